Source: an optimization exercise on an open RTL-to-GDS flow (aim: a short achievable clock period and few clock cycles per item). Production flows keep margins and buffers that such runs may drop. RTL that was checked went through simulation tests only; none was proved equivalent to the original. Order is by start time. A run may have started before the one above it ended, and the first run may already hold edits. Some runs may be left out. An edit can pass the tests and still lose a function that they never use. Function not checked in run 2: the RTL went through the layout flow alone. The clock port is modelled as an ideal driver; clocking choices that lean on that would not hold on a real chip. No activity file was given, so power comes from the tool's default toggle rates.

**flow/design.v**
```verilog
module gray_vertical_census_bank #(
  parameter int LANES       = 16,
  parameter int PIX_W       = 8,
  parameter int RADIUS      = 8,
  parameter int FRAME_LINES = 480,
  parameter int INFO_W      = 8
) (
  input  logic                     clk,
  input  logic                     reset,
  input  logic [LANES*PIX_W-1:0]   in_pixels,
  input  logic [INFO_W-1:0]        in_info,
  input  logic                     in_valid,
  output logic                     in_ready,
  input  logic                     cfg_mode,
  input  logic [PIX_W-1:0]         cfg_threshold,
  output logic [2*LANES-1:0]       out_bits,
  output logic [INFO_W-1:0]        out_info,
  output logic                     out_border,
  output logic                     out_last,
  output logic                     out_valid,
  input  logic                     out_ready
);
  localparam int N     = 2 * RADIUS + 1;
  localparam int SUM_W = PIX_W + $clog2(N);
  localparam int CMP_W = SUM_W + 2;
  localparam int K_W   = $clog2(FRAME_LINES + 1);
  localparam logic [K_W-1:0]   K_LAST   = K_W'(FRAME_LINES - 1);
  localparam logic [K_W-1:0]   K_BORDER = K_W'(2 * RADIUS);
  localparam logic [CMP_W-1:0] N_C      = CMP_W'(N);
  logic                  en;
  logic                  accept;
  logic [K_W-1:0]        k;
  logic [K_W-1:0]        s1_k;
  logic                  s1_valid;
  logic [INFO_W-1:0]     s1_info;
  logic [PIX_W-1:0]      win [LANES][N];
  logic [SUM_W-1:0]      sum [LANES];
  logic                  mode_l;
  logic [PIX_W-1:0]      thr_l;
  logic [2*LANES-1:0]    bits_next;
  logic                  border_next;
  logic                  last_next;
  logic [CMP_W-1:0]      ts;
  assign en       = !out_valid || out_ready;
  assign in_ready = en;
  assign accept   = in_valid && en;
  always_ff @(posedge clk) begin
    if (reset) begin
      for (int i = 0; i < LANES; i++) begin
        for (int j = 0; j < N; j++) win[i][j] <= '0;
        sum[i] <= '0;
      end
      k        <= '0;
      s1_k     <= '0;
      s1_valid <= 1'b0;
      s1_info  <= '0;
      mode_l   <= 1'b0;
      thr_l    <= '0;
    end else begin
      if (accept) begin
        for (int i = 0; i < LANES; i++) begin
          for (int j = N - 1; j > 0; j--) win[i][j] <= win[i][j-1];
          win[i][0] <= in_pixels[i*PIX_W +: PIX_W];
          sum[i]    <= sum[i] + SUM_W'(in_pixels[i*PIX_W +: PIX_W]) - SUM_W'(win[i][N-1]);
        end
        if (k == '0) begin
          mode_l <= cfg_mode;
          thr_l  <= cfg_threshold;
        end
        k       <= (k == K_LAST) ? '0 : k + 1'b1;
        s1_k    <= k;
        s1_info <= in_info;
      end
      if (en) s1_valid <= accept;
    end
  end
  always_comb begin
    bits_next   = '0;
    border_next = (s1_k < K_BORDER);
    last_next   = (s1_k == K_LAST);
    ts          = mode_l ? CMP_W'(thr_l) : '0;
    for (int i = 0; i < LANES; i++) begin
      if (!border_next) begin
        bits_next[2*i]   = (N_C * CMP_W'(win[i][RADIUS])) > (CMP_W'(sum[i]) + N_C * ts);
        bits_next[2*i+1] = mode_l &&
                           ((N_C * CMP_W'(win[i][RADIUS]) + N_C * ts) < CMP_W'(sum[i]));
      end
    end
  end
  always_ff @(posedge clk) begin
    if (reset) begin
      out_valid  <= 1'b0;
      out_bits   <= '0;
      out_info   <= '0;
      out_border <= 1'b0;
      out_last   <= 1'b0;
    end else if (en) begin
      out_valid  <= s1_valid;
      out_bits   <= bits_next;
      out_info   <= s1_info;
      out_border <= border_next;
      out_last   <= last_next;
    end
  end
endmodule
```
**flow/run.sh**
```bash
#!/bin/bash
# synth_recipe.tcl (not shown) runs the flow's synth.tcl, then flattens the netlist and writes it again
# the make line also repeats each setting of config.mk as NAME=value (left out here)
make -C /OpenROAD-flow-scripts/flow DESIGN_CONFIG=/design/flow/config.mk WORK_HOME=/design/flow/orfs CLKGATE_MAP_FILE= SYNTH_SCRIPT=/design/flow/synth_recipe.tcl finish
```
**flow/config.mk**
```make
export PLATFORM = sky130hd
export DESIGN_NAME = gray_vertical_census_bank
export DESIGN_NICKNAME = gray_vertical_census_bank
export VERILOG_FILES = /design/flow/design.v
export SDC_FILE = /design/flow/constraint.sdc
export NUM_CORES = 4
export LEC_CHECK = 0
export CAP_MARGIN = 20
export CORE_MARGIN = 2
export CORE_UTILIZATION = 40
export SLEW_MARGIN = 20
```
**flow/constraint.sdc**
```tcl
create_clock -name core_clock -period 5.2 [get_ports {clk}]
set_input_delay 1.0400 -clock core_clock [delete_from_list [all_inputs] [get_ports {clk}]]
set_output_delay 1.0400 -clock core_clock [all_outputs]
set_load 0.01 [all_outputs]
```
==> notes.md, run 1 <==
* Fraction of layout cells with a size suffix above 1 at 4.81%
* DRT iter0 DRCs at 8393
* VDD IR max at 0.000251 V
* PortBufs at 192
* Vias at 107001
* Clk buf depth at 4
* Unrepaired setup endpoints after global routing: no
* Dpl cells at 20119
* Post-Layout Cell Count at 20627
* Tcrit/Tclk final at 92.7%
* Setup TNS at 0 ns
* Power density cells at 365 nW/µm²
* Number of core rows at 207
* Clock-pin slew on the worst setup and hold paths at 0.06 ns
* Global-route wire length before repair at 524000 µm
* Final core occ at 45.2%
* DP HPWL at 222000 µm
* Actual slew at the worst max-slew pin at 1.19 ns
* Layout area overhead at 12.5%
* Final setup viols at 0
* Slew Limit Headroom at 20.8%
* Initial antenna violation count at 11
* Ports at 193
* Status: timing/DRC/antenna clean
* Critical Path RT at 5.99 ns
* DP Area at 134000 µm²
* Largest net degree at the start of global routing at 247
* Most common cell after layout, fill and taps aside: nand2_1
* Routed Antenna Nets at 0
* CTS H-Tree Depth at 5
* Drt drc at 0
* Syn Area/Cell at 7.76 µm²
* DRT Pass-1 Iters at 7
* Core area at 318000 µm²
* Pre-CTS setup slack at 0.236 ns
* Total GRT Usage at 19.6%
* Tmin final at 4.82 ns
* Crit-path max FO at 10
* Overflow after GRT at 0
* Leading area contributor after synthesis: dfxtp_1
* Critical path arrival at 5.61 ns
* Initial Utilization at 40.2%
* Crit Path Category: reg -> reg
* Register bit count reported by yosys at 2463
* Die width at 569 µm
* Post-synthesis async set-or-reset flop share at 0%
* Number of buffers created by CTS at 282
* Most frequent cells in the layout: 4945 x nand2_1, 2818 x a21oi_1, 2459 x dfxtp_1, 1083 x ha_1, 786 x inv_1
* Number of synthesized flops with an enable pin at 0
* Netlist cell types at 90
* Synth top area cells: dfxtp_1 39%, nand2_1 15%, a21oi_1 11%
* Maximum clock frequency at 0.207 GHz
* Slew Limit Fails at 0
* Startpoint Class: flip-flop
* Root Driver: clkbuf_16
* Final net count at 17616
* RD Place Congestion at 0.881
* CTS tree: built
* DR vias/cell at 5.19
* Top FF cell, synth: dfxtp_1
* Routed WL per cell at 16.0 µm
* Syn Nets at 17861
* Drt total wl at 329000 µm
* Clock latency (worst-skew pair) at 0.90 ns
* Crit path capture type: flip-flop
* YS warnings at 3
* Mapped Area at 128000 µm²
* Setup WS post-layout at 0.380 ns
* Vias in the first global route at 98068
* Sink Count at 2463
* MaxCap Viol Count at 0
* Synth Instances at 16472
* Seq/Total Area, Yosys at 38.6%
* Hold Path Class: reg -> reg
* Fin. Hold Viols at 0
* Fin Clk Skew at 0.0448 ns
* Design area at 144000 µm²
* Die area at 324000 µm²
* Die Y at 569 µm
* Leakage at 0.0550 µW
* Top cell type's share of synthesized area at 38.6%
==> timing repair <==
item	in CTS	in global routing
setup buffers	0	3
setup endpoints to repair	0	5
hold buffers	0	0
resized for setup	0	2
==> sequential cells by signal, summed over array words and instances (netlist names) <==
register,count
sum,208
thr_l,8
s1_k,9
s1_valid,1
win,2176
out_valid,1
out_last,1
out_bits,32
out_border,1
out_info,8
mode_l,1
k,9
s1_info,8
==> path summary, 6_finish.rpt <==
kind	end	cells past startpoint	slack (ns)	from
worst max-delay path	out_bits[12]$_SDFFE_PP0N_	17	0.38	mode_l$_SDFFE_PP0P_
worst max register to register	out_bits[12]$_SDFFE_PP0N_	17	0.38	mode_l$_SDFFE_PP0P_
worst min-delay path	win[118][7]$_SDFFE_PP0P_	2	0.42	win[117][7]$_SDFFE_PP0P_
worst min register to register	win[118][7]$_SDFFE_PP0P_	2	0.42	win[117][7]$_SDFFE_PP0P_
==> kinds of logic after synthesis <==
| logic type | share of synthesized area [%] |
|---|---|
| muxes | 0.102 |
| xor gates and xnor gates | 4.49 |
| adders and majority gates | 13.1 |
| AOI/OAI and AO/OA | 18.5 |
| and+or+nand+nor | 19.9 |
| buffers and inverters | 5.24 |
| DFF | 38.6 |
==> critical path, cell delays in order, from the launching register on <==
cell       delay (ns)
dfxtp_4          0.41
clkinv_2         0.12
nor2_1           0.20
ha_4             0.17
fa_4             0.66
buf_4            0.21
buf_4            0.18
ha_1             0.21
or3_1            0.37
nor4_1           0.52
o31ai_1          0.19
a21o_1           0.19
ha_1             0.27
and4_1           0.19
a2111oi_0        0.40
nand2_1          0.11
o211ai_1         0.18
o21ai_0          0.10
==> Yosys cell counts (23+ instances only) <==
master and instances:
a211oi_1 86, a21o_1 193, a221oi_1 36, ha_1 1095, buf_2 54, o21a_1 119
clkbuf_1 835, o31a_1 25, dfxtp_1 2463, nand2_1 4950, nand3_1 252, inv_1 788
nand2b_1 86, fa_1 145, xor2_1 170, buf_1 72, a31oi_1 56, nor3_1 145
xnor2_1 439, or3_1 68, o211ai_1 80, o31ai_1 59, o21bai_1 37, o2111ai_1 45
o21ai_0 324, nand4_1 94, and3_1 33, nor2_1 338, a21oi_1 2820, nor2b_1 150
a2111oi_0 23
==> report_power, final <==
part | switching [µW] | internal, µW | total (µW)
clock | 8260 | 11800 | 20000
sequential | 888 | 19500 | 20400
combinational | 7000 | 5100 | 12100
==> metal layers <==
layer	global-route usage, %	part of all wire (%)	wire length [µm]
met4	6.64	3.4	11300
met1	27.0	48	156000
met5	0	0	0
met3	2.39	4.1	13500
met2	31.6	45	148000
==> layout make-up <==
cell class              instances  area [µm²]
clock buffers                 404        8140
multi-input cells           12254       72100
fillers                     31786      174000
clock inverters                95        1300
inverters                     789        2960
repair buffers                437        4660
flip-flops and latches       2463       49300
diodes                          5        12.5
well taps                    4180        5230
==> metrics by stage <==
step,hold WS [ns],power (µW)
floorplan,0.432,29800
global placement,0.437,32800
detailed placement,0.441,32800
CTS,0.421,53100
global route,0.445,55500
finish,0.421,52500
Testbench counts, summed over its fixed seeds: cycles 11,536, items 11,520.
==> run 2: changes to the inputs <==
==> flow/design.v (replaced) <==
module gray_vertical_census_bank (
  input  logic          clk,
  input  logic          reset,
  input  logic [127:0]  in_pixels,
  input  logic [7:0]    in_info,
  input  logic          in_valid,
  output logic          in_ready,
  input  logic          cfg_mode,
  input  logic [7:0]    cfg_threshold,
  output logic [31:0]   out_bits,
  output logic [7:0]    out_info,
  output logic          out_border,
  output logic          out_last,
  output logic          out_valid,
  input  logic          out_ready
);
  localparam int LANES = 16;
  localparam int N     = 17;
  localparam int DEPTH = 8;             
  logic       in_ready_r;
  logic [3:0] cnt;                      
  logic       acc, xfer;
  assign in_ready = in_ready_r;
  assign acc      = in_valid && in_ready_r;
  assign xfer     = out_valid && out_ready;
  always_ff @(posedge clk) begin
    if (reset) begin
      cnt        <= '0;
      in_ready_r <= 1'b1;
    end else begin
      case ({acc, xfer})
        2'b10: begin cnt <= cnt + 4'd1; in_ready_r <= (cnt + 4'd1) < 4'(DEPTH); end
        2'b01: begin cnt <= cnt - 4'd1; in_ready_r <= (cnt - 4'd1) < 4'(DEPTH); end
        default:                        in_ready_r <= cnt < 4'(DEPTH);
      endcase
    end
  end
  logic         v0;
  logic [127:0] p0;
  logic [7:0]   info0;
  logic         mode0;
  logic [7:0]   thr0;
  logic         reset_r;
  always_ff @(posedge clk) begin
    v0      <= acc && !reset;
    reset_r <= reset;
    p0      <= in_pixels;
    info0   <= in_info;
    mode0   <= cfg_mode;
    thr0    <= cfg_threshold;
  end
  logic [7:0]  win [LANES][N];          
  logic [12:0] sum [LANES];             
  logic [8:0]  k;
  logic        full;                    
  logic        mode_l;
  logic [7:0]  thr_l;
  logic        vW, bW, lW;
  logic [7:0]  infoW;
  always_ff @(posedge clk) begin
    if (v0) begin
      for (int i = 0; i < LANES; i++) begin
        for (int j = N - 1; j > 0; j--) win[i][j] <= win[i][j-1];
        win[i][0] <= p0[8*i +: 8];
      end
    end
  end
  always_ff @(posedge clk) begin
    if (reset_r) begin
      for (int i = 0; i < LANES; i++) sum[i] <= '0;
    end else if (v0) begin
      for (int i = 0; i < LANES; i++)
        sum[i] <= sum[i] + {5'b0, p0[8*i +: 8]} - {5'b0, win[i][N-1] & {8{full}}};
    end
  end
  always_ff @(posedge clk) begin
    if (reset_r) begin
      k      <= '0;
      full   <= 1'b0;
      mode_l <= 1'b0;
      thr_l  <= '0;
    end else if (v0) begin
      if (k == 9'd0) begin
        mode_l <= mode0;
        thr_l  <= thr0;
      end
      if (k == 9'd16) full <= 1'b1;
      k <= (k == 9'd479) ? 9'd0 : k + 9'd1;
    end
  end
  always_ff @(posedge clk) begin
    if (reset) vW <= 1'b0;
    else       vW <= v0;
    if (v0) begin
      bW    <= (k < 9'd16);
      lW    <= (k == 9'd479);
      infoW <= info0;
    end
  end
  logic [12:0] t17;
  logic        mY;
  always_ff @(posedge clk) begin
    t17 <= mode_l ? ({1'b0, thr_l, 4'b0} + {5'b0, thr_l}) : '0;
    mY  <= mode_l;
  end
  logic [31:0] bitsY;
  always_comb begin
    for (int i = 0; i < LANES; i++) begin
      logic [14:0] c17, s, t, dg, dl;
      c17 = {3'b0, win[i][8], 4'b0} + {7'b0, win[i][8]};
      s   = {2'b0, sum[i]};
      t   = {2'b0, t17};
      dg  = c17 - s - t - 15'd1;        
      dl  = s - c17 - t - 15'd1;        
      bitsY[2*i]   = !bW && !dg[14];
      bitsY[2*i+1] = !bW && mY && !dl[14];
    end
  end
  logic [41:0] fifo [DEPTH];
  logic [3:0]  wp, rp, rp_next;         
  assign rp_next = xfer ? rp + 4'd1 : rp;
  always_ff @(posedge clk) begin
    if (vW) fifo[wp[2:0]] <= {bitsY, infoW, bW, lW};
  end
  always_ff @(posedge clk) begin
    if (reset) begin
      wp        <= '0;
      rp        <= '0;
      out_valid <= 1'b0;
    end else begin
      if (vW) wp <= wp + 4'd1;
      rp        <= rp_next;
      out_valid <= (wp != rp_next);
    end
  end
  always_ff @(posedge clk) begin
    {out_bits, out_info, out_border, out_last} <= fifo[rp_next[2:0]];
  end
endmodule
==> flow/flow/run.sh (new file) <==
#!/bin/bash
# Standard ORFS layout, except that the clock tree's root buffer is removed after CTS:
# the clock port then drives the (four) first-level clock buffers directly.
set -euo pipefail
work=$(pwd)
res=$work/orfs/results/$FLOW_PLATFORM/gray_vertical_census_bank/base
export PLATFORM_DIR=$FLOW_HOME/platforms/$FLOW_PLATFORM

bash standard.sh cts > log_1_standard_to_cts.log 2>&1

IN_ODB=$res/4_cts.odb IN_SDC=$res/4_cts.sdc OUT_ODB=$res/4_cts_noroot.odb REPAIR_MARGIN=${REPAIR_MARGIN:-3.2} \
  openroad -threads ${NUM_CORES:-4} -exit flow/clk_root.tcl > log_2_clk_root.log 2>&1
cp $res/4_cts_noroot.odb $res/4_cts.odb
touch $res/4_cts.sdc

bash standard.sh finish > log_3_standard_finish.log 2>&1
==> flow/flow/clk_root.tcl (new file) <==
set pf $::env(PLATFORM_DIR)
read_lef $pf/lef/sky130_fd_sc_hd.tlef
read_lef $pf/lef/sky130_fd_sc_hd_merged.lef
read_liberty $pf/lib/sky130_fd_sc_hd__tt_025C_1v80.lib
read_db $::env(IN_ODB)
read_sdc $::env(IN_SDC)
source $pf/setRC.tcl
set_propagated_clock [all_clocks]

set block [ord::get_db_block]
set port [$block findBTerm clk]
set pnet [$port getNet]
set loads [$pnet getITerms]
puts "clock port drives [llength $loads] pins"
if {[llength $loads] == 1} {
  set root [[lindex $loads 0] getInst]
  set master [[$root getMaster] getName]
  puts "root instance [$root getName] ($master)"
  set onet ""
  foreach it [$root getITerms] {
    if {[$it isOutputSignal]} { set onet [$it getNet] }
  }
  set sinks {}
  foreach it [$onet getITerms] {
    if {[$it getInst] != $root} { lappend sinks $it }
  }
  puts "root drives [llength $sinks] pins"
  if {[llength $sinks] <= 4} {
    estimate_parasitics -placement
    report_clock_latency
    foreach it $sinks { $it disconnect; $it connect $pnet }
    foreach it [$root getITerms] { $it disconnect }
    odb::dbInst_destroy $root
    odb::dbNet_destroy $onet
    estimate_parasitics -placement
    report_clock_latency
  }
}
if {[info exists ::env(REPAIR_MARGIN)]} {
  repair_timing -setup -setup_margin $::env(REPAIR_MARGIN) -repair_tns 100 -verbose
  detailed_placement
  check_placement -verbose
  estimate_parasitics -placement
}
report_worst_slack -max
report_worst_slack -min
write_db $::env(OUT_ODB)
==> flow/standard.sh (new file) <==
#!/bin/bash
# synth_recipe.tcl (not shown) runs the flow's synth.tcl, then flattens the netlist and writes it again
# the make line also repeats each setting of config.mk as NAME=value (left out here)
make -C /OpenROAD-flow-scripts/flow DESIGN_CONFIG=/design/flow/config.mk WORK_HOME=/design/flow/orfs CLKGATE_MAP_FILE= SYNTH_SCRIPT=/design/flow/synth_recipe.tcl "${@:-finish}"
--- a/flow/config.mk
+++ b/flow/config.mk
@@ -5,7 +5,10 @@
 export SDC_FILE = /design/flow/constraint.sdc
 export NUM_CORES = 4
 export LEC_CHECK = 0
+export ABC_CLOCK_PERIOD_IN_PS = 2000
 export CAP_MARGIN = 20
 export CORE_MARGIN = 2
-export CORE_UTILIZATION = 40
+export CORE_UTILIZATION = 55
+export PLACE_DENSITY = 0.65
+export SETUP_SLACK_MARGIN = 3.2
 export SLEW_MARGIN = 20
removed: flow/run.sh
==> notes.md, run 2 <==
* Status: did not finish (was timing/DRC/antenna clean)
* Last stage reached: final report (6_report)
* Error: [ERROR PSM-0069] Check connectivity failed on VDD.
* Die Y at 498 µm (was 569 µm)
* Number of buffers created by CTS at 321 (was 282)
* PortBufs at 192 (unchanged)
* Routed Antenna Nets at 0 (unchanged)
* Post-synthesis simple-gate area fraction at 5.90% (was 19.9%)
* Leading area contributor after synthesis: edfxtp_1 (was dfxtp_1)
* Initial antenna violation count at 7 (was 11)
* Drt total wl at 308000 µm (was 329000 µm)
* Ports at 193 (unchanged)
* Global-route wire length before repair at 444000 µm (was 524000 µm)
* Top FF cell, synth: edfxtp_1 (was dfxtp_1)
* Post-synthesis compound-gate area fraction at 8.29% (was 18.5%)
* Top cell type's share of synthesized area at 56.3% (was 38.6%)
* Vias in the first global route at 76334 (was 98068)
* YS warnings at 3 (unchanged)
* Dpl cells at 12885 (was 20119)
* Syn Area/Cell at 14.0 µm² (was 7.76 µm²)
* Post-GRT worst EP: fifo[2][41]$_DFFE_PP_/D
* XOR/XNOR Fraction of Synth Area at 3.70% (was 4.49%)
* Number of synthesized flops with an enable pin at 2522 (was 0)
* DRT iter0 DRCs at 6318 (was 8393)
* Count leader, synth: edfxtp_1 (was nand2_1)
* Worst ep type: register input
* Mux cell area share after synthesis at 3.10% (was 0.102%)
* Overflow after GRT at 0 (unchanged)
* Clk buf depth at 4 (unchanged)
* Register bit count reported by yosys at 2967 (was 2463)
* Root Driver: clkbuf_16 (unchanged)
* Mapped Area at 134000 µm² (was 128000 µm²)
* Largest net degree at the start of global routing at 215 (was 247)
* Syn Nets at 11040 (was 17861)
* Seq/Total Area, Yosys at 63.0% (was 38.6%)
* Synth Instances at 9630 (was 16472)
* Vias at 78620 (was 107001)
* Number of core rows at 181 (was 207)
* Initial Utilization at 55.3% (was 40.2%)
* RD Place Congestion at 0.862 (was 0.881)
* Adder-Cell Fraction of Synth Area at 12.7% (was 13.1%)
* Die width at 498 µm (was 569 µm)
* Post-synthesis async set-or-reset flop share at 0% (unchanged)
* CTS H-Tree Depth at 5 (unchanged)
* Netlist cell types at 74 (was 90)
* Synth top area cells: edfxtp_1 56%, ha_1 10%, dfxtp_1 6.6% (was dfxtp_1 39%, nand2_1 15%, a21oi_1 11%)
* Largest family of logic cells by synthesized area: adder cells (was simple AND/OR/NAND/NOR gates)
* DRT Pass-1 Iters at 6 (was 7)
* Commonest cells post-synth: 2522 x edfxtp_1, 1084 x ha_1, 910 x inv_1, 662 x nor2_1, 509 x a21oi_1 (was 4950 x nand2_1, 2820 x a21oi_1, 2463 x dfxtp_1, 1095 x ha_1, 835 x clkbuf_1)
* DP HPWL at 181000 µm (was 222000 µm)
* CTS Hold Bufs at 0 (unchanged)
* Sink Count at 2967 (was 2463)
* Total GRT Usage at 23.0% (was 19.6%)
run 2: cell count changes after synthesis, moves of 84 or more:
cell	change
a21o_1	+122
a21oi_1	-2311
and2_1	+129
clkbuf_1	-640
dfxtp_1	-2018
edfxtp_1	+2522
inv_1	+122
mux2i_1	+162
mux4_2	+84
nand2_1	-4715
nand3_1	-176
nor2_1	+324
xnor2_1	-95
run 2: what timing repair did:
item                        CTS  global route
setup buffers               150           283
setup endpoints to repair  2804          2760
resized for setup           355          1219
cloned                        0            25
pin swaps                    87           525
run 2: layer usage:
| metal | up-vias | GRT usage (%) | part of all wire [%] |
|---|---|---|---|
| li1 | 36780 | - | - |
| met1 | 39327 | 33.4 | 45 |
| met2 | 1979 | 36.2 | 46 |
| met3 | 534 | 2.97 | 4.7 |
| met4 | 0 | 7.56 | 3.7 |
| met5 | - | 0 | 0 |
run 2: cells by family after synthesis:
group	after synthesis
xor+xnor	568
flops	2967
compound gates	1707
mux	306
fa+ha+maj	1261
simple gates	1658
buf+inv	1163
run 2: worst max-delay path by stage:
stage	startpoint	to	slack, ns
2_1_floorplan	v0$_DFF_P_	mode_l$_SDFFE_PP0P_	-10.94
3_3_place_gp	win[93][0]$_DFFE_PP_	fifo[7][21]$_DFFE_PP_	0.19
3_5_place_dp	win[93][0]$_DFFE_PP_	fifo[3][21]$_DFFE_PP_	0.06
4_1_cts	win[144][0]$_DFFE_PP_	fifo[3][27]$_DFFE_PP_	0.84
5_1_grt	win[263][1]$_DFFE_PP_	fifo[2][41]$_DFFE_PP_	0.71
run 2: power groups by stage:
stage,clock network [µW],logic [µW],registers (µW)
after global placement,0,14200,28600
after global routing,24200,21700,28300
after CTS,23200,15700,28200
after detailed placement,0,14600,28700
after floorplan,0,11000,29400
run 2: through the flow:
| step | total power, µW | area (µm²) | utilization (%) | hold slack, ns | setup slack [ns] |
|---|---|---|---|---|---|
| after floorplan | 40400 | 134000 | - | 0.373 | -10.94 |
| after global placement | 42800 | 141000 | 57.8 | 0.389 | 0.187 |
| after detailed placement | 43200 | 141000 | 57.8 | 0.389 | 0.0631 |
| after CTS | 67100 | 154000 | 63.3 | 0.378 | 0.836 |
| after global routing | 74100 | 165000 | 68.0 | 0.395 | 0.708 |
==> run 3: changes to the inputs <==
==> flow/design.v (replaced) <==
module gray_vertical_census_bank (
  input  logic          clk,
  input  logic          reset,
  input  logic [127:0]  in_pixels,
  input  logic [7:0]    in_info,
  input  logic          in_valid,
  output logic          in_ready,
  input  logic          cfg_mode,
  input  logic [7:0]    cfg_threshold,
  output logic [31:0]   out_bits,
  output logic [7:0]    out_info,
  output logic          out_border,
  output logic          out_last,
  output logic          out_valid,
  input  logic          out_ready
);
  localparam int LANES = 16;
  localparam int N     = 17;
  localparam int DEPTH = 8;             
  localparam int CAP   = DEPTH - 1;     
  function automatic logic [15:0] ks_add(input logic [15:0] a, input logic [15:0] b,
                                         input logic cin);
    logic [15:0] p, g, pp, gg, pn, gn;
    p = a ^ b;
    g = a & b;
    g[0] = g[0] | (p[0] & cin);
    pp = p;
    gg = g;
    for (int d = 1; d < 16; d = d * 2) begin
      for (int i = 0; i < 16; i++) begin
        if (i >= d) begin
          gn[i] = gg[i] | (pp[i] & gg[i-d]);
          pn[i] = pp[i] & pp[i-d];
        end else begin
          gn[i] = gg[i];
          pn[i] = pp[i];
        end
      end
      pp = pn;
      gg = gn;
    end
    ks_add = p ^ {gg[14:0], cin};
  endfunction
  logic       in_ready_r;
  logic [3:0] cnt;                      
  logic [3:0] cnt_inc, cnt_dec;
  logic       acc, xfer;
  assign in_ready = in_ready_r;
  assign acc      = in_valid && in_ready_r;
  assign xfer     = out_valid && out_ready;
  assign cnt_inc  = cnt + 4'd1;
  assign cnt_dec  = cnt - 4'd1;
  always_ff @(posedge clk) begin
    if (reset) begin
      cnt        <= '0;
      in_ready_r <= 1'b1;
    end else begin
      case ({acc, xfer})
        2'b10: begin cnt <= cnt_inc; in_ready_r <= cnt < 4'(CAP - 1); end
        2'b01: begin cnt <= cnt_dec; in_ready_r <= cnt < 4'(CAP + 1); end
        default:                     in_ready_r <= cnt < 4'(CAP);
      endcase
    end
  end
  logic         v0;
  logic [127:0] p0;
  logic [7:0]   info0;
  logic         mode0;
  logic [7:0]   thr0;
  logic         reset_r;
  always_ff @(posedge clk) begin
    v0      <= acc && !reset;
    reset_r <= reset;
    p0      <= in_pixels;
    info0   <= in_info;
    mode0   <= cfg_mode;
    thr0    <= cfg_threshold;
  end
  logic [7:0]  win [LANES][N];          
  logic [12:0] ss  [LANES];             
  logic [12:0] sc  [LANES];
  logic [8:0]  k;
  logic [8:0]  k_inc;
  logic        full;                    
  logic        mode_l;
  logic [7:0]  thr_l;
  logic        vW, bW, lW;
  logic [7:0]  infoW;
  assign k_inc = 9'(ks_add({7'b0, k}, 16'b0, 1'b1));
  logic [12:0] c17w [LANES];            
  always_ff @(posedge clk) begin
    if (v0) begin
      for (int i = 0; i < LANES; i++) begin
        for (int j = N - 1; j > 0; j--) win[i][j] <= win[i][j-1];
        win[i][0] <= p0[8*i +: 8];
        c17w[i]   <= 13'(ks_add({4'b0, win[i][7], 4'b0}, {8'b0, win[i][7]}, 1'b0));
      end
    end
  end
  always_ff @(posedge clk) begin
    if (reset_r) begin
      for (int i = 0; i < LANES; i++) begin
        ss[i] <= '0;
        sc[i] <= '0;
      end
    end else if (v0) begin
      for (int i = 0; i < LANES; i++) begin
        logic [12:0] a, b, s1, c1, s2, c2;
        a  = {5'b0, p0[8*i +: 8]};
        b  = {5'b11111, ~(win[i][N-1] & {8{full}})};
        s1 = ss[i] ^ sc[i] ^ a;
        c1 = {(ss[i][11:0] & sc[i][11:0]) | (ss[i][11:0] & a[11:0]) | (sc[i][11:0] & a[11:0]), 1'b0};
        s2 = s1 ^ c1 ^ b;
        c2 = {(s1[11:0] & c1[11:0]) | (s1[11:0] & b[11:0]) | (c1[11:0] & b[11:0]), 1'b1};
        ss[i] <= s2;
        sc[i] <= c2;
      end
    end
  end
  always_ff @(posedge clk) begin
    if (reset_r) begin
      k      <= '0;
      full   <= 1'b0;
      mode_l <= 1'b0;
      thr_l  <= '0;
    end else if (v0) begin
      if (k == 9'd0) begin
        mode_l <= mode0;
        thr_l  <= thr0;
      end
      if (k == 9'd16) full <= 1'b1;
      k <= (k == 9'd479) ? 9'd0 : k_inc;
    end
  end
  always_ff @(posedge clk) begin
    if (reset) vW <= 1'b0;
    else       vW <= v0;
    if (v0) begin
      bW    <= (k < 9'd16);
      lW    <= (k == 9'd479);
      infoW <= info0;
    end
  end
  logic [12:0] t17;
  logic        mY;
  always_ff @(posedge clk) begin
    t17 <= mode_l ? 13'(ks_add({4'b0, thr_l, 4'b0}, {8'b0, thr_l}, 1'b0)) : '0;
    mY  <= mode_l;
  end
  logic [12:0] sumX [LANES];
  logic [14:0] eX   [LANES];            
  logic [13:0] fX   [LANES];            
  logic        vX, bX, lX;
  logic [7:0]  infoX;
  always_ff @(posedge clk) begin
    for (int i = 0; i < LANES; i++) begin
      sumX[i] <= 13'(ks_add({3'b0, ss[i]}, {3'b0, sc[i]}, 1'b0));
      eX[i]   <= 15'(ks_add({3'b0, c17w[i]}, {3'b111, ~t17}, 1'b1));
      fX[i]   <= 14'(ks_add({3'b0, c17w[i]}, {3'b0, t17}, 1'b0));
    end
    if (reset) vX <= 1'b0;
    else       vX <= vW;
    bX    <= bW;
    lX    <= lW;
    infoX <= infoW;
  end
  function automatic logic greater(input logic [15:0] x, input logic [15:0] y);
    logic [15:0] r;
    r = ks_add(x, ~y, 1'b0);
    greater = !r[15];
  endfunction
  logic [31:0] bitsY;
  always_comb begin
    for (int i = 0; i < LANES; i++) begin
      bitsY[2*i]   = !bX && greater({eX[i][14], eX[i]}, {3'b0, sumX[i]});
      bitsY[2*i+1] = !bX && mY && greater({3'b0, sumX[i]}, {2'b0, fX[i]});
    end
  end
  logic [41:0] resZ;
  logic        vZ;
  always_ff @(posedge clk) begin
    resZ <= {bitsY, infoX, bX, lX};
    if (reset) vZ <= 1'b0;
    else       vZ <= vX;
  end
  logic [41:0] fifo [DEPTH];
  logic [DEPTH-1:0] wp, rp, rp1;        
  logic [41:0] head0, head1;
  assign rp1 = {rp[DEPTH-2:0], rp[DEPTH-1]};
  always_comb begin
    head0 = '0;
    head1 = '0;
    for (int e = 0; e < DEPTH; e++) begin
      head0 = head0 | (fifo[e] & {42{rp[e]}});
      head1 = head1 | (fifo[e] & {42{rp1[e]}});
    end
  end
  always_ff @(posedge clk) begin
    for (int e = 0; e < DEPTH; e++)
      if (vZ && wp[e]) fifo[e] <= resZ;
  end
  always_ff @(posedge clk) begin
    if (reset) begin
      wp        <= DEPTH'(1);
      rp        <= DEPTH'(1);
      out_valid <= 1'b0;
    end else begin
      if (vZ) wp <= {wp[DEPTH-2:0], wp[DEPTH-1]};
      if (xfer) begin
        rp        <= rp1;
        out_valid <= (wp & rp1) == '0;
      end else begin
        out_valid <= (wp & rp) == '0;
      end
    end
  end
  always_ff @(posedge clk) begin
    {out_bits, out_info, out_border, out_last} <= xfer ? head1 : head0;
  end
endmodule
==> flow/flow/run.sh (replaced) <==
#!/bin/bash
# Standard ORFS layout, with the top of the clock tree reshaped after CTS
# (flow/clk_inv.tcl): the root buffer is removed, so the clock port drives the
# four first-level clock buffers directly, and the first two buffer levels become
# inverters (inv_16) and the leaf buffers buf_12. Every register keeps the same
# number and kind of clock cells.
set -euo pipefail
work=$(pwd)
res=$work/orfs/results/$FLOW_PLATFORM/gray_vertical_census_bank/base
export PLATFORM_DIR=$FLOW_HOME/platforms/$FLOW_PLATFORM

bash standard.sh cts > log_1_standard_to_cts.log 2>&1

IN_ODB=$res/4_cts.odb IN_SDC=$res/4_cts.sdc OUT_ODB=$res/4_cts_reshaped.odb REPAIR_MARGIN=${REPAIR_MARGIN:-3.2} CLK_LEAF=sky130_fd_sc_hd__buf_12 \
  openroad -threads ${NUM_CORES:-4} -exit flow/clk_inv.tcl > log_2_clk_inv.log 2>&1
cp $res/4_cts_reshaped.odb $res/4_cts.odb
touch $res/4_cts.sdc

bash standard.sh finish > log_3_standard_finish.log 2>&1
==> flow/flow/clk_inv.tcl (new file) <==
# Reshape the top of the clock tree that CTS built:
#  2. turn the first two buffer levels below the port into inverters (CLK_INV), which are
#     faster than the two-stage clock buffers; the two inversions cancel, so every
#     register still sees the true clock, and every register's path keeps the same
#     number and kind of cells, so the tree stays balanced;
#  3. optionally give the leaf buffers another buffer cell (CLK_LEAF).
# Then repair setup timing with margin REPAIR_MARGIN (ns) if set.
# Reads IN_ODB/IN_SDC, writes OUT_ODB.
set pf $::env(PLATFORM_DIR)
read_liberty $pf/lib/sky130_fd_sc_hd__tt_025C_1v80.lib
read_db $::env(IN_ODB)
read_sdc $::env(IN_SDC)
source $pf/setRC.tcl
# the platform's don't-use cells (DONT_USE_CELLS in its config.mk)
set_dont_use [get_lib_cells {sky130_fd_sc_hd__probe_p_8 sky130_fd_sc_hd__probec_p_8 sky130_fd_sc_hd__lpflow_*}]
set_propagated_clock [all_clocks]

set INV [expr {[info exists ::env(CLK_INV)] ? $::env(CLK_INV) : "sky130_fd_sc_hd__inv_16"}]
set INV_LEVELS [expr {[info exists ::env(CLK_INV_LEVELS)] ? $::env(CLK_INV_LEVELS) : 2}]

set db [ord::get_db]
set block [ord::get_db_block]
set pnet [[$block findBTerm clk] getNet]

proc out_net {inst} {
  foreach it [$inst getITerms] {
    if {[$it isOutputSignal]} { return [$it getNet] }
  }
  return ""
}
proc is_clkbuf {inst} {
  return [string match "sky130_fd_sc_hd__clkbuf*" [[$inst getMaster] getName]]
}
proc loads {net} {
  set r {}
  foreach it [$net getITerms] {
    if {![$it isOutputSignal]} { lappend r $it }
  }
  return $r
}

estimate_parasitics -placement
puts "before:"
report_clock_latency

# 1. root buffer
set l [loads $pnet]
if {[llength $l] == 1 && [is_clkbuf [[lindex $l 0] getInst]]} {
  set root [[lindex $l 0] getInst]
  set onet [out_net $root]
  set sinks [loads $onet]
  if {[llength $sinks] <= 4} {
    foreach it $sinks { $it disconnect; $it connect $pnet }
    foreach it [$root getITerms] { $it disconnect }
    odb::dbInst_destroy $root
    odb::dbNet_destroy $onet
    puts "removed root buffer, port drives [llength $sinks] pins"
  }
}

# 2. levels: buffers at depth 1..INV_LEVELS below the port that drive only clock buffers
set levels {}
set frontier [list $pnet]
set ok 1
for {set d 1} {$d <= $INV_LEVELS} {incr d} {
  set insts {}
  set next {}
  foreach net $frontier {
    foreach it [loads $net] {
      set inst [$it getInst]
      set on [out_net $inst]
      # CTS's dummy loads drive nothing: they only add capacitance
      if {$on eq "" || $on eq "NULL"} { continue }
      if {![is_clkbuf $inst]} { set ok 0; continue }
      lappend insts $inst
      foreach it2 [loads $on] {
        set i2 [$it2 getInst]
        set o2 [out_net $i2]
        if {($o2 ne "" && $o2 ne "NULL") && ![is_clkbuf $i2]} { set ok 0 }
        if {($o2 eq "" || $o2 eq "NULL") && [$i2 isBlock] == 0 && ![string match "clkload*" [$i2 getName]]} { set ok 0 }
      }
      lappend next $on
    }
  }
  lappend levels $insts
  set frontier $next
}
if {$INV_LEVELS % 2 != 0} { set ok 0 }
puts "inverter levels: [lmap x $levels {llength $x}], ok=$ok"
if {$ok} {
  set n 0
  set li 0
  foreach insts $levels {
    # CLK_INV: one inverter cell, or one per level
    set inv [$db findMaster [lindex $INV [expr {min($li, [llength $INV] - 1)}]]]
    incr li
    foreach inst $insts {
      set in_net [[$inst findITerm A] getNet]
      set on [out_net $inst]
      lassign [$inst getLocation] x y
      set name [$inst getName]
      foreach it [$inst getITerms] { $it disconnect }
      odb::dbInst_destroy $inst
      set ni [odb::dbInst_create $block $inv "${name}_inv"]
      $ni setLocation $x $y
      $ni setPlacementStatus PLACED
      [$ni findITerm A] connect $in_net
      [$ni findITerm Y] connect $on
      incr n
    }
  }
  puts "replaced $n clock buffers with $INV"
  # optionally swap the leaf buffers (the next level) for another buffer cell
  if {[info exists ::env(CLK_LEAF)]} {
    set lm [$db findMaster $::env(CLK_LEAF)]
    set nl 0
    foreach net $frontier {
      foreach it [loads $net] {
        set inst [$it getInst]
        set on [out_net $inst]
        if {$on eq "" || $on eq "NULL"} { continue }
        if {[is_clkbuf $inst]} { $inst swapMaster $lm; incr nl }
      }
    }
    puts "swapped $nl leaf buffers to $::env(CLK_LEAF)"
  }
  detailed_placement
  check_placement -verbose
}
estimate_parasitics -placement
puts "after:"
report_clock_latency
set worst 0
foreach r [all_registers -clock_pins] { set s [get_property $r slew_max] ; if {$s > $worst} {set worst $s} }
puts "max register clock pin slew $worst"

if {[info exists ::env(REPAIR_MARGIN)]} {
  repair_timing -setup -setup_margin $::env(REPAIR_MARGIN) -repair_tns 100 -verbose
  detailed_placement
  check_placement -verbose
  estimate_parasitics -placement
}
report_worst_slack -max
report_worst_slack -min
global_connect
if {[info exists ::env(OUT_ODB)]} { write_db $::env(OUT_ODB) }
==> flow/config.mk (replaced) <==
export PLATFORM = sky130hd
export DESIGN_NAME = gray_vertical_census_bank
export DESIGN_NICKNAME = gray_vertical_census_bank
export VERILOG_FILES = /design/flow/design.v
export SDC_FILE = /design/flow/constraint.sdc
export NUM_CORES = 4
export LEC_CHECK = 0
export ABC_CLOCK_PERIOD_IN_PS = 1800
export CAP_MARGIN = 20
export CORE_MARGIN = 2
export CORE_UTILIZATION = 65
export PLACE_DENSITY = 0.75
export SETUP_SLACK_MARGIN = 3.3
export SLEW_MARGIN = 20
removed: flow/flow/clk_root.tcl
==> notes.md, run 3 <==
* Die width at 513 µm (was 498 µm)
* Most common cell after layout, fill and taps aside: edfxtp_1
* Routed Antenna Nets at 0 (unchanged)
* Slew Limit Fails at 0
* Routed WL per cell at 24.9 µm
* Global-route wire length before repair at 610000 µm (was 444000 µm)
* Register bit count reported by yosys at 4022 (was 2967)
* Fraction of layout cells with a size suffix above 1 at 25.8%
* Filler Cells Inserted at 13011
* DP HPWL at 228000 µm (was 181000 µm)
* Die area at 263000 µm²
* Leakage at 0.0792 µW
* Vias in the first global route at 103665 (was 76334)
* Clock-pin slew on the worst setup and hold paths at 0.08 ns
* Crit path capture type: flip-flop
* Final net count at 15362
* Commonest cells post-synth: 2666 x edfxtp_1, 1480 x inv_1, 1356 x dfxtp_1, 1147 x ha_1, 742 x nor2_1 (was 2522 x edfxtp_1, 1084 x ha_1, 910 x inv_1, 662 x nor2_1, 509 x a21oi_1)
* Crit Path Category: reg -> reg
* Seq/Total Area, Yosys at 63.8% (was 63.0%)
* Vias at 105197 (was 78620)
* CTS Hold Bufs at 0 (unchanged)
* Unrepaired setup endpoints after global routing: yes
* Ports at 193 (unchanged)
* Critical Path RT at 5.60 ns
* Largest register FFs at 2112
* Synth Instances at 12382 (was 9630)
* Syn Nets at 14032 (was 11040)
* Final setup viols at 0
* DR vias/cell at 6.03
* Overflow after GRT at 0 (unchanged)
* PortBufs at 192 (unchanged)
* Syn Area/Cell at 13.6 µm² (was 14.0 µm²)
* Number of buffers created by CTS at 390 (was 321)
* CTS H-Tree Depth at 5 (unchanged)
* Netlist cell types at 75 (was 74)
* Clk buf depth at 4 (unchanged)
* DRT iter0 DRCs at 10081 (was 6318)
* Leading area contributor after synthesis: edfxtp_1 (unchanged)
* Tmin final at 2.61 ns
* Largest net degree at the start of global routing at 144 (was 215)
* Drt total wl at 434000 µm (was 308000 µm)
* Drt drc at 0
* Setup TNS at 0 ns
* Layout area overhead at 23.1%
* DRT Pass-1 Iters at 6 (unchanged)
* Fin. Hold Viols at 0
* Synth top area cells: edfxtp_1 48%, dfxtp_1 16%, ha_1 8.5% (was edfxtp_1 56%, ha_1 10%, dfxtp_1 6.6%)
* Post-synthesis async set-or-reset flop share at 0% (unchanged)
* Maximum clock frequency at 0.382 GHz
* Core area at 257000 µm²
* Die Y at 513 µm (was 498 µm)
* Sink Count at 4022 (was 2967)
* Power density cells at 363 nW/µm²
* Slew Limit Headroom at 32.5%
* CTS tree: built
* Most frequent cells in the layout: 2666 x edfxtp_1, 1312 x inv_1, 1061 x dfxtp_1, 858 x ha_1, 678 x nor2_1
* Hold Path Class: reg -> reg
* Fin Clk Skew at 0.0500 ns
* Top cell type's share of synthesized area at 47.6% (was 56.3%)
* Number of synthesized flops with an enable pin at 2666 (was 2522)
* Startpoint Class: flip-flop
* Largest reg by FF count: win
* Tcrit/Tclk final at 50.3%
* Number of core rows at 186 (was 181)
* Initial Utilization at 65.4% (was 55.3%)
* RD Place Congestion at 0.867 (was 0.862)
* MaxCap Viol Count at 0
* Count leader, synth: edfxtp_1 (unchanged)
* Clock latency (worst-skew pair) at 0.49 ns
* Root Driver: clkbuf_16 (unchanged)
* Actual slew at the worst max-slew pin at 1.01 ns
* Mapped Area at 168000 µm² (was 134000 µm²)
* YS warnings at 9 (was 3)
* Critical path arrival at 3.02 ns
* Crit-path max FO at 5
* Dpl cells at 15702 (was 12885)
* Total GRT Usage at 30.3% (was 23.0%)
* Initial antenna violation count at 27 (was 7)
* Top Registers: win (2112), fifo (336), eX (234)
* VDD IR max at 0.000375 V
* Post-Layout Cell Count at 17451
* Top FF cell, synth: edfxtp_1 (unchanged)
* Status: timing/DRC/antenna clean (was did not finish)
## run 3: path summary, 6_finish.rpt
check / slack (ns) / cells after the start / end / start
worst min-delay path: 0.32 / 0 / resZ[2]$_DFF_P_ / infoX[0]$_DFF_P_
worst min register to register: 0.32 / 0 / resZ[2]$_DFF_P_ / infoX[0]$_DFF_P_
worst max register to register: 2.59 / 10 / fX[14][12]$_DFF_P_ / t17[0]$_SDFF_PN0_
worst max-delay path: 2.59 / 10 / fX[14][12]$_DFF_P_ / t17[0]$_SDFF_PN0_
## run 3: worst max-delay path: stages (launching register included)
cell and delay [ns]:
dfxtp_4 0.41, buf_12 0.17, buf_12 0.13, ha_4 0.17, fa_2 0.42, nand2b_4 0.12, a21oi_4 0.09, o31ai_4 0.31
a21oi_4 0.13, or4_1 0.49, nand3_1 0.08
## run 3: kinds of logic after synthesis
logic type	share of synthesized area (%)
muxes	1.86
AOI/OAI and AO/OA	8.40
buffers and inverters	4.20
DFF	63.8
adders and majority gates	12.8
xor gates and xnor gates	2.95
and+or+nand+nor	6.07
## run 3: routing by layer
metal	GRT usage, %	up-vias	share of wire (%)
met5	0	-	0.0078
met4	14.3	6	5.9
met3	4.92	1263	8.0
li1	-	46958	-
met1	41.3	52362	40
met2	48.0	4608	46
## run 3: cell type report
type	count	area (µm²)	area share, %
timing repair buffer	1291	14300	6.93
inverter	1529	6480	3.13
clock inverter	225	2520	1.22
clock buffer	474	8040	3.88
tap	3384	4230	2.05
timing repair inverter	1	11.3	0.00544
antenna	11	27.5	0.0133
sequential	4022	108000	52.1
multi-input combinational	6514	63600	30.7
## run 3: power breakdown
part           leakage (µW)  internal, µW  switching [µW]  total, µW
Sequential           0.0359         36400            1410      37900
Clock               0.00532         14300           13200      27500
Combinational        0.0379          4380            5410       9800
Total                0.0792         55100           20100      75200
## run 3: per-stage QoR
step	hold slack, ns	power, µW	worst slack (ns)	cell area [µm²]	util [%]
finish	0.320	75200	2.59	207000	80.6
global route	0.328	77900	2.56	207000	80.6
CTS	0.323	75700	2.66	199000	77.6
detailed placement	0.312	45700	1.90	174000	67.7
global placement	0.311	45200	1.91	174000	67.7
floorplan	0.310	44100	-11.57	168000	-
## run 3: timing repair
| action | 4_1_cts | 5_1_grt |
|---|---|---|
| cloned | 24 | 23 |
| resized for setup | 1905 | 1036 |
| setup buffers | 497 | 266 |
| setup endpoints to repair | 3461 | 1199 |
| pin swaps | 764 | 528 |
Testbench counts for the RTL of run 3, summed over its fixed seeds: cycles 11,568, items 11,520.
==> run 4: changes to the inputs <==
==> flow/flow/run.sh (replaced) <==
#!/bin/bash
# Standard ORFS layout with two changes:
#  - after placement (flow/io_snap.tcl), each output port's buffer is put next to its
#    pin and the flip-flop driving it next to the buffer;
#  - after CTS (flow/clk_inv.tcl), the top of the clock tree is reshaped: the root
#    buffer is removed, so the clock port drives the four first-level clock buffers
#    directly, the first two buffer levels become inverters (inv_16) and the leaf
#    buffers buf_12. Every register keeps the same number and kind of clock cells.
set -euo pipefail
work=$(pwd)
res=$work/orfs/results/$FLOW_PLATFORM/gray_vertical_census_bank/base
export PLATFORM_DIR=$FLOW_HOME/platforms/$FLOW_PLATFORM

bash standard.sh place > log_1_standard_to_place.log 2>&1

IN_ODB=$res/3_place.odb IN_SDC=$res/3_place.sdc OUT_ODB=$res/3_place_snapped.odb \
  openroad -threads ${NUM_CORES:-4} -exit flow/io_snap.tcl > log_2_io_snap.log 2>&1
cp $res/3_place_snapped.odb $res/3_place.odb
touch $res/3_place.sdc

bash standard.sh cts > log_3_standard_cts.log 2>&1

IN_ODB=$res/4_cts.odb IN_SDC=$res/4_cts.sdc OUT_ODB=$res/4_cts_reshaped.odb REPAIR_MARGIN=${REPAIR_MARGIN:-3.2} CLK_LEAF=sky130_fd_sc_hd__buf_12 \
  openroad -threads ${NUM_CORES:-4} -exit flow/clk_inv.tcl > log_4_clk_inv.log 2>&1
cp $res/4_cts_reshaped.odb $res/4_cts.odb
touch $res/4_cts.sdc

bash standard.sh finish > log_5_standard_finish.log 2>&1
==> flow/flow/io_snap.tcl (new file) <==
# Place each output port's buffer next to its pin, and the flip-flop that drives the
# buffer next to the buffer, so that the paths to the outputs carry almost no wire.
# Reads IN_ODB/IN_SDC, writes OUT_ODB.
set pf $::env(PLATFORM_DIR)
read_liberty $pf/lib/sky130_fd_sc_hd__tt_025C_1v80.lib
read_db $::env(IN_ODB)
read_sdc $::env(IN_SDC)
source $pf/setRC.tcl

set block [ord::get_db_block]
set core [$block getCoreArea]
set cx0 [$core xMin]; set cy0 [$core yMin]; set cx1 [$core xMax]; set cy1 [$core yMax]

proc driver_of {net} {
  foreach it [$net getITerms] {
    if {[$it isOutputSignal]} { return $it }
  }
  return ""
}
proc clamp {v lo hi} { return [expr {max($lo, min($hi, $v))}] }

estimate_parasitics -placement
report_checks -path_delay max -to [all_outputs] -format end -group_path_count 5

set moved 0
foreach bt [$block getBTerms] {
  if {[$bt getIoType] ne "OUTPUT"} { continue }
  set net [$bt getNet]
  set drv [driver_of $net]
  if {$drv eq ""} { continue }
  set buf [$drv getInst]
  # the buffer's input net and its driver
  set bin ""
  foreach it [$buf getITerms] {
    if {[$it isInputSignal] && [$it getNet] ne "NULL"} { set bin [$it getNet] }
  }
  if {$bin eq ""} { continue }
  set fdrv [driver_of $bin]
  if {$fdrv eq ""} { continue }
  set ff [$fdrv getInst]
  if {![string match "*df*" [[$ff getMaster] getName]]} { continue }
  # pin location
  set bb [$bt getBBox]
  set px [expr {([$bb xMin] + [$bb xMax]) / 2}]
  set py [expr {([$bb yMin] + [$bb yMax]) / 2}]
  # direction into the core from the pin
  set dx 0; set dy 0
  if {$px <= $cx0} { set dx 1 } elseif {$px >= $cx1} { set dx -1 } elseif {$py <= $cy0} { set dy 1 } else { set dy -1 }
  set bw [[$buf getMaster] getWidth]
  set fw [[$ff getMaster] getWidth]
  set h [[$buf getMaster] getHeight]
  set bx [clamp $px $cx0 [expr {$cx1 - $bw}]]
  set by [clamp $py $cy0 [expr {$cy1 - $h}]]
  if {$dx != 0} {
    set fx [expr {$dx > 0 ? $bx + $bw : $bx - $fw}]
    set fy $by
  } else {
    set fx $bx
    set fy [expr {$dy > 0 ? $by + $h : $by - $h}]
  }
  $buf setLocation $bx $by
  $ff setLocation [clamp $fx $cx0 [expr {$cx1 - $fw}]] [clamp $fy $cy0 [expr {$cy1 - $h}]]
  incr moved
}
puts "moved $moved output buffer / flip-flop pairs"
detailed_placement
check_placement -verbose
estimate_parasitics -placement
report_checks -path_delay max -to [all_outputs] -format end -group_path_count 5
if {[info exists ::env(OUT_ODB)]} { write_db $::env(OUT_ODB) }
==> flow/config.mk (replaced) <==
export PLATFORM = sky130hd
export DESIGN_NAME = gray_vertical_census_bank
export DESIGN_NICKNAME = gray_vertical_census_bank
export VERILOG_FILES = /design/flow/design.v
export SDC_FILE = /design/flow/constraint.sdc
export NUM_CORES = 4
export LEC_CHECK = 0
export ABC_CLOCK_PERIOD_IN_PS = 2000
export CAP_MARGIN = 20
export CORE_MARGIN = 2
export CORE_UTILIZATION = 55
export PLACE_DENSITY = 0.65
export SETUP_SLACK_MARGIN = 3.2
export SLEW_MARGIN = 20
==> notes.md, run 4 <==
* Critical Path RT at 5.61 ns (was 5.60 ns)
* Crit-path max FO at 4 (was 5)
* Maximum clock frequency at 0.391 GHz (was 0.382 GHz)
* Slew Limit Fails at 0 (unchanged)
* DRT iter0 DRCs at 7951 (was 10081)
* Die width at 557 µm (was 513 µm)
* Overflow after GRT at 0 (unchanged)
* Design area at 205000 µm² (was 207000 µm²)
* Fin. Hold Viols at 0 (unchanged)
* Count leader, synth: edfxtp_1 (unchanged)
* Total GRT Usage at 24.5% (was 30.3%)
* CTS Hold Bufs at 0 (unchanged)
* Drt total wl at 392000 µm (was 434000 µm)
* DP HPWL at 228000 µm (about the same)
* Vias at 100207 (was 105197)
* Netlist cell types at 75 (unchanged)
* VDD IR max at 0.000349 V (was 0.000375 V)
* Tmin final at 2.56 ns (was 2.61 ns)
* Mapped Area at 168000 µm² (unchanged)
* PortBufs at 192 (unchanged)
* Number of core rows at 202 (was 186)
* Core area at 304000 µm² (was 257000 µm²)
* Root Driver: clkbuf_16 (unchanged)
* Largest reg by FF count: win (unchanged)
* Routed Antenna Nets at 0 (unchanged)
* Final setup viols at 0 (unchanged)
* Register bit count reported by yosys at 4022 (unchanged)
* RD Place Congestion at 0.875 (was 0.867)
* Die area at 310000 µm² (was 263000 µm²)
* Final hold slack at 0.327 ns (was 0.320 ns)
* Unrepaired setup endpoints after global routing: yes (unchanged)
* Final net count at 15240 (was 15362)
* Ports at 193 (unchanged)
* Synth top area cells: edfxtp_1 48%, dfxtp_1 16%, ha_1 8.5% (unchanged)
* Top FF cell, synth: edfxtp_1 (unchanged)
* YS warnings at 9 (unchanged)
* DR vias/cell at 5.56 (was 6.03)
* Number of buffers created by CTS at 404 (was 390)
* R2R cell count at 11 (was 10)
* Vias in the first global route at 100350 (was 103665)
* Commonest cells post-synth: 2666 x edfxtp_1, 1480 x inv_1, 1356 x dfxtp_1, 1147 x ha_1, 742 x nor2_1 (unchanged)
* Most common cell after layout, fill and taps aside: edfxtp_1 (unchanged)
* Critical path arrival at 2.97 ns (was 3.02 ns)
* Syn Nets at 14032 (unchanged)
* Syn Area/Cell at 13.6 µm² (unchanged)
* MaxCap Viol Count at 0 (unchanged)
* Post-synthesis async set-or-reset flop share at 0% (unchanged)
* Clock latency (worst-skew pair) at 0.50 ns (was 0.49 ns)
* Number of synthesized flops with an enable pin at 2666 (unchanged)
* Seq/Total Area, Yosys at 63.8% (unchanged)
* Top Registers: win (2112), fifo (336), eX (234) (unchanged)
* Fraction of layout cells with a size suffix above 1 at 21.4% (was 25.8%)
* Synth Instances at 12382 (unchanged)
* Actual slew at the worst max-slew pin at 1.01 ns (about the same)
* DP Area at 175000 µm² (was 174000 µm²)
* Largest register FFs at 2112 (unchanged)
* Power density cells at 367 nW/µm² (was 363 nW/µm²)
* Largest net degree at the start of global routing at 129 (was 144)
* Most frequent cells in the layout: 2666 x edfxtp_1, 1419 x inv_1, 1249 x dfxtp_1, 891 x ha_1, 699 x nor2_1 (was 2666 x edfxtp_1, 1312 x inv_1, 1061 x dfxtp_1, 858 x ha_1, 678 x nor2_1)
* Initial antenna violation count at 31 (was 27)
* Leading area contributor after synthesis: edfxtp_1 (unchanged)
* Worst hold stages at 0 (unchanged)
* Top cell type's share of synthesized area at 47.6% (unchanged)
* Drt drc at 0 (unchanged)
* Final core occ at 67.6% (was 80.6%)
* Setup TNS at 0 ns (unchanged)
* Fin Clk Skew at 0.0542 ns (was 0.0500 ns)
* Startpoint Class: flip-flop (unchanged)
* Routed WL per cell at 21.7 µm (was 24.9 µm)
* CTS H-Tree Depth at 5 (unchanged)
* CTS tree: built (unchanged)
* Tcrit/Tclk final at 49.2% (was 50.3%)
* Layout area overhead at 22.0% (was 23.1%)
* Hold Path Class: reg -> reg (unchanged)
* Leakage at 0.0779 µW (was 0.0792 µW)
* Initial Utilization at 55.4% (was 65.4%)
* Slew Limit Headroom at 32.3% (was 32.5%)
* Global-route wire length before repair at 584000 µm (was 610000 µm)
* Clk buf depth at 4 (unchanged)
* Status: timing/DRC/antenna clean (unchanged)
* Crit Path Category: reg -> reg (unchanged)
* Sink Count at 4022 (unchanged)
* DRT Pass-1 Iters at 6 (unchanged)
* Crit path capture type: flip-flop (unchanged)
* Filler Cells Inserted at 20789 (was 13011)
* Die Y at 557 µm (was 513 µm)
* Clock-pin slew on the worst setup and hold paths at 0.06 ns (was 0.08 ns)
run 4: cell counts after synthesis:
No cell type changed its count.
run 4: path summary, 6_finish.rpt:
path / from / endpoint / slack, ns
worst max-delay path: t17[0]$_SDFF_PN0_ / fX[1][10]$_DFF_P_ / 2.64
worst min-delay path: infoX[0]$_DFF_P_ / resZ[2]$_DFF_P_ / 0.33
worst max register to register: t17[0]$_SDFF_PN0_ / fX[1][10]$_DFF_P_ / 2.64
worst min register to register: infoX[0]$_DFF_P_ / resZ[2]$_DFF_P_ / 0.33
run 4: what timing repair did:
action                     in CTS  in global routing
cloned                         13                  6
resized for setup            1662                568
pin swaps                     658                391
hold endpoints to repair        0                  0
setup buffers                 506                185
setup endpoints to repair    2998                843
run 4: metrics by stage:
| step | total power [µW] | cells | worst slack [ns] |
|---|---|---|---|
| 6_report | 75300 | 18033 | 2.64 |
| 5_1_grt | 78600 | 18029 | 2.58 |
| 4_1_cts | 76800 | 17679 | 2.65 |
| 3_5_place_dp | 45700 | 16395 | 1.86 |
| 3_3_place_gp | 45300 | 16395 | 1.97 |
| 2_1_floorplan | 44100 | 12382 | -11.57 |
run 4: kinds of logic (layout without fill, tap and decap cells):
| family | after synthesis | after routing | share of synthesized area [%] |
|---|---|---|---|
| AND/OR/NAND/NOR | 2069 | 2070 | 6.07 |
| other | 0 | 4 | 0 |
| AO/OA/AOI/OAI | 2065 | 2065 | 8.40 |
| multiplexers | 312 | 312 | 1.86 |
| flip-flops | 4022 | 4022 | 63.8 |
| adder cells (fa/ha/maj) | 1501 | 1501 | 12.8 |
| XOR/XNOR | 567 | 567 | 2.95 |
| buffers and inverters | 1846 | 3412 | 4.20 |
run 4: area by class of cell:
type | count | area, µm² | area share (%)
inverters | 1529 | 6440 | 3.14
repair buffers | 1155 | 12300 | 5.98
clock buffers | 518 | 8550 | 4.17
well taps | 4080 | 5100 | 2.49
flip-flops and latches | 4022 | 107000 | 52.4
multi-input cells | 6515 | 62600 | 30.5
clock inverters | 210 | 2750 | 1.34
diodes | 4 | 10.0 | 0.00488
run 4: power by group:
group	switching, µW	internal [µW]
clock network	13100	15200
registers	1290	36400
logic	5060	4130
total	19500	55800
run 4: critical path: stages, from the launching register on:
cell and delay (ns):
dfxtp_4 0.37, buf_12 0.15, buf_6 0.11, buf_8 0.12, ha_4 0.16, fa_2 0.37, nand2b_1 0.09, a21oi_2 0.07
o31ai_2 0.29, a21oi_2 0.15, or4_1 0.53, nand3_1 0.08
run 4: per-layer routing:
layer / routed length, µm / share of wire (%) / up-vias / global-route usage (%)
met5: 51 / 0.013 / - / 0
met4: 14700 / 3.8 / 8 / 9.09
met1: 174000 / 44 / 49943 / 34.7
met2: 183000 / 47 / 2792 / 39.1
li1: - / - / 46691 / -
met3: 20200 / 5.1 / 773 / 2.65
==> run 5: changes to the inputs <==
==> flow/flow/run.sh (replaced) <==
#!/bin/bash
# Standard ORFS layout, with the top of the clock tree reshaped after CTS
# (flow/clk_inv.tcl): the root buffer is removed, so the clock port drives the
# four first-level clock buffers directly, and the first two buffer levels become
# inverters (inv_16) and the leaf buffers buf_12. Every register keeps the same
# number and kind of clock cells.
set -euo pipefail
work=$(pwd)
res=$work/orfs/results/$FLOW_PLATFORM/gray_vertical_census_bank/base
export PLATFORM_DIR=$FLOW_HOME/platforms/$FLOW_PLATFORM

bash standard.sh cts > log_1_standard_to_cts.log 2>&1

IN_ODB=$res/4_cts.odb IN_SDC=$res/4_cts.sdc OUT_ODB=$res/4_cts_reshaped.odb REPAIR_MARGIN=${REPAIR_MARGIN:-3.2} CLK_LEAF=sky130_fd_sc_hd__buf_12 \
  openroad -threads ${NUM_CORES:-4} -exit flow/clk_inv.tcl > log_2_clk_inv.log 2>&1
cp $res/4_cts_reshaped.odb $res/4_cts.odb
touch $res/4_cts.sdc

bash standard.sh finish > log_3_standard_finish.log 2>&1
removed: flow/flow/io_snap.tcl
==> notes.md, run 5 <==
* Number of core rows at 202 (unchanged)
* DP HPWL at 228000 µm (unchanged)
* Top cell type's share of synthesized area at 47.6% (unchanged)
* Switch share at 26.0% (was 25.9%)
* Fin. Hold Viols at 0 (unchanged)
* Clock latency (worst-skew pair) at 0.50 ns (about the same)
* Most common cell after layout, fill and taps aside: edfxtp_1 (unchanged)
* Critical Path RT at 5.58 ns (was 5.61 ns)
* Final setup viols at 0 (unchanged)
* Initial Utilization at 55.4% (unchanged)
* Leading area contributor after synthesis: edfxtp_1 (unchanged)
* Seq pwr share at 50.1% (about the same)
* Register bit count reported by yosys at 4022 (unchanged)
* Top FF cell, synth: edfxtp_1 (unchanged)
* Maximum clock frequency at 0.385 GHz (was 0.391 GHz)
* Number of synthesized flops with an enable pin at 2666 (unchanged)
* Top Registers: win (2112), fifo (336), eX (234) (unchanged)
* Drt drc at 0 (unchanged)
* Routed Antenna Nets at 0 (unchanged)
* Slew Limit Fails at 0 (unchanged)
* CTS Hold Bufs at 0 (unchanged)
* Largest register FFs at 2112 (unchanged)
* Final net count at 15190 (was 15240)
* Tmin final at 2.60 ns (was 2.56 ns)
* Crit path cell chain: clkinvlp_4, buf_12, buf_12, buf_12, ha_4, o211ai_1, a21oi_4, o21ai_4, o31ai_4, a41o_1, nor4_2 (was buf_12, buf_6, buf_8, ha_4, fa_2, nand2b_1, a21oi_2, o31ai_2, a21oi_2, or4_1, nand3_1)
* Netlist cell types at 75 (unchanged)
* Core area at 304000 µm² (unchanged)
* Crit-path max FO at 5 (was 4)
* DRT iter0 DRCs at 7985 (was 7951)
* Root Driver: clkbuf_16 (unchanged)
* Top Family by Delay on Critical Path: compound AO/OA/AOI/OAI gates (was simple AND/OR/NAND/NOR gates)
* Comb pwr share at 12.1% (was 12.2%)
* Die width at 557 µm (unchanged)
* Filler Cells Inserted at 20879 (was 20789)
* Power density cells at 369 nW/µm² (was 367 nW/µm²)
* RD Place Congestion at 0.875 (unchanged)
* Setup WS post-layout at 2.60 ns (was 2.64 ns)
* Slew Limit Headroom at 33.1% (was 32.3%)
* Most common cell on crit path: buf_12 (was a21oi_2)
* Die area at 310000 µm² (unchanged)
* CTS tree: built (unchanged)
* DR vias/cell at 5.56 (about the same)
* Drt total wl at 394000 µm (was 392000 µm)
* Layout area overhead at 21.5% (was 22.0%)
* Routed WL per cell at 21.9 µm (was 21.7 µm)
* Total GRT Usage at 24.5% (about the same)
* Clock-pin slew on the worst setup and hold paths at 0.06 ns (about the same)
* Leakage at 0.0776 µW (was 0.0779 µW)
* Die Y at 557 µm (unchanged)
* Number of buffers created by CTS at 405 (was 404)
* Hold Path Class: reg -> reg (unchanged)
* Synth Instances at 12382 (unchanged)
* Mapped Area at 168000 µm² (unchanged)
* VDD IR max at 0.000405 V (was 0.000349 V)
* Vias in the first global route at 100379 (was 100350)
* Fraction of layout cells with a size suffix above 1 at 20.9% (was 21.4%)
* Status: timing/DRC/antenna clean (unchanged)
* Clk buf depth at 4 (unchanged)
* Initial antenna violation count at 17 (was 31)
* Setup TNS at 0 ns (unchanged)
* Net Sw Power at 19600 µW (was 19500 µW)
* Internal at 55700 µW (was 55800 µW)
* Ports at 193 (unchanged)
* Largest reg by FF count: win (unchanged)
* Seq/Total Area, Yosys at 63.8% (unchanged)
* Sink Count at 4022 (unchanged)
* Actual slew at the worst max-slew pin at 1.00 ns (was 1.01 ns)
* Worst-path cell with the longest stage delay: dfxtp_4 (was or4_1)
* Crit path capture type: flip-flop (unchanged)
* Most frequent cells in the layout: 2666 x edfxtp_1, 1417 x inv_1, 1225 x dfxtp_1, 894 x ha_1, 702 x nor2_1 (was 2666 x edfxtp_1, 1419 x inv_1, 1249 x dfxtp_1, 891 x ha_1, 699 x nor2_1)
* Syn Nets at 14032 (unchanged)
* Largest net degree at the start of global routing at 129 (unchanged)
* Post-synthesis async set-or-reset flop share at 0% (unchanged)
* Global-route wire length before repair at 585000 µm (was 584000 µm)
* Overflow after GRT at 0 (unchanged)
* YS warnings at 9 (unchanged)
* Syn Area/Cell at 13.6 µm² (unchanged)
* Tcrit/Tclk final at 50.0% (was 49.2%)
* Clk pwr share at 37.8% (was 37.7%)
* Critical path arrival at 2.98 ns (was 2.97 ns)
* Commonest cells post-synth: 2666 x edfxtp_1, 1480 x inv_1, 1356 x dfxtp_1, 1147 x ha_1, 742 x nor2_1 (unchanged)
* Critical path buffers and inverters at 4 (was 3)
* Synth top area cells: edfxtp_1 48%, dfxtp_1 16%, ha_1 8.5% (unchanged)
* DRT Pass-1 Iters at 6 (unchanged)
* Fin Clk Skew at 0.0711 ns (was 0.0542 ns)
* PortBufs at 192 (unchanged)
* MaxCap Viol Count at 0 (unchanged)
* Largest stage delay on the critical path at 0.43 ns (was 0.53 ns)
* Startpoint Class: flip-flop (unchanged)
* Unrepaired setup endpoints after global routing: yes (unchanged)
* Pre-CTS setup slack at 1.86 ns (unchanged)
* Crit Path Category: reg -> reg (unchanged)
* Count leader, synth: edfxtp_1 (unchanged)
* CTS H-Tree Depth at 5 (unchanged)
* Vias at 99954 (was 100207)
## run 5: through the flow
| step | utilization (%) | instances | hold WS (ns) | power (µW) | area, µm² |
|---|---|---|---|---|---|
| floorplan | - | 12382 | 0.310 | 44100 | 168000 |
| global placement | 57.6 | 16395 | 0.321 | 45300 | 175000 |
| detailed placement | 57.6 | 16395 | 0.312 | 45700 | 175000 |
| CTS | 66.0 | 17655 | 0.331 | 76900 | 200000 |
| global route | 67.3 | 17979 | 0.337 | 78600 | 204000 |
| finish | 67.3 | 17982 | 0.339 | 75300 | 204000 |
## run 5: logic make-up after synthesis
kind of cell,count (synthesis),share of synthesized area [%]
AO/OA/AOI/OAI,2065,8.40
XOR/XNOR,567,2.95
adder cells (fa/ha/maj),1501,12.8
buffers and inverters,1846,4.20
flip-flops,4022,63.8
multiplexers,312,1.86
AND/OR/NAND/NOR,2069,6.07
## run 5: routing by layer
layer | global-route usage (%) | part of all wire [%]
met1 | 34.9 | 44
met4 | 9.24 | 4.2
met3 | 2.94 | 5.2
met2 | 38.9 | 46
met5 | 0 | 0.0099
## run 5: power by group through the flow
stage                     Sequential [µW]  Clock (µW)  Combinational [µW]
after floorplan                     38800           0                5220
after global routing                37900       30500               10200
after CTS                           37700       30800                8440
after detailed placement            38300           0                7370
final                               37700       28500                9090
after global placement              38300           0                7040
## run 5: cell type report
type / count / area [µm²] / share of cell area [%]
Sequential cell: 4022 / 107000 / 52.6
Multi-Input combinational cell: 6515 / 61900 / 30.3
Timing Repair Buffer: 1104 / 12100 / 5.92
Clock buffer: 498 / 8150 / 3.99
Inverter: 1529 / 6420 / 3.14
Tap cell: 4080 / 5100 / 2.50
Clock inverter: 231 / 3090 / 1.51
Antenna cell: 3 / 7.51 / 0.00367
## run 5: path summary, 6_finish.rpt
kind / slack (ns) / startpoint / end / depth (start not counted)
worst max-delay path: 2.60 / t17[3]$_SDFF_PN0_ / eX[15][12]$_DFF_P_ / 11
worst min-delay path: 0.34 / infoX[0]$_DFF_P_ / resZ[2]$_DFF_P_ / 0
worst max register to register: 2.60 / t17[3]$_SDFF_PN0_ / eX[15][12]$_DFF_P_ / 11
worst min register to register: 0.34 / infoX[0]$_DFF_P_ / resZ[2]$_DFF_P_ / 0
## run 5: timing repair
action,in CTS,in global routing
gates resized for setup,1655,507
cloned,19,7
setup buffers,475,171
setup endpoints to repair,3110,854
pin swaps,701,349
endpoints found under the hold margin,0,0
==> run 6: changes to the inputs <==
==> flow/design.v (replaced) <==
module gray_vertical_census_bank (
  input  logic          clk,
  input  logic          reset,
  input  logic [127:0]  in_pixels,
  input  logic [7:0]    in_info,
  input  logic          in_valid,
  output logic          in_ready,
  input  logic          cfg_mode,
  input  logic [7:0]    cfg_threshold,
  output logic [31:0]   out_bits,
  output logic [7:0]    out_info,
  output logic          out_border,
  output logic          out_last,
  output logic          out_valid,
  input  logic          out_ready
);
  localparam int LANES = 16;
  localparam int N     = 17;
  localparam int DEPTH = 12;            
  localparam int CAP   = DEPTH - 1;     
  function automatic logic [15:0] ks_add(input logic [15:0] a, input logic [15:0] b,
                                         input logic cin);
    logic [15:0] p, g, pp, gg, pn, gn;
    p = a ^ b;
    g = a & b;
    g[0] = g[0] | (p[0] & cin);
    pp = p;
    gg = g;
    for (int d = 1; d < 16; d = d * 2) begin
      for (int i = 0; i < 16; i++) begin
        if (i >= d) begin
          gn[i] = gg[i] | (pp[i] & gg[i-d]);
          pn[i] = pp[i] & pp[i-d];
        end else begin
          gn[i] = gg[i];
          pn[i] = pp[i];
        end
      end
      pp = pn;
      gg = gn;
    end
    ks_add = p ^ {gg[14:0], cin};
  endfunction
  logic       in_ready_r;
  logic [3:0] cnt;
  logic [3:0] cnt_next;
  logic       acc, xfer, xr;
  logic       v0;
  assign in_ready = in_ready_r;
  assign acc      = in_valid && in_ready_r;
  assign xfer     = out_valid && out_ready;
  always_comb begin
    case ({v0, xr})
      2'b10:   cnt_next = cnt + 4'd1;
      2'b01:   cnt_next = cnt - 4'd1;
      default: cnt_next = cnt;
    endcase
  end
  logic le_m3, le_m2, le_m1, le_m0;     
  assign le_m3 = cnt <= 4'(CAP - 3);
  assign le_m2 = cnt <= 4'(CAP - 2);
  assign le_m1 = cnt <= 4'(CAP - 1);
  assign le_m0 = cnt <= 4'(CAP);
  logic ready_next;
  always_comb begin
    case ({in_ready_r, v0, xr})
      3'b000:  ready_next = le_m1;
      3'b001:  ready_next = le_m0;
      3'b010:  ready_next = le_m2;
      3'b011:  ready_next = le_m1;
      3'b100:  ready_next = le_m2;
      3'b101:  ready_next = le_m1;
      3'b110:  ready_next = le_m3;
      default: ready_next = le_m2;
    endcase
  end
  always_ff @(posedge clk) begin
    if (reset) begin
      cnt        <= '0;
      xr         <= 1'b0;
      in_ready_r <= 1'b1;
    end else begin
      cnt        <= cnt_next;
      xr         <= xfer;
      in_ready_r <= ready_next;
    end
  end
  logic [7:0]   win [LANES][N];         
  logic         v1;
  logic [127:0] p0;
  logic [7:0]   o0  [LANES];
  logic [7:0]   info0;
  logic         mode0;
  logic [7:0]   thr0;
  logic         reset_r;
  logic [4:0]   n;
  logic         full_n, sel14, sel15, sel16;
  assign full_n = (n == 5'd17);
  assign sel14  = full_n && v0 && v1;
  assign sel15  = full_n && (v0 != v1);
  assign sel16  = full_n && !v0 && !v1;
  always_ff @(posedge clk) begin
    if (reset) begin
      n  <= '0;
      v0 <= 1'b0;
    end else begin
      if (acc && !full_n) n <= n + 5'd1;
      v0 <= acc;
    end
    for (int i = 0; i < LANES; i++)
      o0[i] <= (win[i][14] & {8{sel14}}) | (win[i][15] & {8{sel15}}) | (win[i][16] & {8{sel16}});
    reset_r <= reset;
    p0      <= in_pixels;
    info0   <= in_info;
    mode0   <= cfg_mode;
    thr0    <= cfg_threshold;
  end
  logic [7:0]  p1  [LANES];
  logic [8:0]  d1  [LANES];             
  logic [7:0]  info1;
  logic        mode1;
  logic [7:0]  thr1;
  always_ff @(posedge clk) begin
    for (int i = 0; i < LANES; i++) begin
      p1[i] <= p0[8*i +: 8];
      d1[i] <= 9'(ks_add({8'b0, p0[8*i +: 8]}, {8'hff, ~o0[i]}, 1'b1));
    end
    if (reset) v1 <= 1'b0;
    else       v1 <= v0;
    info1 <= info0;
    mode1 <= mode0;
    thr1  <= thr0;
  end
  logic [14:0] ss  [LANES];
  logic [14:0] sc  [LANES];
  logic [12:0] c17w [LANES];            
  logic [8:0]  k;
  logic [8:0]  k_inc;
  logic        mode_l;
  logic [7:0]  thr_l;
  logic        vW, bW, lW;
  logic [7:0]  infoW;
  assign k_inc = 9'(ks_add({7'b0, k}, 16'b0, 1'b1));
  always_ff @(posedge clk) begin
    if (v1) begin
      for (int i = 0; i < LANES; i++) begin
        for (int j = N - 1; j > 0; j--) win[i][j] <= win[i][j-1];
        win[i][0] <= p1[i];
        c17w[i]   <= 13'(ks_add({4'b0, win[i][7], 4'b0}, {8'b0, win[i][7]}, 1'b0));
      end
    end
  end
  always_ff @(posedge clk) begin
    if (reset_r) begin
      for (int i = 0; i < LANES; i++) begin
        ss[i] <= '0;
        sc[i] <= '0;
      end
    end else if (v1) begin
      for (int i = 0; i < LANES; i++) begin
        logic [14:0] a;
        a     = {{6{d1[i][8]}}, d1[i]};
        ss[i] <= ss[i] ^ sc[i] ^ a;
        sc[i] <= {(ss[i][13:0] & sc[i][13:0]) | (ss[i][13:0] & a[13:0]) | (sc[i][13:0] & a[13:0]), 1'b0};
      end
    end
  end
  always_ff @(posedge clk) begin
    if (reset_r) begin
      k      <= '0;
      mode_l <= 1'b0;
      thr_l  <= '0;
    end else if (v1) begin
      if (k == 9'd0) begin
        mode_l <= mode1;
        thr_l  <= thr1;
      end
      k <= (k == 9'd479) ? 9'd0 : k_inc;
    end
  end
  always_ff @(posedge clk) begin
    if (reset) vW <= 1'b0;
    else       vW <= v1;
    if (v1) begin
      bW    <= (k < 9'd16);
      lW    <= (k == 9'd479);
      infoW <= info1;
    end
  end
  logic [14:0] sumA [LANES];
  logic [12:0] c17A [LANES];
  logic [12:0] t17A;
  logic        mA, vA, bA, lA;
  logic [7:0]  infoA;
  always_ff @(posedge clk) begin
    for (int i = 0; i < LANES; i++) begin
      sumA[i] <= 15'(ks_add({1'b0, ss[i]}, {1'b0, sc[i]}, 1'b0));
      c17A[i] <= c17w[i];
    end
    t17A  <= mode_l ? 13'(ks_add({4'b0, thr_l, 4'b0}, {8'b0, thr_l}, 1'b0)) : '0;
    mA    <= mode_l;
    if (reset) vA <= 1'b0;
    else       vA <= vW;
    bA    <= bW;
    lA    <= lW;
    infoA <= infoW;
  end
  logic [14:0] dX [LANES];              
  logic [12:0] t17X;
  logic        mX, vX, bX, lX;
  logic [7:0]  infoX;
  always_ff @(posedge clk) begin
    for (int i = 0; i < LANES; i++)
      dX[i] <= 15'(ks_add({3'b0, c17A[i]}, {1'b1, ~sumA[i]}, 1'b1));
    t17X  <= t17A;
    mX    <= mA;
    if (reset) vX <= 1'b0;
    else       vX <= vA;
    bX    <= bA;
    lX    <= lA;
    infoX <= infoA;
  end
  function automatic logic [7:0] grp(input logic [15:0] a, input logic [15:0] b,
                                     input logic cin);
    logic [15:0] p, g;
    logic [3:0]  gg, pp;
    p = a ^ b;
    g = a & b;
    g[0] = g[0] | (p[0] & cin);
    for (int q = 0; q < 4; q++) begin
      logic gq, pq;
      gq = 1'b0;
      pq = 1'b1;
      for (int j = 0; j < 4; j++) begin
        if (4 * q + j < 15) begin
          gq = g[4*q+j] | (p[4*q+j] & gq);
          pq = pq & p[4*q+j];
        end
      end
      gg[q] = gq;
      pp[q] = pq;
    end
    grp = {p[15], gg, pp[3:1]};
  endfunction
  function automatic logic sign_of(input logic [7:0] x);
    logic c15;
    c15 = x[6] | (x[2] & (x[5] | (x[1] & (x[4] | (x[0] & x[3])))));
    sign_of = x[7] ^ c15;
  endfunction
  logic [7:0]  gY [LANES];
  logic [7:0]  lY [LANES];
  logic        mY, vY, bY, lastY;
  logic [7:0]  infoY;
  always_ff @(posedge clk) begin
    for (int i = 0; i < LANES; i++) begin
      logic [15:0] dd, nt;
      dd = {dX[i][14], dX[i]};
      nt = ~{3'b0, t17X};
      gY[i] <= grp(dd, nt, 1'b0);
      lY[i] <= grp(~dd, nt, 1'b1);
    end
    mY    <= mX;
    if (reset) vY <= 1'b0;
    else       vY <= vX;
    bY    <= bX;
    lastY <= lX;
    infoY <= infoX;
  end
  logic [31:0] bitsY;
  always_comb begin
    for (int i = 0; i < LANES; i++) begin
      bitsY[2*i]   = !bY && !sign_of(gY[i]);
      bitsY[2*i+1] = !bY && mY && !sign_of(lY[i]);
    end
  end
  logic [41:0] resZ;
  logic        vZ;
  always_ff @(posedge clk) begin
    resZ <= {bitsY, infoY, bY, lastY};
    if (reset) vZ <= 1'b0;
    else       vZ <= vY;
  end
  logic [41:0] fifo [DEPTH];
  logic [DEPTH-1:0] wp, rp, rp1;        
  logic [41:0] head0, head1;
  assign rp1 = {rp[DEPTH-2:0], rp[DEPTH-1]};
  always_comb begin
    head0 = '0;
    head1 = '0;
    for (int e = 0; e < DEPTH; e++) begin
      head0 = head0 | (fifo[e] & {42{rp[e]}});
      head1 = head1 | (fifo[e] & {42{rp1[e]}});
    end
  end
  always_ff @(posedge clk) begin
    for (int e = 0; e < DEPTH; e++)
      if (vZ && wp[e]) fifo[e] <= resZ;
  end
  logic [DEPTH-1:0] rp_x;               
  logic [41:0]      head_x;             
  logic             ov_x, ov_h;         
  assign rp_x   = out_valid ? rp1 : rp;
  assign head_x = out_valid ? head1 : head0;
  assign ov_x   = (wp & rp_x) == '0;
  assign ov_h   = (wp & rp) == '0;
  always_ff @(posedge clk) begin
    if (reset) begin
      wp        <= DEPTH'(1);
      rp        <= DEPTH'(1);
      out_valid <= 1'b0;
    end else begin
      if (vZ) wp <= {wp[DEPTH-2:0], wp[DEPTH-1]};
      rp        <= out_ready ? rp_x : rp;
      out_valid <= out_ready ? ov_x : ov_h;
    end
  end
  always_ff @(posedge clk) begin
    {out_bits, out_info, out_border, out_last} <= out_ready ? head_x : head0;
  end
endmodule
==> flow/flow/run.sh (replaced) <==
#!/bin/bash
# Standard ORFS layout with two changes:
#  - after placement (flow/io_snap.tcl), each output port's buffer is put next to its
#    pin and the flip-flop driving it next to the buffer;
#  - after CTS (flow/clk_inv.tcl), the top of the clock tree is reshaped: the root
#    buffer is removed, so the clock port drives the four first-level clock buffers
#    directly, the first two buffer levels become inverters (inv_16) and the leaf
#    buffers buf_12. Every register keeps the same number and kind of clock cells.
set -euo pipefail
work=$(pwd)
res=$work/orfs/results/$FLOW_PLATFORM/gray_vertical_census_bank/base
export PLATFORM_DIR=$FLOW_HOME/platforms/$FLOW_PLATFORM

bash standard.sh place > log_1_standard_to_place.log 2>&1

IN_ODB=$res/3_place.odb IN_SDC=$res/3_place.sdc OUT_ODB=$res/3_place_snapped.odb \
  openroad -threads ${NUM_CORES:-4} -exit flow/io_snap.tcl > log_2_io_snap.log 2>&1
cp $res/3_place_snapped.odb $res/3_place.odb
touch $res/3_place.sdc

bash standard.sh cts > log_3_standard_cts.log 2>&1

IN_ODB=$res/4_cts.odb IN_SDC=$res/4_cts.sdc OUT_ODB=$res/4_cts_reshaped.odb REPAIR_MARGIN=${REPAIR_MARGIN:-3.2} CLK_LEAF=sky130_fd_sc_hd__buf_12 \
  openroad -threads ${NUM_CORES:-4} -exit flow/clk_inv.tcl > log_4_clk_inv.log 2>&1
cp $res/4_cts_reshaped.odb $res/4_cts.odb
touch $res/4_cts.sdc

bash standard.sh finish > log_5_standard_finish.log 2>&1
==> flow/flow/io_snap.tcl (new file) <==
# Place each output port's buffer next to its pin, and the flip-flop that drives the
# buffer next to the buffer, so that the paths to the outputs carry almost no wire.
# Reads IN_ODB/IN_SDC, writes OUT_ODB.
set pf $::env(PLATFORM_DIR)
read_liberty $pf/lib/sky130_fd_sc_hd__tt_025C_1v80.lib
read_db $::env(IN_ODB)
read_sdc $::env(IN_SDC)
source $pf/setRC.tcl

set block [ord::get_db_block]
set core [$block getCoreArea]
set cx0 [$core xMin]; set cy0 [$core yMin]; set cx1 [$core xMax]; set cy1 [$core yMax]

proc driver_of {net} {
  foreach it [$net getITerms] {
    if {[$it isOutputSignal]} { return $it }
  }
  return ""
}
proc clamp {v lo hi} { return [expr {max($lo, min($hi, $v))}] }

estimate_parasitics -placement
report_checks -path_delay max -to [all_outputs] -format end -group_path_count 5

set moved 0
foreach bt [$block getBTerms] {
  if {[$bt getIoType] ne "OUTPUT"} { continue }
  set net [$bt getNet]
  set drv [driver_of $net]
  if {$drv eq ""} { continue }
  set buf [$drv getInst]
  # the buffer's input net and its driver
  set bin ""
  foreach it [$buf getITerms] {
    if {[$it isInputSignal] && [$it getNet] ne "NULL"} { set bin [$it getNet] }
  }
  if {$bin eq ""} { continue }
  set fdrv [driver_of $bin]
  if {$fdrv eq ""} { continue }
  set ff [$fdrv getInst]
  if {![string match "*df*" [[$ff getMaster] getName]]} { continue }
  # pin location
  set bb [$bt getBBox]
  set px [expr {([$bb xMin] + [$bb xMax]) / 2}]
  set py [expr {([$bb yMin] + [$bb yMax]) / 2}]
  # direction into the core from the pin
  set dx 0; set dy 0
  if {$px <= $cx0} { set dx 1 } elseif {$px >= $cx1} { set dx -1 } elseif {$py <= $cy0} { set dy 1 } else { set dy -1 }
  set bw [[$buf getMaster] getWidth]
  set fw [[$ff getMaster] getWidth]
  set h [[$buf getMaster] getHeight]
  set bx [clamp $px $cx0 [expr {$cx1 - $bw}]]
  set by [clamp $py $cy0 [expr {$cy1 - $h}]]
  if {$dx != 0} {
    set fx [expr {$dx > 0 ? $bx + $bw : $bx - $fw}]
    set fy $by
  } else {
    set fx $bx
    set fy [expr {$dy > 0 ? $by + $h : $by - $h}]
  }
  $buf setLocation $bx $by
  $ff setLocation [clamp $fx $cx0 [expr {$cx1 - $fw}]] [clamp $fy $cy0 [expr {$cy1 - $h}]]
  incr moved
}
puts "moved $moved output buffer / flip-flop pairs"
detailed_placement
check_placement -verbose
estimate_parasitics -placement
report_checks -path_delay max -to [all_outputs] -format end -group_path_count 5
if {[info exists ::env(OUT_ODB)]} { write_db $::env(OUT_ODB) }
==> notes.md, run 6 <==
* Status: timing/DRC/antenna clean (unchanged)
* Area of the multi-input gates at 58200 µm² (was 61900 µm²)
* Crit path cell chain: inv_2, ha_4, fa_2, nand2b_4, a21oi_4, o2111ai_2, a31oi_2, nand3_1, a21oi_2, xnor2_1 (was clkinvlp_4, buf_12, buf_12, buf_12, ha_4, o211ai_1, a21oi_4, o21ai_4, o31ai_4, a41o_1, nor4_2)
* DP HPWL at 216000 µm (was 228000 µm)
* Largest stage delay on the critical path at 0.37 ns (was 0.43 ns)
* Worst-path cell with the longest stage delay: fa_2 (was dfxtp_4)
* Register bit count reported by yosys at 5009 (was 4022)
* Overflow after GRT at 0 (unchanged)
* Seq/Total Area, Yosys at 68.3% (was 63.8%)
* Startpoint Class: flip-flop (unchanged)
* Fin Clk Skew at 0.0347 ns (was 0.0711 ns)
* Maximum clock frequency at 0.481 GHz (was 0.385 GHz)
* Reg-to-reg critical path endpoint: dX[14][14]$_DFF_P_ (was eX[15][12]$_DFF_P_)
* Top FF cell, synth: edfxtp_1 (unchanged)
* Global-route wire length before repair at 564000 µm (was 585000 µm)
* Count leader, synth: edfxtp_1 (unchanged)
* Drt total wl at 368000 µm (was 394000 µm)
* Reg2reg start: c17A[14][0]$_DFF_P_ (was t17[3]$_SDFF_PN0_)
* Slew Limit Headroom at 26.3% (was 33.1%)
* Core area at 340000 µm² (was 304000 µm²)
* Root Driver: clkbuf_16 (unchanged)
* Actual slew at the worst max-slew pin at 1.10 ns (was 1.00 ns)
* Crit Path Category: reg -> reg (unchanged)
* Netlist cell types at 63 (was 75)
* Final hold slack at 0.314 ns (was 0.339 ns)
* Ports at 193 (unchanged)
* Post-synthesis compound-gate area fraction at 7.97% (was 8.40%)
* Total GRT Usage at 20.4% (was 24.5%)
* Number of synthesized flops with an enable pin at 2834 (was 2666)
* RD Place Congestion at 0.812 (was 0.875)
* VDD IR max at 0.000698 V (was 0.000405 V)
* XOR/XNOR Fraction of Synth Area at 2.92% (was 2.95%)
* Hold path startpoint: infoY[5]$_DFF_P_ (was infoX[0]$_DFF_P_)
* DRT iter0 DRCs at 7444 (was 7985)
* DRT Pass-1 Iters at 7 (was 6)
* Critical path buffers and inverters at 1 (was 4)
* Largest reg by FF count: win (unchanged)
* Final net count at 15355 (was 15190)
* Mapped Area at 188000 µm² (was 168000 µm²)
* CTS H-Tree Depth at 6 (was 5)
* Number of buffers created by CTS at 523 (was 405)
* DR vias/cell at 5.45 (was 5.56)
* Post-synthesis async set-or-reset flop share at 0% (unchanged)
* Vias at 102957 (was 99954)
* Fin. Hold Viols at 0 (unchanged)
* Post-synthesis simple-gate area fraction at 5.37% (was 6.07%)
* Die width at 589 µm (was 557 µm)
* Die area at 347000 µm² (was 310000 µm²)
* Tmin final at 2.08 ns (was 2.60 ns)
* Vias in the first global route at 103116 (was 100379)
* Hold Path Class: reg -> reg (unchanged)
* Syn Nets at 14533 (was 14032)
* MaxCap Viol Count at 0 (unchanged)
* Number of core rows at 214 (was 202)
* Commonest cells post-synth: 2834 x edfxtp_1, 2175 x dfxtp_1, 1022 x ha_1, 922 x inv_1, 883 x nor2_1 (was 2666 x edfxtp_1, 1480 x inv_1, 1356 x dfxtp_1, 1147 x ha_1, 742 x nor2_1)
* Most frequent cells in the layout: 2834 x edfxtp_1, 2013 x dfxtp_1, 935 x ha_1, 875 x nor2_1, 867 x inv_1 (was 2666 x edfxtp_1, 1417 x inv_1, 1225 x dfxtp_1, 894 x ha_1, 702 x nor2_1)
* Setup TNS at 0 ns (unchanged)
* Fraction of layout cells with a size suffix above 1 at 14.5% (was 20.9%)
* Largest register FFs at 2136 (was 2112)
* Crit-path max FO at 2 (was 5)
* Critical path arrival at 2.54 ns (was 2.98 ns)
* Dpl cells at 17586 (was 16395)
* Synth Instances at 13088 (was 12382)
* CTS tree: built (unchanged)
* YS warnings at 14 (was 9)
* Worst hold stages at 0 (unchanged)
* Top Family by Delay on Critical Path: compound AO/OA/AOI/OAI gates (unchanged)
* Layout area overhead at 15.4% (was 21.5%)
* Worst Hold Endpoint: resZ[7]$_DFF_P_ (was resZ[2]$_DFF_P_)
* R2R cell count at 10 (was 11)
* Post-Layout Cell Count at 18884 (was 17982)
* Crit path capture type: flip-flop (unchanged)
* Power density cells at 381 nW/µm² (was 369 nW/µm²)
* Slew Limit Fails at 0 (unchanged)
* Tcrit/Tclk final at 40.0% (was 50.0%)
* Unrepaired setup endpoints after global routing: yes (unchanged)
* Final setup viols at 0 (unchanged)
* Die Y at 589 µm (was 557 µm)
* Largest net degree at the start of global routing at 215 (was 129)
* Mux cell area share after synthesis at 3.13% (was 1.86%)
* Tot Pwr at 82800 µW (was 75300 µW)
* Synth top area cells: edfxtp_1 45%, dfxtp_1 23%, ha_1 6.8% (was edfxtp_1 48%, dfxtp_1 16%, ha_1 8.5%)
* Filler Cells Inserted at 24429 (was 20879)
* Leading area contributor after synthesis: edfxtp_1 (unchanged)
* Drt drc at 0 (unchanged)
* Sequential cell area at 129000 µm² (was 107000 µm²)
* Routed Antenna Nets at 0 (unchanged)
* Critical Path RT at 5.67 ns (was 5.58 ns)
* Sink Count at 5009 (was 4022)
* Clock-pin slew on the worst setup and hold paths at 0.06 ns (about the same)
* Syn Area/Cell at 14.4 µm² (was 13.6 µm²)
* PortBufs at 192 (unchanged)
* Top cell type's share of synthesized area at 45.2% (was 47.6%)
* Routed WL per cell at 19.5 µm (was 21.9 µm)
* R2R setup slack at 3.12 ns (was 2.60 ns)
* Most common cell after layout, fill and taps aside: edfxtp_1 (unchanged)
* Top Registers: win (2136), fifo (504) (was win (2112), fifo (336), eX (234))
* Leakage at 0.0802 µW (was 0.0776 µW)
* Largest family of logic cells by synthesized area: adder cells (unchanged)
* Clock latency (worst-skew pair) at 0.57 ns (was 0.50 ns)
* Initial Utilization at 55.3% (was 55.4%)
* Clk buf depth at 4 (unchanged)
* CP startpoint: c17A[14][0]$_DFF_P_ (was t17[3]$_SDFF_PN0_)
* Initial antenna violation count at 22 (was 17)
* Adder-Cell Fraction of Synth Area at 9.71% (was 12.8%)
-- run 6: area by class of cell --
cell class / count / area share, %
Clock buffer: 678 / 5.10
Timing Repair Buffer: 641 / 2.98
Antenna cell: 2 / 0.00230
Sequential cell: 5009 / 59.3
Tap cell: 4536 / 2.61
Clock inverter: 214 / 0.941
Multi-Input combinational cell: 6814 / 26.8
Inverter: 990 / 2.22
-- run 6: logic make-up (layout without fill, tap and decap cells) --
group / after synthesis / after routing
buf+inv: 1267 / 2523
simple gates: 2092 / 2094
xor+xnor: 627 / 627
compound gates: 2208 / 2208
flops: 5009 / 5009
fa+ha+maj: 1296 / 1296
other cells: 0 / 2
mux: 589 / 589
-- run 6: worst reg2reg max path: cells and delay by family (launching register included) --
family / cells / cell delay, ns
AOI/OAI and AO/OA: 4 / 0.71
adders and majority gates: 2 / 0.52
DFF: 1 / 0.32
and+or+nand+nor: 2 / 0.30
xor gates and xnor gates: 1 / 0.13
buffers and inverters: 1 / 0.04
-- run 6: power by group --
group | switching [µW] | total [µW] | leakage, µW | internal [µW]
Clock | 16100 | 34400 | 0.00688 | 18300
Combinational | 2350 | 4320 | 0.0294 | 1970
Sequential | 793 | 44100 | 0.0439 | 43300
-- run 6: worst max-delay path by stage --
stage | end | slack [ns] | cells after the start
after CTS | in_ready | 2.61 | 1
after global routing | dX[10][14]$_DFF_P_ | 3.02 | 10
after global placement | out_bits[1]$_DFF_P_ | 1.93 | 5
after detailed placement | out_bits[9]$_DFF_P_ | 1.87 | 5
after floorplan | mode_l$_SDFFE_PP0P_ | -11.91 | 6
final | dX[14][14]$_DFF_P_ | 3.12 | 10
-- run 6: per-layer routing --
metal | GRT usage, % | routed length (µm) | up-vias
met5 | 0 | 36 | -
met4 | 6.53 | 10700 | 6
met3 | 2.90 | 20000 | 770
met2 | 33.0 | 172000 | 2638
met1 | 28.6 | 165000 | 50546
li1 | - | - | 48997
-- run 6: repair_timing --
action | in CTS | in global routing
endpoints found under the hold margin | 0 | 0
hold buffers | 0 | 0
setup endpoints to repair | 2931 | 482
resized for setup | 834 | 487
gates cloned | 4 | 15
pin swaps | 304 | 259
setup buffers | 178 | 123
-- run 6: through the flow --
step | instance area (µm²) | setup WS, ns | util [%]
floorplan | 188000 | -11.91 | -
global placement | 196000 | 1.93 | 57.6
detailed placement | 196000 | 1.87 | 57.6
CTS | 217000 | 2.61 | 63.7
global route | 217000 | 3.02 | 63.9
finish | 217000 | 3.12 | 63.9
Testbench counts for the RTL of run 6, summed over its fixed seeds: cycles 11,592, items 11,520.
==> run 7: changes to the inputs <==
--- a/flow/flow/run.sh
+++ b/flow/flow/run.sh
@@ -6,6 +6,7 @@
 #    buffer is removed, so the clock port drives the four first-level clock buffers
 #    directly, the first two buffer levels become inverters (inv_16) and the leaf
 #    buffers buf_12. Every register keeps the same number and kind of clock cells.
+#    Full and half adder cells start one drive size up before timing repair.
 set -euo pipefail
 work=$(pwd)
 res=$work/orfs/results/$FLOW_PLATFORM/gray_vertical_census_bank/base
@@ -20,7 +21,7 @@
 
 bash standard.sh cts > log_3_standard_cts.log 2>&1
 
-IN_ODB=$res/4_cts.odb IN_SDC=$res/4_cts.sdc OUT_ODB=$res/4_cts_reshaped.odb REPAIR_MARGIN=${REPAIR_MARGIN:-3.2} CLK_LEAF=sky130_fd_sc_hd__buf_12 \
+IN_ODB=$res/4_cts.odb IN_SDC=$res/4_cts.sdc OUT_ODB=$res/4_cts_reshaped.odb REPAIR_MARGIN=${REPAIR_MARGIN:-3.2} CLK_LEAF=sky130_fd_sc_hd__buf_12 ADDER_UPSIZE=1 \
   openroad -threads ${NUM_CORES:-4} -exit flow/clk_inv.tcl > log_4_clk_inv.log 2>&1
 cp $res/4_cts_reshaped.odb $res/4_cts.odb
 touch $res/4_cts.sdc
--- a/flow/flow/clk_inv.tcl
+++ b/flow/flow/clk_inv.tcl
@@ -3,7 +3,8 @@
 #     faster than the two-stage clock buffers; the two inversions cancel, so every
 #     register still sees the true clock, and every register's path keeps the same
 #     number and kind of cells, so the tree stays balanced;
-#  3. optionally give the leaf buffers another buffer cell (CLK_LEAF).
+#  3. optionally give the leaf buffers another buffer cell (CLK_LEAF);
+#  4. optionally (ADDER_UPSIZE) start full / half adder cells one drive size up.
 # Then repair setup timing with margin REPAIR_MARGIN (ns) if set.
 # Reads IN_ODB/IN_SDC, writes OUT_ODB.
 set pf $::env(PLATFORM_DIR)
@@ -134,6 +135,23 @@
 foreach r [all_registers -clock_pins] { set s [get_property $r slew_max] ; if {$s > $worst} {set worst $s} }
 puts "max register clock pin slew $worst"
 
+# Yosys maps the adders' full and half adder cells at their smallest drive; start
+# them one size up before repairing timing.
+if {[info exists ::env(ADDER_UPSIZE)]} {
+  set nu 0
+  foreach {from to} {sky130_fd_sc_hd__fa_1 sky130_fd_sc_hd__fa_2 sky130_fd_sc_hd__ha_1 sky130_fd_sc_hd__ha_2} {
+    set tm [$db findMaster $to]
+    foreach inst [$block getInsts] {
+      if {[[$inst getMaster] getName] eq $from} { $inst swapMaster $tm; incr nu }
+    }
+  }
+  puts "upsized $nu adder cells"
+  detailed_placement
+  check_placement -verbose
+  estimate_parasitics -placement
+  report_worst_slack -max
+}
+
 if {[info exists ::env(REPAIR_MARGIN)]} {
   repair_timing -setup -setup_margin $::env(REPAIR_MARGIN) -repair_tns 100 -verbose
   detailed_placement
==> notes.md, run 7 <==
* Status: timing/DRC/antenna clean (unchanged)
* Overflow after GRT at 0 (unchanged)
* Startpoint Class: flip-flop (unchanged)
* Initial antenna violation count at 20 (was 22)
* Actual slew at the worst max-slew pin at 1.10 ns (about the same)
* Crit-path max FO at 2 (unchanged)
* CTS tree: built (unchanged)
* Slew Limit Fails at 0 (unchanged)
* Leakage at 0.0783 µW (was 0.0802 µW)
* Clk pwr share at 41.5% (was 41.6%)
* Most common cell after layout, fill and taps aside: edfxtp_1 (unchanged)
* Post-Layout Cell Count at 18868 (was 18884)
* Seq pwr share at 53.1% (was 53.2%)
* Internal at 63700 µW (was 63500 µW)
* Largest stage delay on the critical path at 0.37 ns (about the same)
* Number of core rows at 214 (unchanged)
* Tmin final at 2.08 ns (about the same)
* Worst hold stages at 0 (unchanged)
* Layout area overhead at 16.9% (was 15.4%)
* Final core occ at 64.6% (was 63.9%)
* Hold path startpoint: infoY[5]$_DFF_P_ (unchanged)
* Routed Antenna Nets at 0 (unchanged)
* Post-synthesis async set-or-reset flop share at 0% (unchanged)
* Reg-to-reg critical path endpoint: dX[14][14]$_DFF_P_ (unchanged)
* Die width at 589 µm (unchanged)
* Switch share at 23.3% (about the same)
* Syn Nets at 14533 (unchanged)
* Tcrit/Tclk final at 40.0% (about the same)
* RD Place Congestion at 0.812 (unchanged)
* VDD IR max at 0.000698 V (about the same)
* Top Registers: win (2136), fifo (504) (unchanged)
* Largest family of logic cells by synthesized area: adder cells (unchanged)
* Top Family by Delay on Critical Path: compound AO/OA/AOI/OAI gates (unchanged)
* Power density cells at 377 nW/µm² (was 381 nW/µm²)
* R2R cell count at 10 (unchanged)
* Unrepaired setup endpoints after global routing: yes (unchanged)
* Largest reg by FF count: win (unchanged)
* Setup TNS at 0 ns (unchanged)
* Crit path capture type: flip-flop (unchanged)
* Critical path arrival at 2.55 ns (was 2.54 ns)
* DRT Pass-1 Iters at 7 (unchanged)
* Total GRT Usage at 20.6% (was 20.4%)
* Post-synthesis simple-gate area fraction at 5.37% (unchanged)
* Sink Count at 5009 (unchanged)
* Post-synthesis compound-gate area fraction at 7.97% (unchanged)
* Sequential cell area at 129000 µm² (about the same)
* Drt total wl at 372000 µm (was 368000 µm)
* Mux cell area share after synthesis at 3.13% (unchanged)
* Crit path cell chain: inv_2, ha_4, fa_2, nand2b_4, a21oi_4, o2111ai_2, a31oi_2, nand3_1, a21oi_2, xnor2_1 (unchanged)
* MaxCap Viol Count at 0 (unchanged)
* Fin. Hold Viols at 0 (unchanged)
* DR vias/cell at 5.48 (was 5.45)
* DP HPWL at 216000 µm (unchanged)
* Setup WS post-layout at 3.12 ns (about the same)
* DRT iter0 DRCs at 7723 (was 7444)
* Synth Instances at 13088 (unchanged)
* Seq/Total Area, Yosys at 68.3% (unchanged)
* Clk buf depth at 4 (unchanged)
* Drt drc at 0 (unchanged)
* Pre-CTS setup slack at 1.87 ns (unchanged)
* Maximum clock frequency at 0.481 GHz (about the same)
* Vias at 103401 (was 102957)
* Adder-Cell Fraction of Synth Area at 9.71% (unchanged)
* Critical Path RT at 5.67 ns (about the same)
* Core area at 340000 µm² (unchanged)
* Netlist cell types at 63 (unchanged)
* Number of buffers created by CTS at 523 (unchanged)
* Filler Cells Inserted at 24126 (was 24429)
* Root Driver: clkbuf_16 (unchanged)
* Top cell type's share of synthesized area at 45.2% (unchanged)
* Largest register FFs at 2136 (unchanged)
* Fin Clk Skew at 0.0367 ns (was 0.0347 ns)
* Routed WL per cell at 19.7 µm (was 19.5 µm)
* CTS H-Tree Depth at 6 (unchanged)
* Crit Path Category: reg -> reg (unchanged)
* Hold Path Class: reg -> reg (unchanged)
* Worst Hold Endpoint: resZ[7]$_DFF_P_ (unchanged)
* Final setup viols at 0 (unchanged)
* Initial Utilization at 55.3% (unchanged)
* R2R setup slack at 3.12 ns (about the same)
* CTS Hold Bufs at 0 (unchanged)
* Worst-path cell with the longest stage delay: fa_2 (unchanged)
* Register bit count reported by yosys at 5009 (unchanged)
* Net Sw Power at 19300 µW (about the same)
* Reg2reg start: c17A[14][0]$_DFF_P_ (unchanged)
* Ports at 193 (unchanged)
* Top FF cell, synth: edfxtp_1 (unchanged)
* Syn Area/Cell at 14.4 µm² (unchanged)
* Vias in the first global route at 104441 (was 103116)
* Die Y at 589 µm (unchanged)
* YS warnings at 14 (unchanged)
* Largest net degree at the start of global routing at 215 (unchanged)
* XOR/XNOR Fraction of Synth Area at 2.92% (unchanged)
* Global-route wire length before repair at 572000 µm (was 564000 µm)
* Tot Pwr at 83000 µW (was 82800 µW)
* Number of synthesized flops with an enable pin at 2834 (unchanged)
* PortBufs at 192 (unchanged)
* Count leader, synth: edfxtp_1 (unchanged)
* Comb pwr share at 5.4% (was 5.2%)
* Critical path buffers and inverters at 1 (unchanged)
* Leading area contributor after synthesis: edfxtp_1 (unchanged)
* Final net count at 15336 (was 15355)
* Fraction of layout cells with a size suffix above 1 at 22.4% (was 14.5%)
* Slew Limit Headroom at 26.1% (was 26.3%)
* Mapped Area at 188000 µm² (unchanged)
* Area of the multi-input gates at 61000 µm² (was 58200 µm²)
* Clock-pin slew on the worst setup and hold paths at 0.06 ns (about the same)
* Commonest cells post-synth: 2834 x edfxtp_1, 2175 x dfxtp_1, 1022 x ha_1, 922 x inv_1, 883 x nor2_1 (unchanged)
* Clock latency (worst-skew pair) at 0.57 ns (about the same)
* Synth top area cells: edfxtp_1 45%, dfxtp_1 23%, ha_1 6.8% (unchanged)
* Die area at 347000 µm² (unchanged)
* Most frequent cells in the layout: 2834 x edfxtp_1, 2003 x dfxtp_1, 970 x ha_2, 878 x nor2_1, 867 x inv_1 (was 2834 x edfxtp_1, 2013 x dfxtp_1, 935 x ha_1, 875 x nor2_1, 867 x inv_1)
* Dpl cells at 17586 (unchanged)
[run 7: changes by cell type in the layout (fill, tap and decap cells not counted), moves of 6 or more]
| cell | delta |
|---|---|
| buf_4 | -18 |
| dfxtp_1 | -10 |
| dfxtp_4 | +6 |
| fa_1 | -212 |
| fa_2 | +212 |
| ha_1 | -935 |
| ha_2 | +944 |
| ha_4 | -9 |
| o21ai_2 | +6 |
[run 7: cell type report]
type	instances	area share, %
Tap cell	4536	2.58
Sequential cell	5009	58.6
Antenna cell	5	0.00569
Clock buffer	678	5.04
Clock inverter	214	0.930
Multi-Input combinational cell	6814	27.7
Inverter	990	2.21
Timing Repair Buffer	622	2.88
[run 7: routing by layer]
layer,track usage (%),part of all wire (%),vias to the layer above
met5,0,0.0062,-
met4,6.74,3.1,4
met3,2.86,5.5,789
met2,33.6,47,2769
met1,28.8,45,50880
li1,-,-,48959
[run 7: through the flow]
stage	area [µm²]	hold WS (ns)
after floorplan	188000	0.310
after global placement	196000	0.311
after detailed placement	196000	0.312
after CTS	217000	0.320
after global routing	220000	0.327
final	220000	0.314
[run 7: what timing repair did]
action / CTS / global route
setup buffers: 178 / 102
pin swaps: 304 / 234
endpoints found under the setup margin: 2931 / 455
cloned: 4 / 14
resized for setup: 834 / 414
[run 7: worst max-delay path by stage]
stage                     depth (start not counted)                  start  slack, ns                  end
final                                            10    c17A[14][0]$_DFF_P_       3.12   dX[14][14]$_DFF_P_
after global placement                            5              out_ready       1.93  out_bits[1]$_DFF_P_
after CTS                                         1  in_ready_r$_SDFF_PP1_       2.61             in_ready
after detailed placement                          5              out_ready       1.87  out_bits[9]$_DFF_P_
after global routing                             10    c17A[10][0]$_DFF_P_       3.02   dX[10][14]$_DFF_P_
after floorplan                                   6          v1$_SDFF_PP0_     -11.91  mode_l$_SDFFE_PP0P_
[run 7: power groups by stage]
stage                     Combinational, µW  Sequential (µW)  Clock [µW]
after floorplan                        2710            45100           0
after global placement                 3660            44800           0
after detailed placement               3860            44900           0
after CTS                              4180            44000       37600
after global routing                   5060            44200       37100
final                                  4480            44100       34400
[run 7: logic make-up after synthesis]
logic type / count (synthesis)
DFF: 5009
AOI/OAI and AO/OA: 2208
and+or+nand+nor: 2092
adders and majority gates: 1296
buffers and inverters: 1267
xor gates and xnor gates: 627
muxes: 589
[run 7: worst reg2reg max path, delay by kind of cell (launching register included)]
kind / cells / cell delay, ns
xor gates and xnor gates: 1 / 0.12
and+or+nand+nor: 2 / 0.32
AOI/OAI and AO/OA: 4 / 0.70
DFF: 1 / 0.32
adders and majority gates: 2 / 0.52
buffers and inverters: 1 / 0.04

afterwards: timing with drivers on the ports:
How much do the figures lean on ideal ports? The routed layouts below were timed once more, with nothing changed but the port constraints. Step 1 (the two cells are an assumption about what drives the block):
set clk [get_ports {clk}]
set_driving_cell -lib_cell sky130_fd_sc_hd__clkbuf_16 $clk
set_driving_cell -lib_cell sky130_fd_sc_hd__buf_2 [delete_from_list [all_inputs] $clk]
Step 2 times the ports against the registers' clock, not the clock port: input delays grow and output delays shrink by t, the midpoint of the rising clock arrivals with the driver on. a / b / c = ideal / step 1 / step 2; a / b = the first two.
| run | t (ns) | setup WS [ns] | worst setup path after step 2 | clock arrival spread, ns | worst slew at a driven data input, ns |
|---|---|---|---|---|---|
| run 1 | 0.982 | 0.380 / 0.380 / 0.380 | register to register | 0.061 / 0.061 | 0.20 |
| run 3 | 0.789 | 2.585 / 2.585 / 2.585 | register to register | 0.057 / 0.057 | 0.08 |
| run 4 | 0.787 | 2.641 / 2.641 / 2.641 | register to register | 0.070 / 0.070 | 0.10 |
| run 5 | 0.791 | 2.600 / 2.600 / 2.600 | register to register | 0.078 / 0.077 | 0.09 |
| run 6 | 0.878 | 3.123 / 2.812 / 2.582 | input to register | 0.037 / 0.040 | 0.08 |
| run 7 | 0.878 | 3.120 / 2.811 / 2.568 | input to register | 0.038 / 0.038 | 0.08 |
After both steps every run listed still meets setup and hold. For run 7, which loses most, drivers alone change the setup slack by -0.309 ns; drivers and shift together by -0.552 ns.
